Context: an optimization exercise on an open-source flow, tuned for small area, a short achievable clock period and few clock cycles per item. The choices shown serve that exercise and are no tape-out recipe. The RTL was checked by simulation tests, not by an equivalence proof against the original design. Runs are listed by start time; runs that overlapped did not see each other's results, and the first one shown may already differ from the original design. Some runs may be left out. An edit can pass the tests and still lose a function that they never use.

--- flow/run.sh ---
#!/bin/bash
# synth_recipe.tcl (not shown) runs the flow's synth.tcl, then flattens the netlist and writes it again
# the make line also repeats each setting of config.mk as NAME=value (left out here)
make -C /OpenROAD-flow-scripts/flow DESIGN_CONFIG=/design/flow/config.mk WORK_HOME=/design/flow/orfs CLKGATE_MAP_FILE= SYNTH_SCRIPT=/design/flow/synth_recipe.tcl finish
--- flow/config.mk ---
export PLATFORM = sky130hd
export DESIGN_NAME = rational_add_mul_reduce
export DESIGN_NICKNAME = rational_add_mul_reduce
export VERILOG_FILES = /design/flow/design.v
export SDC_FILE = /design/flow/constraint.sdc
export NUM_CORES = 4
export LEC_CHECK = 0
export CAP_MARGIN = 20
export CORE_MARGIN = 2
export CORE_UTILIZATION = 40
export SLEW_MARGIN = 20
--- flow/constraint.sdc ---
create_clock -name core_clock -period 11.0 [get_ports {clk_i}]
set_input_delay 2.2000 -clock core_clock [delete_from_list [all_inputs] [get_ports {clk_i}]]
set_output_delay 2.2000 -clock core_clock [all_outputs]
set_load 0.01 [all_outputs]
--- flow/design.v ---
package ramr_pkg;
  localparam int unsigned DW = 35;
  localparam int unsigned CW = $clog2(DW);
  typedef struct packed {
    logic busy;
    logic done;
  } div_stat_t;
  typedef enum logic [3:0] {
    ST_IDLE,
    ST_GCD,
    ST_GWAIT,
    ST_RNUM,
    ST_RDEN,
    ST_STORE,
    ST_MSN0,
    ST_MSN1,
    ST_MSD,
    ST_MPN,
    ST_MPD,
    ST_OUT
  } state_e;
  typedef enum logic [1:0] {
    PH_FIRST,
    PH_SUM,
    PH_PROD
  } phase_e;
endpackage
module ramr_div (
  input  logic                              clk_i,
  input  logic                              rst_ni,
  input  logic                              start_i,
  input  logic signed [ramr_pkg::DW-1:0]    dividend_i,
  input  logic signed [ramr_pkg::DW-1:0]    divisor_i,
  output logic signed [ramr_pkg::DW-1:0]    quot_o,
  output logic signed [ramr_pkg::DW-1:0]    rem_o,
  output ramr_pkg::div_stat_t               stat_o
);
  logic [ramr_pkg::DW-1:0] rem_q, rem_d, quo_q, quo_d, dvs_q, dvs_d;
  logic [ramr_pkg::CW-1:0] cnt_q, cnt_d;
  logic          busy_q, busy_d, done_q, done_d;
  logic          qneg_q, qneg_d, rneg_q, rneg_d;
  logic [ramr_pkg::DW-1:0] shifted;
  logic [ramr_pkg::DW:0]   trial;
  assign shifted = {rem_q[ramr_pkg::DW-2:0], quo_q[ramr_pkg::DW-1]};
  assign trial   = {1'b0, shifted} - {1'b0, dvs_q};
  always_comb begin
    rem_d  = rem_q;
    quo_d  = quo_q;
    dvs_d  = dvs_q;
    cnt_d  = cnt_q;
    busy_d = busy_q;
    qneg_d = qneg_q;
    rneg_d = rneg_q;
    done_d = 1'b0;
    if (start_i) begin
      rem_d  = '0;
      quo_d  = dividend_i[ramr_pkg::DW-1] ? -dividend_i : dividend_i;
      dvs_d  = divisor_i[ramr_pkg::DW-1] ? -divisor_i : divisor_i;
      cnt_d  = '0;
      busy_d = 1'b1;
      qneg_d = dividend_i[ramr_pkg::DW-1] ^ divisor_i[ramr_pkg::DW-1];
      rneg_d = dividend_i[ramr_pkg::DW-1];
    end else if (busy_q) begin
      if (!trial[ramr_pkg::DW]) begin
        rem_d = trial[ramr_pkg::DW-1:0];
      end else begin
        rem_d = shifted;
      end
      quo_d = {quo_q[ramr_pkg::DW-2:0], ~trial[ramr_pkg::DW]};
      cnt_d = cnt_q + 1'b1;
      if (cnt_q == ramr_pkg::CW'(ramr_pkg::DW - 1)) begin
        busy_d = 1'b0;
        done_d = 1'b1;
      end
    end
  end
  always_ff @(posedge clk_i or negedge rst_ni) begin
    if (!rst_ni) begin
      busy_q <= 1'b0;
      done_q <= 1'b0;
      cnt_q  <= '0;
    end else begin
      busy_q <= busy_d;
      done_q <= done_d;
      cnt_q  <= cnt_d;
    end
  end
  always_ff @(posedge clk_i) begin
    rem_q  <= rem_d;
    quo_q  <= quo_d;
    dvs_q  <= dvs_d;
    qneg_q <= qneg_d;
    rneg_q <= rneg_d;
  end
  assign quot_o      = qneg_q ? -quo_q : quo_q;
  assign rem_o       = rneg_q ? -rem_q : rem_q;
  assign stat_o.busy = busy_q;
  assign stat_o.done = done_q;
endmodule
module rational_add_mul_reduce (
  input  logic               clk_i,
  input  logic               rst_ni,
  input  logic               in_valid_i,
  output logic               in_stall_o,
  input  logic signed [15:0] first_num_i,
  input  logic signed [15:0] first_den_i,
  input  logic signed [15:0] second_num_i,
  input  logic signed [15:0] second_den_i,
  output logic               out_valid_o,
  input  logic               out_stall_i,
  output logic signed [15:0] reduced_num_o,
  output logic signed [15:0] reduced_den_o,
  output logic signed [31:0] sum_num_o,
  output logic signed [30:0] sum_den_o,
  output logic signed [30:0] prod_num_o,
  output logic signed [30:0] prod_den_o,
  output logic               reduce_undefined_o,
  output logic               sum_undefined_o,
  output logic               prod_undefined_o
);
  ramr_pkg::state_e state_q, state_d;
  ramr_pkg::phase_e phase_q;
  logic signed [ramr_pkg::DW-1:0] m_q, n_q, num_q, den_q, t_q;
  logic signed [16:0]   rn_q, rd_q;
  logic signed [15:0]   bn_q, bd_q;
  logic                 undef_q, ua_q, us_q;
  logic signed [31:0]   sn_q;
  logic signed [30:0]   sd_q;
  logic                 out_valid_q;
  logic                 div_start;
  logic signed [ramr_pkg::DW-1:0] div_a, div_b, div_quot, div_rem;
  ramr_pkg::div_stat_t            div_stat;
  logic signed [16:0]   mul_a;
  logic signed [15:0]   mul_b;
  logic signed [32:0]   mul_p;
  logic signed [ramr_pkg::DW-1:0] mul_x;
  logic                 accept;
  assign accept = in_valid_i && (state_q == ramr_pkg::ST_IDLE);
  assign in_stall_o = (state_q != ramr_pkg::ST_IDLE);
  ramr_div u_div (
    .clk_i      (clk_i),
    .rst_ni     (rst_ni),
    .start_i    (div_start),
    .dividend_i (div_a),
    .divisor_i  (div_b),
    .quot_o     (div_quot),
    .rem_o      (div_rem),
    .stat_o     (div_stat)
  );
  assign mul_p = mul_a * mul_b;
  assign mul_x = ramr_pkg::DW'(mul_p);
  always_comb begin
    state_d = state_q;
    case (state_q)
      ramr_pkg::ST_IDLE:  if (accept) state_d = ramr_pkg::ST_GCD;
      ramr_pkg::ST_GCD: begin
        if (n_q != '0) state_d = ramr_pkg::ST_GWAIT;
        else if (m_q == '0) state_d = ramr_pkg::ST_STORE;
        else state_d = ramr_pkg::ST_RNUM;
      end
      ramr_pkg::ST_GWAIT: if (div_stat.done) state_d = ramr_pkg::ST_GCD;
      ramr_pkg::ST_RNUM:  if (div_stat.done) state_d = ramr_pkg::ST_RDEN;
      ramr_pkg::ST_RDEN:  if (div_stat.done) state_d = ramr_pkg::ST_STORE;
      ramr_pkg::ST_STORE: begin
        case (phase_q)
          ramr_pkg::PH_FIRST: state_d = ramr_pkg::ST_MSN0;
          ramr_pkg::PH_SUM:   state_d = ramr_pkg::ST_MPN;
          default:  state_d = ramr_pkg::ST_OUT;
        endcase
      end
      ramr_pkg::ST_MSN0:  state_d = ramr_pkg::ST_MSN1;
      ramr_pkg::ST_MSN1:  state_d = ramr_pkg::ST_MSD;
      ramr_pkg::ST_MSD:   state_d = ramr_pkg::ST_GCD;
      ramr_pkg::ST_MPN:   state_d = ramr_pkg::ST_MPD;
      ramr_pkg::ST_MPD:   state_d = ramr_pkg::ST_GCD;
      ramr_pkg::ST_OUT:   if (!out_valid_q || !out_stall_i) state_d = ramr_pkg::ST_IDLE;
      default:  state_d = ramr_pkg::ST_IDLE;
    endcase
  end
  always_comb begin
    div_start = 1'b0;
    div_a     = m_q;
    div_b     = n_q;
    mul_a     = rn_q;
    mul_b     = bd_q;
    case (state_q)
      ramr_pkg::ST_GCD: begin
        if (n_q != '0) begin
          div_start = 1'b1;
        end else if (m_q != '0) begin
          div_start = 1'b1;
          div_a     = num_q;
          div_b     = m_q;
        end
      end
      ramr_pkg::ST_RNUM: begin
        div_start = div_stat.done;
        div_a     = den_q;
        div_b     = m_q;
      end
      ramr_pkg::ST_MSN1: begin
        mul_a = rd_q;
        mul_b = bn_q;
      end
      ramr_pkg::ST_MSD, ramr_pkg::ST_MPD: begin
        mul_a = rd_q;
        mul_b = bd_q;
      end
      ramr_pkg::ST_MPN: begin
        mul_a = rn_q;
        mul_b = bn_q;
      end
      default: begin
        div_start = 1'b0;
      end
    endcase
  end
  always_ff @(posedge clk_i or negedge rst_ni) begin
    if (!rst_ni) begin
      state_q     <= ramr_pkg::ST_IDLE;
      phase_q     <= ramr_pkg::PH_FIRST;
      out_valid_q <= 1'b0;
    end else begin
      state_q <= state_d;
      if (accept) phase_q <= ramr_pkg::PH_FIRST;
      else if (state_q == ramr_pkg::ST_MSD) phase_q <= ramr_pkg::PH_SUM;
      else if (state_q == ramr_pkg::ST_MPD) phase_q <= ramr_pkg::PH_PROD;
      if (state_q == ramr_pkg::ST_OUT && state_d == ramr_pkg::ST_IDLE) out_valid_q <= 1'b1;
      else if (!out_stall_i) out_valid_q <= 1'b0;
    end
  end
  always_ff @(posedge clk_i) begin
    case (state_q)
      ramr_pkg::ST_IDLE: begin
        if (accept) begin
          num_q <= ramr_pkg::DW'(first_num_i);
          den_q <= ramr_pkg::DW'(first_den_i);
          m_q   <= ramr_pkg::DW'(first_num_i);
          n_q   <= ramr_pkg::DW'(first_den_i);
          bn_q  <= second_num_i;
          bd_q  <= second_den_i;
        end
      end
      ramr_pkg::ST_GCD: undef_q <= (n_q == '0) && (m_q == '0);
      ramr_pkg::ST_GWAIT: begin
        if (div_stat.done) begin
          m_q <= n_q;
          n_q <= div_rem;
        end
      end
      ramr_pkg::ST_RNUM: if (div_stat.done) num_q <= div_quot;
      ramr_pkg::ST_RDEN: if (div_stat.done) den_q <= div_quot;
      ramr_pkg::ST_STORE: begin
        case (phase_q)
          ramr_pkg::PH_FIRST: begin
            rn_q <= num_q[16:0];
            rd_q <= den_q[16:0];
            ua_q <= undef_q;
          end
          ramr_pkg::PH_SUM: begin
            sn_q <= num_q[31:0];
            sd_q <= den_q[30:0];
            us_q <= undef_q;
          end
          default: begin
            t_q <= t_q;
          end
        endcase
      end
      ramr_pkg::ST_OUT: begin
        if (!out_valid_q || !out_stall_i) begin
          reduced_num_o      <= rn_q[15:0];
          reduced_den_o      <= rd_q[15:0];
          sum_num_o          <= sn_q;
          sum_den_o          <= sd_q;
          prod_num_o         <= num_q[30:0];
          prod_den_o         <= den_q[30:0];
          reduce_undefined_o <= ua_q;
          sum_undefined_o    <= us_q;
          prod_undefined_o   <= undef_q;
        end
      end
      ramr_pkg::ST_MSN0: t_q <= mul_x;
      ramr_pkg::ST_MSN1: num_q <= t_q + mul_x;
      ramr_pkg::ST_MSD, ramr_pkg::ST_MPD: begin
        den_q <= mul_x;
        m_q   <= num_q;
        n_q   <= mul_x;
      end
      ramr_pkg::ST_MPN: num_q <= mul_x;
      default: begin
        t_q <= t_q;
      end
    endcase
  end
  assign out_valid_o = out_valid_q;
endmodule
==> impl_metrics.json, run 1 <==
{
  "outcome": "finished clean",
  "drt_iter0_drc": 3331,
  "crit_type": "reg2reg",
  "ys_seq_area_share_pct": 44.1,
  "worstHoldEndpoint": "sum_num_o[20]$_DFFE_PP_",
  "clk_latency_ns": 0.63,
  "drc": 0,
  "cp-start-kind": "flop",
  "clk_pin_slew_ns": 0.06,
  "syn_avg_cell_area_um2": 10.9,
  "path_max_fanout": 12,
  "gp_congestion": 0.944,
  "final_util_pct": 47.1,
  "finalWirelength_um": 125000,
  "layout_commonest_cell": "edfxtp_1",
  "cap_violations": 0,
  "final.setup_skew_ns": 0.0309,
  "finalSetupViolCount": 0,
  "start_util_pct": 40.4,
  "cp_common_cell": "fa_1",
  "fin_crit_sh_pct": 95.4,
  "drt-vias-per-instance": 5.69,
  "nets": 4346,
  "fp.dieW_um": 316,
  "yosys_warnings": 2,
  "core_area_um2": 96700,
  "syn_nets": 4102,
  "post-cts-setup-buffers": 0,
  "dieArea_um2": 100000,
  "grt_pass1_vias": 28100,
  "cts_tree": "built",
  "first_pass_iters": 8,
  "layout-drive-gt1-share_pct": 6.78,
  "multi_input_area_um2": 19900,
  "r2r_start": "state_q[0]$_DFF_PN0_",
  "grt_max_degree": 71,
  "rsz0062_at_grt": "no",
  "io_pins": 230,
  "final_cell_area_um2": 45500,
  "overflow": 0,
  "cts_max_path_buffers": 3,
  "netlist_area_um2": 39000,
  "place_area_um2": 43200,
  "synth_top_flop_cell": "edfxtp_1",
  "io_buffers": 229,
  "reg2reg_slack_ns": 0.51,
  "htree_levels": 3,
  "holdBufCountCts": 0,
  "end_kind": "flop",
  "post-place-ws_ns": 0.0931,
  "die_h_um": 316,
  "slew_violations": 0,
  "synth_cells": 3597,
  "place_hpwl_um": 96200,
  "grt_pass1_wl_um": 183000,
  "maxSlewHeadroom_pct": 22.8,
  "clock_sinks": 587,
  "critPathMaxStageDelay_ns": 0.58,
  "cts_resized": 0,
  "timing.setup.tns_ns": 0,
  "detail-route-antenna-nets": 0,
  "clockRootBuffer": "clkbuf_16",
  "hp-class": "reg2reg",
  "synthToLayoutAreaGrowth_pct": 16.6,
  "worst_pin_slew_ns": 1.15,
  "rows": 114,
  "n_fill_cell": 9008,
  "wire_per_inst_um": 24.1,
  "synth-edff-count": 537,
  "regArea_um2": 17200,
  "holdPathStages": 0,
  "cp_slowest_cell": "a2111oi_1",
  "rr_endpoint": "num_q[30]$_DFFE_PP_",
  "min_period_ns": 10.49,
  "antenna-diode-count": 0,
  "antenna_found_initial": 2,
  "ys_async_sr_fraction_pct": 2.56,
  "hp-start": "sn_q[20]$_DFFE_PP_",
  "synth.distinct_cells": 75,
  "max_freq_ghz": 0.0953,
  "final_cell_mix": "537 x edfxtp_1, 414 x inv_1, 397 x nand2_1",
  "worstPathRequired_ns": 11.36,
  "yosys_register_bits": 587,
  "setup_slack_ns": 0.508,
  "arrival_ns": 10.85,
  "via_count": 29400,
  "reg2reg_depth": 36,
  "numCtsBuffers": 67,
  "hold_viol": 0,
  "grt_use_total_pct": 24.7
}
[cell usage after synthesis, types with 10 or more instances]
cell      instances  area share, %
a222oi_1         19           0.49
nor2b_1          15           0.24
and3_1           23           0.37
buf_1            10          0.096
a221oi_1         12           0.27
xor2_1           94            2.1
nand2_1         398            3.8
o21ai_0         178            2.3
o221ai_1         16           0.36
o21a_1           15           0.29
a221o_1          34           0.87
or2_2            10           0.16
o31ai_1          35           0.67
or3_1            27           0.43
o41ai_1          12           0.27
a22oi_1          46           0.88
mux2i_1          87            2.2
clkbuf_1        126            1.2
dfxtp_1          35            1.8
a21o_1           52            1.0
nand4_1          10           0.16
nand3_1          35           0.45
fa_1            278             14
ha_1            159            5.1
nand2b_1         24           0.38
mux2_2           21           0.61
a31oi_1          17           0.27
o211ai_1         43           0.83
o21bai_1         12           0.23
inv_1           415            4.0
edfxtp_1        537             41
xnor2_1         129            2.9
a211oi_1         13           0.25
and2_1           15           0.24
nor2_1          282            2.7
nor3_1           33           0.42
a21oi_1         199            2.6
dfrtp_1          15           0.96
or4_1            17           0.33
[cell families after synthesis]
family | count (synthesis) | synth area share, %
and+or+nand+nor | 919 | 10.4
AOI/OAI and AO/OA | 766 | 12.9
DFF | 587 | 44.1
buffers and inverters | 557 | 5.40
adders and majority gates | 437 | 19.4
xor gates and xnor gates | 223 | 5.00
muxes | 108 | 2.84
[sequential cells by signal, indices dropped and copies added (netlist names), 33 cells and up]
signal,count
m_q,35
den_q,35
u_div.quo_q,35
n_q,35
u_div.rem_q,35
u_div.dvs_q,35
num_q,35
t_q,33
[worst max-delay path: cells and delay by family (launching register included)]
family,cells,cell delay (ns)
buffers and inverters,4,0.37
adder cells (fa/ha/maj),8,3.79
flip-flops,1,0.48
AND/OR/NAND/NOR,12,2.71
XOR/XNOR,2,0.23
AO/OA/AOI/OAI,10,2.58
[final cells by class]
cell class              count  area share [%]
clock inverters            38            1.06
inverters                 416            3.43
multi-input cells        2455            43.8
clock buffers              83            3.91
flip-flops and latches    587            37.8
well taps                1276            3.51
repair buffers            314            6.52
[per-stage QoR]
| stage | instances | hold WS (ns) |
|---|---|---|
| 3_5_place_dp | 5045 | 0.405 |
| 4_1_cts | 5166 | 0.413 |
| 3_3_place_gp | 5044 | 0.400 |
| 6_report | 5169 | 0.411 |
| 2_1_floorplan | 3597 | 0.400 |
| 5_1_grt | 5169 | 0.416 |
[layer usage]
layer	global-route usage (%)	up-vias	routed length (µm)
met5	0	-	13
met4	7.10	2	3380
met3	5.38	180	12000
met2	38.4	1391	56900
met1	34.7	14700	52400
li1	-	13100	-
[worst max-delay path by stage]
| stage | startpoint | endpoint | slack (ns) | cells after the start |
|---|---|---|---|---|
| after detailed placement | state_q[0]$_DFF_PN0_ | num_q[30]$_DFFE_PP_ | 0.09 | 35 |
| after CTS | state_q[0]$_DFF_PN0_ | num_q[30]$_DFFE_PP_ | 0.03 | 35 |
| after global placement | state_q[0]$_DFF_PN0_ | num_q[30]$_DFFE_PP_ | 0.13 | 35 |
| final | state_q[0]$_DFF_PN0_ | num_q[30]$_DFFE_PP_ | 0.51 | 36 |
| after floorplan | out_stall_i | prod_den_o[0]$_DFFE_PP_ | 0.55 | 1 |
| after global routing | state_q[0]$_DFF_PN0_ | num_q[30]$_DFFE_PP_ | 0.11 | 36 |
Testbench counts, summed over its fixed seeds: cycles 2,795,107, items 2,400.
Power of run 1 is not shown: default switching activity piles up to over one toggle a cycle in this logic, so the estimate is an artifact.
==> run 2: changes to the inputs <==
==> flow/design.v (replaced) <==
package ramr_pkg;
  localparam int unsigned NST  = 10;
  localparam int unsigned IDLE = 0;
  localparam int unsigned ABS  = 1;
  localparam int unsigned EUC  = 2;
  localparam int unsigned FIN  = 3;
  localparam int unsigned MUL  = 4;
  localparam int unsigned T1   = 5;
  localparam int unsigned C1   = 6;
  localparam int unsigned C2   = 7;
  localparam int unsigned C3   = 8;
  localparam int unsigned OUT  = 9;
  typedef enum logic [1:0] {
    G_FIRST,
    G_PROD,
    G_SUM
  } gcd_e;
endpackage
module ramr_div (
  input  logic [15:0] v_i,
  output logic [15:0] abs_o
);
  assign abs_o = v_i[15] ? (16'd0 - v_i) : v_i;
endmodule
module rational_add_mul_reduce (
  input  logic               clk_i,
  input  logic               rst_ni,
  input  logic               in_valid_i,
  output logic               in_stall_o,
  input  logic signed [15:0] first_num_i,
  input  logic signed [15:0] first_den_i,
  input  logic signed [15:0] second_num_i,
  input  logic signed [15:0] second_den_i,
  output logic               out_valid_o,
  input  logic               out_stall_i,
  output logic signed [15:0] reduced_num_o,
  output logic signed [15:0] reduced_den_o,
  output logic signed [31:0] sum_num_o,
  output logic signed [30:0] sum_den_o,
  output logic signed [30:0] prod_num_o,
  output logic signed [30:0] prod_den_o,
  output logic               reduce_undefined_o,
  output logic               sum_undefined_o,
  output logic               prod_undefined_o
);
  logic [ramr_pkg::NST-1:0] st_q, st_d;
  ramr_pkg::gcd_e gi_q, gi_d;
  logic [31:0] a_q, a_d, b_q, b_d;
  logic [31:0] sa_q, sa_d, sb_q, sb_d;
  logic [32:0] ta_q, ta_d, tb_q, tb_d;
  logic [4:0]  j_q, j_d;
  logic        jz_q, jz_d, up_q, up_d, k_q, k_d, pass_q, pass_d;
  logic        sx_q, sx_d, sy_q, sy_d;      
  logic        ssn_q, ssn_d, ssd_q, ssd_d;  
  logic        subs_q, subs_d, subt_q, subt_d;
  logic        az_q;
  logic [15:0] rn_q, rn_d, rd_q, rd_d;
  logic [31:0] pn_q, pn_d;                  
  logic [30:0] pd_q, pd_d;
  logic        ru_q, ru_d, pu_q, pu_d, su_q, su_d;
  logic [32:0] d1;        
  logic [33:0] d2;        
  logic        ge, ge2, bz;
  logic [31:0] ss;
  logic [32:0] tt;
  logic        gate_a, gate_b, sub_s, sub_t;
  logic [31:0] sa_op, sb_op;
  logic [32:0] ta_op, tb_op;
  logic [15:0] absx, absy;
  ramr_div u_absx (.v_i(rn_q), .abs_o(absx));
  ramr_div u_absy (.v_i(rd_q), .abs_o(absy));
  assign d1  = {1'b0, a_q} - {1'b0, b_q};
  assign d2  = {2'b0, a_q} - {1'b0, b_q, 1'b0};
  assign ge  = ~d1[32];
  assign ge2 = ~d2[33];
  assign bz  = (b_q == '0);
  assign gate_a = st_q[ramr_pkg::FIN] | st_q[ramr_pkg::C2];
  assign gate_b = st_q[ramr_pkg::FIN] & az_q;
  assign sub_s  = st_q[ramr_pkg::C2] ? sb_q[31] : subs_q;
  assign sub_t  = st_q[ramr_pkg::C2] ? tb_q[32] : subt_q;
  assign sa_op = gate_a ? '0 : sa_q;
  assign ta_op = gate_a ? '0 : ta_q;
  assign sb_op = gate_b ? '0 : sb_q;
  assign tb_op = gate_b ? '0 : tb_q;
  assign ss = sa_op + (sb_op ^ {32{sub_s}}) + {31'd0, sub_s};
  assign tt = ta_op + (tb_op ^ {33{sub_t}}) + {32'd0, sub_t};
  logic s_idle, s_abs, s_euc, s_fin, s_mul, s_t1, s_c1, s_c2, s_c3, s_out;
  assign s_idle = st_q[ramr_pkg::IDLE];
  assign s_abs  = st_q[ramr_pkg::ABS];
  assign s_euc  = st_q[ramr_pkg::EUC];
  assign s_fin  = st_q[ramr_pkg::FIN];
  assign s_mul  = st_q[ramr_pkg::MUL];
  assign s_t1   = st_q[ramr_pkg::T1];
  assign s_c1   = st_q[ramr_pkg::C1];
  assign s_c2   = st_q[ramr_pkg::C2];
  assign s_c3   = st_q[ramr_pkg::C3];
  assign s_out  = st_q[ramr_pkg::OUT];
  logic f_g1, f_gp, f_gs;
  assign f_g1 = s_fin & (gi_q == ramr_pkg::G_FIRST);
  assign f_gp = s_fin & (gi_q == ramr_pkg::G_PROD);
  assign f_gs = s_fin & (gi_q == ramr_pkg::G_SUM);
  logic e_end, e_up, e_act, e_dn, e_sw, e_add;
  assign e_end = s_euc & up_q & bz;
  assign e_up  = s_euc & up_q & ~bz & ge2;
  assign e_act = s_euc & ~(up_q & (bz | ge2));
  assign e_dn  = e_act & ~jz_q;
  assign e_sw  = e_act & jz_q;
  assign e_add = e_dn & ge;
  logic m_add;
  assign m_add = s_mul & b_q[0];
  logic ld_init;    
  assign ld_init = s_abs | s_c3 | f_gp;
  logic a_d1, a_b, a_abs, a_sa, a_pn;
  assign a_d1  = e_add;
  assign a_b   = e_sw | s_c1;
  assign a_abs = s_abs | f_g1;
  assign a_sa  = s_t1 | s_c3;
  assign a_pn  = f_gp;
  logic b_shl, b_shr, b_d1, b_a, b_abs, b_pd;
  assign b_shl = e_up;
  assign b_shr = e_dn | s_mul;
  assign b_d1  = (e_sw & ge) | (s_c2 & b_q[31]);
  assign b_a   = (e_sw & ~ge) | s_t1 | s_c1;
  assign b_abs = s_abs | f_g1;
  assign b_pd  = f_gp;
  logic sa_ss, sa_sb, sa_one, sa_zero;
  assign sa_ss   = e_add | m_add | s_c2 | f_gs;
  assign sa_sb   = e_sw | s_c1;
  assign sa_one  = ld_init;
  assign sa_zero = f_g1 | s_t1;
  logic sb_shl, sb_shr, sb_ss, sb_sa, sb_zero, sb_bd, sb_bn;
  assign sb_shl  = e_up | s_mul;
  assign sb_shr  = e_dn;
  assign sb_ss   = e_sw & ge;
  assign sb_sa   = (e_sw & ~ge) | s_c1;
  assign sb_zero = ld_init;
  assign sb_bd   = f_g1;
  assign sb_bn   = s_t1;
  logic ta_tt, ta_tb, ta_zero;
  assign ta_tt   = e_add | m_add | f_gs;
  assign ta_tb   = e_sw | s_c1;
  assign ta_zero = ld_init | f_g1;
  logic tb_shl, tb_shr, tb_tt, tb_ta, tb_one, tb_bn, tb_bd;
  assign tb_shl = e_up | s_mul;
  assign tb_shr = e_dn;
  assign tb_tt  = e_sw & ge;
  assign tb_ta  = (e_sw & ~ge) | s_c1;
  assign tb_one = ld_init;
  assign tb_bn  = f_g1;
  assign tb_bd  = s_t1;
  logic [31:0] sext_bn, sext_bd;
  assign sext_bn = {{16{pn_q[15]}}, pn_q[15:0]};
  assign sext_bd = {{16{pd_q[15]}}, pd_q[15:0]};
  always_comb begin
    a_d = a_q;
    if (a_d1)  a_d = d1[31:0];
    else if (a_b)     a_d = b_q;
    else if (a_abs)   a_d = {16'd0, absx};
    else if (a_sa)    a_d = sa_q;
    else if (a_pn)    a_d = pn_q;
    b_d = b_q;
    if (b_shl) b_d = {b_q[30:0], 1'b0};
    else if (b_shr)   b_d = {1'b0, b_q[31:1]};
    else if (b_d1)    b_d = d1[31:0];
    else if (b_a)     b_d = a_q;
    else if (b_abs)   b_d = {16'd0, absy};
    else if (b_pd)    b_d = {1'b0, pd_q};
    sa_d = sa_q;
    if (sa_ss) sa_d = ss;
    else if (sa_sb)   sa_d = sb_q;
    else if (sa_one)  sa_d = 32'd1;
    else if (sa_zero) sa_d = '0;
    sb_d = sb_q;
    if (sb_shl) sb_d = {sb_q[30:0], 1'b0};
    else if (sb_shr)   sb_d = {1'b0, sb_q[31:1]};
    else if (sb_ss)    sb_d = ss;
    else if (sb_sa)    sb_d = sa_q;
    else if (sb_zero)  sb_d = '0;
    else if (sb_bd)    sb_d = sext_bd;
    else if (sb_bn)    sb_d = sext_bn;
    ta_d = ta_q;
    if (ta_tt) ta_d = tt;
    else if (ta_tb)   ta_d = tb_q;
    else if (ta_zero) ta_d = '0;
    tb_d = tb_q;
    if (tb_shl) tb_d = {tb_q[31:0], 1'b0};
    else if (tb_shr)   tb_d = {1'b0, tb_q[32:1]};
    else if (tb_tt)    tb_d = tt;
    else if (tb_ta)    tb_d = ta_q;
    else if (tb_one)   tb_d = 33'd1;
    else if (tb_bn)    tb_d = {sext_bn[31], sext_bn};
    else if (tb_bd)    tb_d = {sext_bd[31], sext_bd};
  end
  always_comb begin
    rn_d = rn_q; rd_d = rd_q; pn_d = pn_q; pd_d = pd_q;
    ru_d = ru_q; pu_d = pu_q; su_d = su_q;
    if (s_idle) begin
      rn_d = first_num_i;
      rd_d = first_den_i;
      pn_d[15:0] = second_num_i;
      pd_d[15:0] = second_den_i;
    end
    if (f_g1) begin
      rn_d = tt[15:0];
      rd_d = ss[15:0];
      ru_d = az_q;
    end
    if (s_c2) pn_d = tt[31:0];
    if (s_c3) pd_d = b_q[30:0];
    if (f_gp) begin
      pn_d = {1'b0, tt[30:0]};
      pd_d = ss[30:0];
      pu_d = az_q;
    end
    if (f_gs) su_d = az_q;
  end
  always_comb begin
    st_d   = '0;
    gi_d   = gi_q;
    j_d    = j_q;
    jz_d   = jz_q;
    up_d   = up_q;
    k_d    = k_q;
    pass_d = pass_q;
    sx_d   = sx_q;  sy_d  = sy_q;
    ssn_d  = ssn_q; ssd_d = ssd_q;
    subs_d = subs_q;
    subt_d = subt_q;
    if (s_idle) begin
      if (in_valid_i) st_d[ramr_pkg::ABS] = 1'b1;
      else            st_d[ramr_pkg::IDLE] = 1'b1;
    end
    if (s_abs) begin
      sx_d = rn_q[15];
      sy_d = rd_q[15];
      gi_d = ramr_pkg::G_FIRST;
      st_d[ramr_pkg::EUC] = 1'b1;
    end
    if (s_euc) begin
      if (e_end) begin
        subs_d = ~k_q & (sx_q ^ sy_q);
        subt_d =  k_q & (sx_q ^ sy_q);
        st_d[ramr_pkg::FIN] = 1'b1;
      end else begin
        st_d[ramr_pkg::EUC] = 1'b1;
      end
      if (e_up) begin
        j_d  = j_q + 5'd1;
        jz_d = 1'b0;
      end
      if (e_dn) begin
        j_d  = j_q - 5'd1;
        jz_d = (j_q == 5'd1);
        up_d = 1'b0;
      end
      if (e_sw) begin
        k_d  = ~k_q;
        up_d = 1'b1;
      end
    end
    if (s_fin) begin
      case (gi_q)
        ramr_pkg::G_FIRST: begin
          pass_d = 1'b0;
          subs_d = sy_q;
          subt_d = sy_q;
          st_d[ramr_pkg::MUL] = 1'b1;
        end
        ramr_pkg::G_PROD: begin
          sx_d = ssn_q;
          sy_d = ssd_q;
          gi_d = ramr_pkg::G_SUM;
          st_d[ramr_pkg::EUC] = 1'b1;
        end
        default: st_d[ramr_pkg::OUT] = 1'b1;
      endcase
    end
    if (s_mul) begin
      if (b_q[31:1] == '0) begin
        if (pass_q) st_d[ramr_pkg::C1] = 1'b1;
        else        st_d[ramr_pkg::T1] = 1'b1;
      end else begin
        st_d[ramr_pkg::MUL] = 1'b1;
      end
    end
    if (s_t1) begin
      pass_d = 1'b1;
      subs_d = sx_q;
      subt_d = sx_q;
      st_d[ramr_pkg::MUL] = 1'b1;
    end
    if (s_c1) st_d[ramr_pkg::C2] = 1'b1;
    if (s_c2) begin
      ssn_d = tb_q[32];
      ssd_d = b_q[31];
      sx_d  = sb_q[31];
      sy_d  = b_q[31];
      st_d[ramr_pkg::C3] = 1'b1;
    end
    if (s_c3) begin
      gi_d = ramr_pkg::G_PROD;
      st_d[ramr_pkg::EUC] = 1'b1;
    end
    if (s_out) begin
      if (out_stall_i) st_d[ramr_pkg::OUT] = 1'b1;
      else             st_d[ramr_pkg::IDLE] = 1'b1;
    end
    if (ld_init) begin
      j_d  = '0;
      jz_d = 1'b1;
      up_d = 1'b1;
      k_d  = 1'b0;
      subs_d = 1'b0;
      subt_d = 1'b0;
    end
  end
  always_ff @(posedge clk_i or negedge rst_ni) begin
    if (!rst_ni) begin
      st_q <= ramr_pkg::NST'(1) << ramr_pkg::IDLE;
    end else begin
      st_q <= st_d;
    end
  end
  always_ff @(posedge clk_i) begin
    gi_q   <= gi_d;
    a_q    <= a_d;   b_q  <= b_d;
    sa_q   <= sa_d;  sb_q <= sb_d;
    ta_q   <= ta_d;  tb_q <= tb_d;
    j_q    <= j_d;   jz_q <= jz_d; up_q <= up_d; k_q <= k_d; pass_q <= pass_d;
    sx_q   <= sx_d;  sy_q <= sy_d; ssn_q <= ssn_d; ssd_q <= ssd_d;
    subs_q <= subs_d; subt_q <= subt_d;
    az_q   <= (a_q == '0);
    rn_q   <= rn_d;  rd_q <= rd_d; pn_q <= pn_d; pd_q <= pd_d;
    ru_q   <= ru_d;  pu_q <= pu_d; su_q <= su_d;
  end
  assign in_stall_o         = ~s_idle;
  assign out_valid_o        = s_out;
  assign reduced_num_o      = rn_q;
  assign reduced_den_o      = rd_q;
  assign sum_num_o          = ta_q[31:0];
  assign sum_den_o          = sa_q[30:0];
  assign prod_num_o         = pn_q[30:0];
  assign prod_den_o         = pd_q;
  assign reduce_undefined_o = ru_q;
  assign sum_undefined_o    = su_q;
  assign prod_undefined_o   = pu_q;
endmodule
==> impl_metrics.json, run 2 <==
{
  "holdBufCountCts": 0,
  "syn_avg_cell_area_um2": 8.77,
  "cp-start-kind": "flop",
  "timing.setup.tns_ns": 0,
  "die_h_um": 257,
  "overflow": 0,
  "cap_violations": 0,
  "ys_async_sr_fraction_pct": 3.13,
  "first_pass_iters": 6,
  "synth.area.top_cells": "edfxtp_1 34%, ha_1 6.3%, nand2_1 6.1%, xor2_1 4.0%, a21oi_1 3.6%",
  "clockRootBuffer": "clkbuf_16",
  "maxSlewHeadroom_pct": 23.6,
  "finalWirelength_um": 105000,
  "regArea_um2": 9360,
  "synthToLayoutAreaGrowth_pct": 14.6,
  "synth_top_area_share_pct": 34.1,
  "final_cell_mix": "410 x nand2_1, 290 x edfxtp_1, 229 x clkdlybuf4s50_1",
  "fp.dieW_um": 257,
  "max_freq_ghz": 0.184,
  "place_hpwl_um": 74800,
  "cts_resized": 0,
  "synth-edff-count": 290,
  "layout_commonest_cell": "nand2_1",
  "rsz0062_at_grt": "no",
  "multi_input_area_um2": 14500,
  "synthTopCellsByCount": "414 x nand2_1, 290 x edfxtp_1, 183 x a21oi_1, 183 x o21ai_0, 175 x nor2_1",
  "clk_pin_slew_ns": 0.06,
  "outcome": "finished clean",
  "clock_sinks": 320,
  "via_count": 24100,
  "dieArea_um2": 65900,
  "critPathBufInv": 2,
  "layout-drive-gt1-share_pct": 6.48,
  "drt-vias-per-instance": 6.30,
  "start_util_pct": 40.5,
  "slew_violations": 0,
  "yosys_register_bits": 320,
  "io_buffers": 229,
  "grt_use_total_pct": 30.7,
  "critPathMaxStageDelay_ns": 0.75,
  "syn_nets": 3110,
  "ys_seq_area_share_pct": 36.7,
  "antenna_found_initial": 4,
  "final.setup_skew_ns": 0.0135,
  "drt_iter0_drc": 3039,
  "nets": 3147,
  "netlist_area_um2": 25500,
  "cp_slowest_cell": "o31a_1",
  "finalSetupViolCount": 0,
  "synth_top_flop_cell": "edfxtp_1",
  "cts_max_path_buffers": 3,
  "clk_latency_ns": 0.58,
  "worstPathRequired_ns": 11.29,
  "rows": 92,
  "io_pins": 230,
  "top_regs": "ta_q: 33 flops, tb_q: 33 flops",
  "hold_viol": 0,
  "end_kind": "flop",
  "detail-route-antenna-nets": 0,
  "worst_pin_slew_ns": 1.12,
  "hp-class": "reg2reg",
  "wire_per_inst_um": 27.4,
  "synth_cells": 2911,
  "fin_crit_sh_pct": 49.5,
  "synth.distinct_cells": 101,
  "grt_pass1_vias": 23000,
  "core_area_um2": 63100,
  "yosysTopAreaCell": "edfxtp_1",
  "n_fill_cell": 6134,
  "drc": 0,
  "grt_max_degree": 137,
  "synth.most_common_cell": "nand2_1",
  "cpLargestDelayFamily": "simple AND/OR/NAND/NOR gates",
  "min_period_ns": 5.45,
  "cts_tree": "built",
  "crit_path_cell_trace": "inv_1, ha_1, nand4b_1, nor4_1, o21ai_1, a21oi_2, o31a_1, nand2b_1, a21oi_1, nand4_1, buf_4",
  "numCtsBuffers": 40,
  "crit_type": "reg2reg",
  "htree_levels": 2,
  "post-cts-setup-buffers": 0,
  "arrival_ns": 5.74,
  "gp_congestion": 0.938,
  "yosys_warnings": 1,
  "grt_pass1_wl_um": 154000,
  "path_max_fanout": 20
}
## run 2: kinds of logic after synthesis
logic type               Yosys count  synth area share, %
AO/OA/AOI/OAI                    970                 25.9
AND/OR/NAND/NOR                  914                 16.3
buffers and inverters            356                 6.90
flip-flops                       320                 36.7
XOR/XNOR                         179                 6.14
adder cells (fa/ha/maj)          131                 6.51
multiplexers                      41                 1.63
## run 2: layer usage
metal / up-vias / wire length [µm] / track usage [%]
met5: - / 0 / 0
met4: 0 / 3320 / 9.01
met3: 184 / 9240 / 5.83
met2: 1232 / 48900 / 50.0
met1: 11900 / 43500 / 41.4
li1: 10700 / - / -
## run 2: metrics by stage
| step | hold slack (ns) | cell area (µm²) | instances | utilization (%) | worst slack (ns) |
|---|---|---|---|---|---|
| 3_3_place_gp | 0.413 | 27900 | 3752 | 44.2 | 5.81 |
| 6_report | 0.434 | 29300 | 3827 | 46.4 | 5.55 |
| 4_1_cts | 0.435 | 29300 | 3824 | 46.4 | 5.60 |
| 3_5_place_dp | 0.429 | 27900 | 3752 | 44.2 | 5.61 |
| 2_1_floorplan | 0.398 | 25500 | 2911 | - | 6.46 |
| 5_1_grt | 0.481 | 29300 | 3825 | 46.4 | 5.34 |
## run 2: final cells by class
type	count	share of cell area (%)
Sequential cell	320	32.0
Tap cell	846	3.62
Multi-Input combinational cell	2235	49.7
Timing Repair Buffer	274	9.03
Inverter	77	0.987
Antenna cell	3	0.0256
Clock buffer	54	4.02
Clock inverter	18	0.654
## run 2: final timing paths
check,start,end,slack [ns],cells after the start
setup / recovery,b_q[28]$_DFFE_PP_,b_q[21]$_DFFE_PP_,5.55,11
hold / removal,pass_q$_SDFFE_PP1P_,st_q[5]$_DFF_PN0_,0.43,1
setup reg to reg,b_q[28]$_DFFE_PP_,b_q[21]$_DFFE_PP_,5.55,11
hold reg to reg,pass_q$_SDFFE_PP1P_,st_q[5]$_DFF_PN0_,0.43,1
max in group asynchronous,rst_ni,st_q[8]$_DFF_PN0_,8.33,1
min in group asynchronous,rst_ni,st_q[4]$_DFF_PN0_,2.10,1
## run 2: worst reg2reg max path, stage by stage, from the launching register on
cell	delay, ns
edfxtp_1	0.49
inv_1	0.11
ha_1	0.30
nand4b_1	0.19
nor4_1	0.57
o21ai_1	0.17
a21oi_2	0.46
o31a_1	0.76
nand2b_1	0.47
a21oi_1	0.44
nand4_1	0.67
buf_4	0.52
Testbench counts for the RTL of run 2, summed over its fixed seeds: cycles 320,763, items 2,400.
Power of run 2 is not shown: the default activity estimate is doubtful for this run.
==> run 3: changes to the inputs <==
--- a/flow/design.v
+++ b/flow/design.v
@@ -60,7 +60,8 @@
   logic        ru_q, ru_d, pu_q, pu_d, su_q, su_d;
   logic [32:0] d1;        
   logic [33:0] d2;        
-  logic        ge, ge2, bz;
+  logic [34:0] d4;        
+  logic        ge, ge2, ge4, bz;
   logic [31:0] ss;
   logic [32:0] tt;
   logic        gate_a, gate_b, sub_s, sub_t;
@@ -73,17 +74,9 @@
   assign d2  = {2'b0, a_q} - {1'b0, b_q, 1'b0};
   assign ge  = ~d1[32];
   assign ge2 = ~d2[33];
+  assign d4  = {3'b0, a_q} - {1'b0, b_q, 2'b0};
+  assign ge4 = ~d4[34];
   assign bz  = (b_q == '0);
-  assign gate_a = st_q[ramr_pkg::FIN] | st_q[ramr_pkg::C2];
-  assign gate_b = st_q[ramr_pkg::FIN] & az_q;
-  assign sub_s  = st_q[ramr_pkg::C2] ? sb_q[31] : subs_q;
-  assign sub_t  = st_q[ramr_pkg::C2] ? tb_q[32] : subt_q;
-  assign sa_op = gate_a ? '0 : sa_q;
-  assign ta_op = gate_a ? '0 : ta_q;
-  assign sb_op = gate_b ? '0 : sb_q;
-  assign tb_op = gate_b ? '0 : tb_q;
-  assign ss = sa_op + (sb_op ^ {32{sub_s}}) + {31'd0, sub_s};
-  assign tt = ta_op + (tb_op ^ {33{sub_t}}) + {32'd0, sub_t};
   logic s_idle, s_abs, s_euc, s_fin, s_mul, s_t1, s_c1, s_c2, s_c3, s_out;
   assign s_idle = st_q[ramr_pkg::IDLE];
   assign s_abs  = st_q[ramr_pkg::ABS];
@@ -95,19 +88,32 @@
   assign s_c2   = st_q[ramr_pkg::C2];
   assign s_c3   = st_q[ramr_pkg::C3];
   assign s_out  = st_q[ramr_pkg::OUT];
+  logic bc_q, bc_d, m_neg, m_two, m_add;
+  assign m_add = s_mul & ((b_q[1:0] != 2'b00) | bc_q) & ~(b_q[1] & b_q[0] & bc_q);
+  assign m_neg = b_q[1] & ~(b_q[0] & bc_q);
+  assign m_two = ((b_q[1:0] == 2'b01) & bc_q) | ((b_q[1:0] == 2'b10) & ~bc_q);
+  assign sub_s  = s_c2 ? sb_q[31] : (subs_q ^ (s_mul & m_neg));
+  assign sub_t  = s_c2 ? tb_q[32] : (subt_q ^ (s_mul & m_neg));
+  assign gate_a = st_q[ramr_pkg::FIN] | st_q[ramr_pkg::C2];
+  assign gate_b = st_q[ramr_pkg::FIN] & az_q;
+  assign sa_op = gate_a ? '0 : sa_q;
+  assign ta_op = gate_a ? '0 : ta_q;
+  assign sb_op = gate_b ? '0 : (s_mul & m_two) ? {sb_q[30:0], 1'b0} : sb_q;
+  assign tb_op = gate_b ? '0 : (s_mul & m_two) ? {tb_q[31:0], 1'b0} : tb_q;
+  assign ss = sa_op + (sb_op ^ {32{sub_s}}) + {31'd0, sub_s};
+  assign tt = ta_op + (tb_op ^ {33{sub_t}}) + {32'd0, sub_t};
   logic f_g1, f_gp, f_gs;
   assign f_g1 = s_fin & (gi_q == ramr_pkg::G_FIRST);
   assign f_gp = s_fin & (gi_q == ramr_pkg::G_PROD);
   assign f_gs = s_fin & (gi_q == ramr_pkg::G_SUM);
-  logic e_end, e_up, e_act, e_dn, e_sw, e_add;
+  logic e_end, e_up, e_up2, e_act, e_dn, e_sw, e_add;
   assign e_end = s_euc & up_q & bz;
-  assign e_up  = s_euc & up_q & ~bz & ge2;
-  assign e_act = s_euc & ~(up_q & (bz | ge2));
+  assign e_up2 = s_euc & up_q & ~bz & ge4;
+  assign e_up  = s_euc & up_q & ~bz & ge2 & ~ge4;
+  assign e_act = s_euc & ~(up_q & (bz | ge2));   
   assign e_dn  = e_act & ~jz_q;
   assign e_sw  = e_act & jz_q;
   assign e_add = e_dn & ge;
-  logic m_add;
-  assign m_add = s_mul & b_q[0];
   logic ld_init;    
   assign ld_init = s_abs | s_c3 | f_gp;
   logic a_d1, a_b, a_abs, a_sa, a_pn;
@@ -116,9 +122,12 @@
   assign a_abs = s_abs | f_g1;
   assign a_sa  = s_t1 | s_c3;
   assign a_pn  = f_gp;
-  logic b_shl, b_shr, b_d1, b_a, b_abs, b_pd;
+  logic b_shl2, b_shl, b_shr, b_d1, b_a, b_abs, b_pd;
+  assign b_shl2 = e_up2;
   assign b_shl = e_up;
-  assign b_shr = e_dn | s_mul;
+  assign b_shr = e_dn;
+  logic b_shr2;
+  assign b_shr2 = s_mul;
   assign b_d1  = (e_sw & ge) | (s_c2 & b_q[31]);
   assign b_a   = (e_sw & ~ge) | s_t1 | s_c1;
   assign b_abs = s_abs | f_g1;
@@ -128,8 +137,9 @@
   assign sa_sb   = e_sw | s_c1;
   assign sa_one  = ld_init;
   assign sa_zero = f_g1 | s_t1;
-  logic sb_shl, sb_shr, sb_ss, sb_sa, sb_zero, sb_bd, sb_bn;
-  assign sb_shl  = e_up | s_mul;
+  logic sb_shl2, sb_shl, sb_shr, sb_ss, sb_sa, sb_zero, sb_bd, sb_bn;
+  assign sb_shl2 = e_up2 | s_mul;
+  assign sb_shl  = e_up;
   assign sb_shr  = e_dn;
   assign sb_ss   = e_sw & ge;
   assign sb_sa   = (e_sw & ~ge) | s_c1;
@@ -140,8 +150,9 @@
   assign ta_tt   = e_add | m_add | f_gs;
   assign ta_tb   = e_sw | s_c1;
   assign ta_zero = ld_init | f_g1;
-  logic tb_shl, tb_shr, tb_tt, tb_ta, tb_one, tb_bn, tb_bd;
-  assign tb_shl = e_up | s_mul;
+  logic tb_shl2, tb_shl, tb_shr, tb_tt, tb_ta, tb_one, tb_bn, tb_bd;
+  assign tb_shl2 = e_up2 | s_mul;
+  assign tb_shl = e_up;
   assign tb_shr = e_dn;
   assign tb_tt  = e_sw & ge;
   assign tb_ta  = (e_sw & ~ge) | s_c1;
@@ -159,8 +170,10 @@
     else if (a_sa)    a_d = sa_q;
     else if (a_pn)    a_d = pn_q;
     b_d = b_q;
-    if (b_shl) b_d = {b_q[30:0], 1'b0};
+    if (b_shl2) b_d = {b_q[29:0], 2'b0};
+    else if (b_shl) b_d = {b_q[30:0], 1'b0};
     else if (b_shr)   b_d = {1'b0, b_q[31:1]};
+    else if (b_shr2)  b_d = {2'b0, b_q[31:2]};
     else if (b_d1)    b_d = d1[31:0];
     else if (b_a)     b_d = a_q;
     else if (b_abs)   b_d = {16'd0, absy};
@@ -171,7 +184,8 @@
     else if (sa_one)  sa_d = 32'd1;
     else if (sa_zero) sa_d = '0;
     sb_d = sb_q;
-    if (sb_shl) sb_d = {sb_q[30:0], 1'b0};
+    if (sb_shl2) sb_d = {sb_q[29:0], 2'b0};
+    else if (sb_shl) sb_d = {sb_q[30:0], 1'b0};
     else if (sb_shr)   sb_d = {1'b0, sb_q[31:1]};
     else if (sb_ss)    sb_d = ss;
     else if (sb_sa)    sb_d = sa_q;
@@ -183,7 +197,8 @@
     else if (ta_tb)   ta_d = tb_q;
     else if (ta_zero) ta_d = '0;
     tb_d = tb_q;
-    if (tb_shl) tb_d = {tb_q[31:0], 1'b0};
+    if (tb_shl2) tb_d = {tb_q[30:0], 2'b0};
+    else if (tb_shl) tb_d = {tb_q[31:0], 1'b0};
     else if (tb_shr)   tb_d = {1'b0, tb_q[32:1]};
     else if (tb_tt)    tb_d = tt;
     else if (tb_ta)    tb_d = ta_q;
@@ -226,6 +241,7 @@
     ssn_d  = ssn_q; ssd_d = ssd_q;
     subs_d = subs_q;
     subt_d = subt_q;
+    bc_d   = 1'b0;
     if (s_idle) begin
       if (in_valid_i) st_d[ramr_pkg::ABS] = 1'b1;
       else            st_d[ramr_pkg::IDLE] = 1'b1;
@@ -248,6 +264,10 @@
         j_d  = j_q + 5'd1;
         jz_d = 1'b0;
       end
+      if (e_up2) begin
+        j_d  = j_q + 5'd2;
+        jz_d = 1'b0;
+      end
       if (e_dn) begin
         j_d  = j_q - 5'd1;
         jz_d = (j_q == 5'd1);
@@ -276,7 +296,8 @@
       endcase
     end
     if (s_mul) begin
-      if (b_q[31:1] == '0) begin
+      bc_d = b_q[1];
+      if ((b_q[31:2] == '0) && !b_q[1]) begin
         if (pass_q) st_d[ramr_pkg::C1] = 1'b1;
         else        st_d[ramr_pkg::T1] = 1'b1;
       end else begin
@@ -328,7 +349,7 @@
     ta_q   <= ta_d;  tb_q <= tb_d;
     j_q    <= j_d;   jz_q <= jz_d; up_q <= up_d; k_q <= k_d; pass_q <= pass_d;
     sx_q   <= sx_d;  sy_q <= sy_d; ssn_q <= ssn_d; ssd_q <= ssd_d;
-    subs_q <= subs_d; subt_q <= subt_d;
+    subs_q <= subs_d; subt_q <= subt_d; bc_q <= bc_d;
     az_q   <= (a_q == '0);
     rn_q   <= rn_d;  rd_q <= rd_d; pn_q <= pn_d; pd_q <= pd_d;
     ru_q   <= ru_d;  pu_q <= pu_d; su_q <= su_d;
==> impl_metrics.json, run 3 <==
{
  "maxSlewHeadroom_pct": 19.5,
  "drt-vias-per-instance": 6.37,
  "ys_seq_area_share_pct": 33.5,
  "cts_max_path_buffers": 3,
  "antenna_found_initial": 2,
  "cap_violations": 0,
  "worstPathRequired_ns": 11.22,
  "syn_avg_cell_area_um2": 8.41,
  "critPathMaxStageDelay_ns": 0.84,
  "wire_per_inst_um": 26.9,
  "synth.area.top_cells": "edfxtp_1 31%, ha_1 7.2%, nand2_1 6.5%, a21oi_1 5.2%, o21ai_0 4.2%",
  "arrival_ns": 6.06,
  "yosys_warnings": 1,
  "finalSetupViolCount": 0,
  "top_regs": "ta_q: 33 flops, tb_q: 33 flops",
  "clock_sinks": 321,
  "layout_commonest_cell": "nand2_1",
  "place_hpwl_um": 81300,
  "cpLargestDelayFamily": "simple AND/OR/NAND/NOR gates",
  "slew_violations": 0,
  "grt_pass1_vias": 25300,
  "synth-edff-count": 287,
  "final.setup_skew_ns": 0.0281,
  "grt_max_degree": 87,
  "post-cts-setup-buffers": 0,
  "antenna-diode-count": 0,
  "synth_cells": 3324,
  "synthTopCellsByCount": "484 x nand2_1, 293 x a21oi_1, 287 x edfxtp_1, 233 x o21ai_0, 207 x nor2_1",
  "end_kind": "flop",
  "synth_top_area_share_pct": 30.8,
  "hold_viol": 0,
  "crit_type": "reg2reg",
  "outcome": "finished clean",
  "synth.distinct_cells": 96,
  "ys_async_sr_fraction_pct": 3.12,
  "clockRootBuffer": "clkbuf_16",
  "detail-route-antenna-nets": 0,
  "reg2reg_depth": 12,
  "worst_pin_slew_ns": 1.21,
  "critPathBufInv": 3,
  "yosysTopAreaCell": "edfxtp_1",
  "yosys_register_bits": 321,
  "io_pins": 230,
  "netlist_area_um2": 28000,
  "dieArea_um2": 72000,
  "rsz0062_at_grt": "no",
  "grt_use_total_pct": 31.0,
  "timing.setup.tns_ns": 0,
  "cp_slowest_cell": "nor2_4",
  "overflow": 0,
  "synthToLayoutAreaGrowth_pct": 13.0,
  "cp-start-kind": "flop",
  "core_area_um2": 68900,
  "numCtsBuffers": 41,
  "crit_path_cell_trace": "inv_1, ha_1, nand3_1, nor3_1, o2111ai_1, a311oi_2, o21ai_2, nor2_4, buf_4, nor3_2, nand2_2, buf_4",
  "syn_nets": 3555,
  "cts_tree": "built",
  "clk_pin_slew_ns": 0.06,
  "path_max_fanout": 52,
  "holdBufCountCts": 0,
  "synth.most_common_cell": "nand2_1",
  "min_period_ns": 5.84,
  "finalWirelength_um": 116000,
  "rows": 96,
  "cp_common_cell": "buf_4",
  "final_cell_mix": "481 x nand2_1, 293 x a21oi_1, 287 x edfxtp_1",
  "fp.dieW_um": 268,
  "max_freq_ghz": 0.171,
  "cts_resized": 0,
  "fin_crit_sh_pct": 53.1,
  "layout-drive-gt1-share_pct": 5.15,
  "synth_top_flop_cell": "edfxtp_1",
  "htree_levels": 2,
  "drt_iter0_drc": 3407,
  "holdPathStages": 1,
  "start_util_pct": 40.5,
  "grt_pass1_wl_um": 168000,
  "clk_latency_ns": 0.59,
  "nets": 3558,
  "io_buffers": 229,
  "gp_congestion": 0.979,
  "holdWs_ns": 0.466,
  "drc": 0,
  "die_h_um": 268,
  "via_count": 27300,
  "worst-path-stages": 12,
  "first_pass_iters": 8,
  "hp-class": "reg2reg",
  "n_fill_cell": 6855
}
## run 3: changes by cell type in the layout (fill, tap and decap cells not counted), sizes merged, moves of 16 or more
cell,change
a21oi,+109
a21boi,-30
a21o,-18
a221oi,+48
nor2,+31
nand2,+69
o2bb2ai,+16
a22oi,-50
ha,+32
a2111oi,-26
nand3,+45
a31o,-41
mux2i,+37
a211o,+16
## run 3: final timing paths
| kind | from | to | slack [ns] |
|---|---|---|---|
| min in group asynchronous | rst_ni | st_q[5]$_DFF_PN0_ | 2.04 |
| worst min-delay path | pass_q$_SDFFE_PP1P_ | st_q[5]$_DFF_PN0_ | 0.47 |
| worst min register to register | pass_q$_SDFFE_PP1P_ | st_q[5]$_DFF_PN0_ | 0.47 |
| worst max-delay path | b_q[9]$_DFFE_PP_ | sb_q[22]$_DFFE_PP_ | 5.16 |
| max in group asynchronous | rst_ni | st_q[8]$_DFF_PN0_ | 8.47 |
| worst max register to register | b_q[9]$_DFFE_PP_ | sb_q[22]$_DFFE_PP_ | 5.16 |
## run 3: metrics by stage
stage | area (µm²) | util [%] | setup slack [ns] | std cells
2_1_floorplan | 28000 | - | 6.37 | 3324
3_3_place_gp | 30300 | 43.9 | 5.41 | 4215
3_5_place_dp | 30300 | 43.9 | 5.32 | 4215
4_1_cts | 31600 | 45.8 | 5.26 | 4290
5_1_grt | 31600 | 45.8 | 4.85 | 4290
6_report | 31600 | 45.8 | 5.16 | 4290
## run 3: final cells by class
type                    count  area [µm²]  area share [%]
inverters                  80         300           0.951
flip-flops and latches    321        9350            29.6
multi-input cells        2605       16800            53.2
well taps                 931        1160            3.69
clock buffers              57        1150            3.64
clock inverters            18         164           0.519
repair buffers            278        2660            8.42
## run 3: kinds of logic after synthesis
kind of cell | Yosys count | synth area share, %
AND/OR/NAND/NOR | 1103 | 18.1
flip-flops | 321 | 33.5
adder cells (fa/ha/maj) | 163 | 7.38
AO/OA/AOI/OAI | 1079 | 25.6
buffers and inverters | 398 | 6.92
XOR/XNOR | 176 | 5.51
multiplexers | 84 | 3.04
## run 3: metal layers
metal	GRT usage (%)	up-vias	wire length, µm
li1	-	12300	-
met1	42.9	13100	47200
met2	48.2	1641	51800
met3	6.80	222	12900
met4	9.83	2	3670
met5	0	-	13
## run 3: worst register-to-register path: cells and delay by family (launching register included)
family          cells  cell delay, ns
fa+ha+maj           1            0.35
simple gates        5            1.90
flops               1            0.51
buf+inv             3            1.58
compound gates      3            1.08
Testbench counts for the RTL of run 3, summed over its fixed seeds: cycles 265,925, items 2,400.
Power of run 3 is not shown: the default activity estimate is doubtful for this run.
==> run 4: changes to the inputs <==
--- a/flow/config.mk
+++ b/flow/config.mk
@@ -7,5 +7,5 @@
 export LEC_CHECK = 0
 export CAP_MARGIN = 20
 export CORE_MARGIN = 2
-export CORE_UTILIZATION = 40
+export CORE_UTILIZATION = 65
 export SLEW_MARGIN = 20
==> impl_metrics.json, run 4 <==
{
  "regArea_um2": 9350,
  "via_count": 28800,
  "clock_sinks": 321,
  "netlist_area_um2": 28000,
  "max_freq_ghz": 0.169,
  "synthToLayoutAreaGrowth_pct": 11.0,
  "worstSetupEndpoint": "sb_q[18]$_DFFE_PP_",
  "crit_type": "reg2reg",
  "clockRootBuffer": "clkbuf_16",
  "fin_crit_sh_pct": 53.6,
  "finalWirelength_um": 110000,
  "numCtsBuffers": 38,
  "reg2reg_slack_ns": 5.10,
  "cp_slowest_cell": "buf_4",
  "post-cts-setup-buffers": 0,
  "met3_usage_pct": 13.4,
  "cts_resized": 0,
  "htree_levels": 2,
  "gp_congestion": 0.999,
  "yosysTopAreaCell": "edfxtp_1",
  "drt-vias-per-instance": 7.40,
  "holdPathStages": 1,
  "drc": 0,
  "synth_top_area_share_pct": 30.8,
  "synth.distinct_cells": 96,
  "path_max_fanout": 67,
  "cap_violations": 0,
  "clk_latency_ns": 0.58,
  "antenna_found_initial": 0,
  "syn_nets": 3555,
  "synthTopCellsByCount": "484 x nand2_1, 293 x a21oi_1, 287 x edfxtp_1, 233 x o21ai_0, 207 x nor2_1",
  "synth.area.top_cells": "edfxtp_1 31%, ha_1 7.2%, nand2_1 6.5%, a21oi_1 5.2%, o21ai_0 4.2%",
  "busiest_layer": "met2",
  "io_buffers": 229,
  "finalSetupViolCount": 0,
  "cp_common_cell": "buf_4",
  "r2r_start": "b_q[16]$_DFFE_PP_",
  "dieArea_um2": 44700,
  "multi_input_area_um2": 16800,
  "critPathMaxStageDelay_ns": 0.77,
  "top_regs": "ta_q: 33 flops, tb_q: 33 flops",
  "grt_pass1_wl_um": 164000,
  "synth-edff-count": 287,
  "detail-route-antenna-nets": 0,
  "synth.most_common_cell": "nand2_1",
  "cpLargestDelayFamily": "simple AND/OR/NAND/NOR gates",
  "syn_avg_cell_area_um2": 8.41,
  "worstPathRequired_ns": 11.18,
  "startpoint": "b_q[16]$_DFFE_PP_",
  "rsz0062_at_grt": "no",
  "hp-class": "reg2reg",
  "maxSlewHeadroom_pct": 18.7,
  "rows": 75,
  "nets": 3552,
  "layout_commonest_cell": "nand2_1",
  "first_pass_iters": 9,
  "final.setup_skew_ns": 0.0207,
  "synth_top_flop_cell": "edfxtp_1",
  "worst-path-stages": 12,
  "worst_pin_slew_ns": 1.22,
  "ys_async_sr_fraction_pct": 3.12,
  "layout-drive-gt1-share_pct": 4.95,
  "fp.dieW_um": 211,
  "drt_iter0_drc": 4949,
  "rr_endpoint": "sb_q[18]$_DFFE_PP_",
  "hold_viol": 0,
  "antenna-diode-count": 0,
  "ys_seq_area_share_pct": 33.5,
  "die_h_um": 211,
  "wire_per_inst_um": 28.2,
  "end_kind": "flop",
  "arrival_ns": 6.09,
  "cp-start-kind": "flop",
  "overflow": 0,
  "grt_pass1_vias": 27100,
  "clk_pin_slew_ns": 0.06,
  "grt_use_met1_pct": 63.0,
  "timing.setup.tns_ns": 0,
  "min_period_ns": 5.90,
  "core_area_um2": 42200,
  "start_util_pct": 66.2,
  "slew_violations": 0,
  "grt_max_degree": 83,
  "grt_use_total_pct": 48.1,
  "cts_tree": "built",
  "io_pins": 230,
  "final_cell_mix": "481 x nand2_1, 293 x a21oi_1, 287 x edfxtp_1",
  "place_hpwl_um": 76700,
  "holdBufCountCts": 0,
  "cts_max_path_buffers": 3,
  "reg2reg_depth": 12,
  "outcome": "finished clean",
  "yosys_warnings": 1,
  "met2_usage_pct": 71.2,
  "crit_path_cell_trace": "nor4_1, nand4_1, nor3_2, nor2_1, o21a_1, buf_4, nor2_4, buf_4, nor3_2, buf_4, nand2_2, buf_4",
  "critPathBufInv": 4,
  "synth_cells": 3324,
  "n_fill_cell": 3122,
  "yosys_register_bits": 321
}
## run 4: cells by family after synthesis
family	Yosys count	share of synthesized area, %
xor+xnor	176	5.51
simple gates	1103	18.1
compound gates	1079	25.6
buf+inv	398	6.92
flops	321	33.5
mux	84	3.04
fa+ha+maj	163	7.38
## run 4: layout make-up
| cell class | instances | share of cell area, % |
|---|---|---|
| repair buffers | 275 | 8.53 |
| inverters | 80 | 0.968 |
| clock buffers | 49 | 3.40 |
| flip-flops and latches | 321 | 30.1 |
| clock inverters | 21 | 0.613 |
| well taps | 539 | 2.17 |
| multi-input cells | 2605 | 54.2 |
## run 4: worst min path at each step
stage | start | endpoint | slack (ns)
2_1_floorplan | st_q[7]$_DFF_PN0_ | st_q[8]$_DFF_PN0_ | 0.41
3_3_place_gp | pass_q$_SDFFE_PP1P_ | st_q[5]$_DFF_PN0_ | 0.42
3_5_place_dp | pass_q$_SDFFE_PP1P_ | st_q[5]$_DFF_PN0_ | 0.45
4_1_cts | pass_q$_SDFFE_PP1P_ | st_q[5]$_DFF_PN0_ | 0.46
5_1_grt | pass_q$_SDFFE_PP1P_ | st_q[5]$_DFF_PN0_ | 0.50
6_report | pass_q$_SDFFE_PP1P_ | st_q[5]$_DFF_PN0_ | 0.47
## run 4: layer usage
layer,share of wire [%],vias up
li1,-,12300
met1,35,13400
met2,42,2581
met3,15,568
met4,7.1,0
met5,0,-
## run 4: stage by stage
step	util (%)	hold WS [ns]	area [µm²]	instances	setup slack, ns
after floorplan	-	0.408	28000	3324	6.37
final	73.5	0.465	31000	3890	5.10
after global placement	70.4	0.424	29700	3819	5.49
after global routing	73.5	0.497	31000	3890	4.79
after CTS	73.4	0.460	31000	3889	5.38
after detailed placement	70.4	0.447	29700	3819	5.43
Power of run 4 is not shown: the default activity estimate is doubtful for this run.
==> run 5: changes to the inputs <==
--- a/flow/design.v
+++ b/flow/design.v
@@ -114,6 +114,8 @@
   assign e_dn  = e_act & ~jz_q;
   assign e_sw  = e_act & jz_q;
   assign e_add = e_dn & ge;
+  logic r_zero;
+  assign r_zero = ge ? (a_q == b_q) : (a_q == '0);
   logic ld_init;    
   assign ld_init = s_abs | s_c3 | f_gp;
   logic a_d1, a_b, a_abs, a_sa, a_pn;
@@ -257,6 +259,10 @@
         subs_d = ~k_q & (sx_q ^ sy_q);
         subt_d =  k_q & (sx_q ^ sy_q);
         st_d[ramr_pkg::FIN] = 1'b1;
+      end else if (e_sw & r_zero) begin
+        subs_d =  k_q & (sx_q ^ sy_q);
+        subt_d = ~k_q & (sx_q ^ sy_q);
+        st_d[ramr_pkg::FIN] = 1'b1;
       end else begin
         st_d[ramr_pkg::EUC] = 1'b1;
       end
@@ -350,7 +356,7 @@
     j_q    <= j_d;   jz_q <= jz_d; up_q <= up_d; k_q <= k_d; pass_q <= pass_d;
     sx_q   <= sx_d;  sy_q <= sy_d; ssn_q <= ssn_d; ssd_q <= ssd_d;
     subs_q <= subs_d; subt_q <= subt_d; bc_q <= bc_d;
-    az_q   <= (a_q == '0);
+    az_q   <= (a_q == '0) & ~e_sw;
     rn_q   <= rn_d;  rd_q <= rd_d; pn_q <= pn_d; pd_q <= pd_d;
     ru_q   <= ru_d;  pu_q <= pu_d; su_q <= su_d;
   end
==> flow/flow/run.sh (new file) <==
#!/bin/bash
set -euo pipefail
bash standard.sh SETUP_SLACK_MARGIN=6.5 finish > make_finish.log 2>&1
==> flow/standard.sh (new file) <==
#!/bin/bash
# synth_recipe.tcl (not shown) runs the flow's synth.tcl, then flattens the netlist and writes it again
# the make line also repeats each setting of config.mk as NAME=value (left out here)
make -C /OpenROAD-flow-scripts/flow DESIGN_CONFIG=/design/flow/config.mk WORK_HOME=/design/flow/orfs CLKGATE_MAP_FILE= SYNTH_SCRIPT=/design/flow/synth_recipe.tcl "${@:-finish}"
--- a/flow/config.mk
+++ b/flow/config.mk
@@ -7,5 +7,5 @@
 export LEC_CHECK = 0
 export CAP_MARGIN = 20
 export CORE_MARGIN = 2
-export CORE_UTILIZATION = 65
+export CORE_UTILIZATION = 50
 export SLEW_MARGIN = 20
removed: flow/run.sh
==> impl_metrics.json, run 5 <==
{
  "outcome": "finished clean",
  "yosysTopAreaCell": "edfxtp_1",
  "finalWirelength_um": 125000,
  "met2_usage_pct": 63.8,
  "grt_use_total_pct": 41.2,
  "timing.setup.tns_ns": 0,
  "worstHoldEndpoint": "st_q[5]$_DFF_PN0_",
  "dieArea_um2": 56800,
  "io_buffers": 229,
  "grt_pass1_vias": 27100,
  "drt_iter0_drc": 3923,
  "final_cell_mix": "417 x nand2_1, 298 x a21oi_1, 287 x edfxtp_1",
  "synth.distinct_cells": 88,
  "place_hpwl_um": 80300,
  "top_regs": "ta_q: 33 flops, tb_q: 33 flops",
  "max_freq_ghz": 0.212,
  "wire_per_inst_um": 29.9,
  "maxSlewHeadroom_pct": 24.0,
  "clock_sinks": 321,
  "antenna_found_initial": 5,
  "crit_type": "reg2reg",
  "cts_tree": "built",
  "hp-start": "pass_q$_SDFFE_PP1P_",
  "worst_pin_slew_ns": 1.14,
  "holdWs_ns": 0.470,
  "yosys_register_bits": 321,
  "r2r_start": "st_q[3]$_DFF_PN0_",
  "hold_viol": 0,
  "overflow": 0,
  "io_pins": 230,
  "drt-vias-per-instance": 6.96,
  "die_h_um": 238,
  "syn_avg_cell_area_um2": 8.31,
  "drc": 0,
  "final.setup_skew_ns": 0.0247,
  "finalSetupViolCount": 0,
  "cap_violations": 0,
  "synth_top_flop_cell": "edfxtp_1",
  "nets": 3693,
  "end_kind": "flop",
  "holdPathStages": 1,
  "grt_use_met1_pct": 53.7,
  "final_cell_area_um2": 33700,
  "netlist_area_um2": 27500,
  "synth-edff-count": 287,
  "path_max_fanout": 63,
  "worstPathRequired_ns": 11.34,
  "rows": 85,
  "ys_async_sr_fraction_pct": 3.12,
  "rr_endpoint": "sb_q[24]$_DFFE_PP_",
  "syn_nets": 3538,
  "hp-class": "reg2reg",
  "rsz0062_at_grt": "yes",
  "layout_commonest_cell": "nand2_1",
  "detail-route-antenna-nets": 0,
  "fp.dieW_um": 238,
  "met3_usage_pct": 10.3,
  "slew_violations": 0,
  "numCtsBuffers": 41,
  "grt_pass1_wl_um": 175000,
  "synthToLayoutAreaGrowth_pct": 22.6,
  "grt_max_degree": 83,
  "min_period_ns": 4.72,
  "htree_levels": 2,
  "arrival_ns": 5.05,
  "gp_congestion": 1.00,
  "synth.most_common_cell": "nand2_1",
  "busiest_layer": "met2",
  "yosys_warnings": 1,
  "ys_seq_area_share_pct": 34.0,
  "cp-start-kind": "flop",
  "synth.area.top_cells": "edfxtp_1 31%, ha_1 7.3%, nand2_1 5.9%, a21oi_1 5.9%, o21ai_0 4.8%",
  "fin_crit_sh_pct": 42.9,
  "clk_latency_ns": 0.60,
  "reg2reg_slack_ns": 6.28,
  "synthTopCellsByCount": "432 x nand2_1, 323 x a21oi_1, 287 x edfxtp_1, 261 x o21ai_0, 213 x nor2_1",
  "core_area_um2": 54000,
  "reg2reg_depth": 18,
  "first_pass_iters": 13,
  "synth_cells": 3307,
  "start_util_pct": 50.9,
  "place_area_um2": 29600,
  "clk_pin_slew_ns": 0.06,
  "clockRootBuffer": "clkbuf_16",
  "cts_max_path_buffers": 3,
  "final_util_pct": 62.3,
  "synth_top_area_share_pct": 31.4,
  "layout-drive-gt1-share_pct": 12.1,
  "via_count": 29200
}
## run 5: worst max path at each step
stage                        startpoint            endpoint  slack [ns]
finish                st_q[3]$_DFF_PN0_  sb_q[24]$_DFFE_PP_        6.28
detailed placement  b_q[0]$_SDFFE_PP0P_  sa_q[29]$_DFFE_PP_        4.87
CTS                    b_q[9]$_DFFE_PP_   a_q[23]$_DFFE_PP_        6.39
global placement       b_q[2]$_DFFE_PP_  sa_q[25]$_DFFE_PP_        4.95
floorplan           b_q[1]$_SDFFE_PP0P_  tb_q[30]$_DFFE_PP_        6.51
global route          st_q[4]$_DFF_PN0_  sb_q[24]$_DFFE_PP_        6.21
## run 5: cell families (layout without fill, tap and decap cells)
kind of cell	Yosys count	in the layout	synth area share, %
fa+ha+maj	163	163	7.50
flops	321	321	34.0
mux	60	60	2.19
simple gates	1066	1070	17.8
compound gates	1105	1107	25.6
other cells	0	1	0
xor+xnor	184	184	5.87
buf+inv	408	590	7.08
## run 5: critical path, cell delays in order, from the launching register on
cell and delay (ns):
dfrtp_2 0.59, and2_2 0.24, buf_12 0.35, a21oi_2 0.07
xor2_1 0.16, ha_1 0.33, nor2b_4 0.14, o31a_1 0.31
o41a_1 0.45, o211ai_1 0.40, a21oi_2 0.15, o41ai_4 0.30
buf_4 0.21, buf_6 0.10, o211ai_1 0.12, a21oi_2 0.20
xnor2_2 0.10, o21ai_0 0.15, o21ai_0 0.09
## run 5: through the flow
step	cells	setup slack, ns
5_1_grt	4192	6.21
3_5_place_dp	3964	4.87
4_1_cts	4113	6.39
2_1_floorplan	3307	6.51
6_report	4192	6.28
3_3_place_gp	3964	4.95
## run 5: final cells by class
| class | instances | area (µm²) |
|---|---|---|
| diodes | 1 | 2.50 |
| clock buffers | 54 | 1130 |
| clock inverters | 22 | 241 |
| fillers | 4687 | 20400 |
| inverters | 88 | 333 |
| multi-input cells | 2584 | 17200 |
| flip-flops and latches | 321 | 9370 |
| well taps | 696 | 871 |
| repair buffers | 426 | 4520 |
## run 5: layer usage
metal	up-vias	routed length [µm]
met2	2217	55100
met3	494	16500
met5	-	35
met1	14000	46100
li1	12500	-
met4	6	7420
## run 5: timing repair
item | 4_1_cts | 5_1_grt
pin swaps | 42 | 63
cloned | 14 | 12
setup endpoints to repair | 430 | 299
hold endpoints to repair | 0 | 0
resized for setup | 121 | 108
setup buffers | 59 | 66
hold buffers | 0 | 0
Testbench counts for the RTL of run 5, summed over its fixed seeds: cycles 258,755, items 2,400.
Power of run 5 is not shown: the default activity estimate is doubtful for this run.
==> run 6: changes to the inputs <==
==> flow/run.sh (new file) <==
#!/bin/bash
# synth_recipe.tcl (not shown) runs the flow's synth.tcl, then flattens the netlist and writes it again
# the make line also repeats each setting of config.mk as NAME=value (left out here)
make -C /OpenROAD-flow-scripts/flow DESIGN_CONFIG=/design/flow/config.mk WORK_HOME=/design/flow/orfs CLKGATE_MAP_FILE= SYNTH_SCRIPT=/design/flow/synth_recipe.tcl finish
removed: flow/flow/run.sh
removed: flow/standard.sh
==> impl_metrics.json, run 6 <==
{
  "min_period_ns": 6.19,
  "fin_crit_sh_pct": 56.3,
  "path_max_fanout": 68,
  "final_cell_mix": "427 x nand2_1, 321 x a21oi_1, 287 x edfxtp_1",
  "synth.area.top_cells": "edfxtp_1 31%, ha_1 7.3%, nand2_1 5.9%, a21oi_1 5.9%, o21ai_0 4.8%",
  "wire_per_inst_um": 28.1,
  "worst_pin_slew_ns": 1.10,
  "gp_congestion": 0.997,
  "cp_slowest_cell": "a221oi_4",
  "drt_iter0_drc": 3452,
  "synthTopCellsByCount": "432 x nand2_1, 323 x a21oi_1, 287 x edfxtp_1, 261 x o21ai_0, 213 x nor2_1",
  "ys_async_sr_fraction_pct": 3.12,
  "drc": 0,
  "crit_path_cell_trace": "inv_1, ha_1, nor2b_1, o31a_1, o221a_1, o31ai_1, a32oi_1, a221oi_4, nor2_4, a211oi_4, buf_4, and2b_2, buf_4, nand2b_1, nand2_1",
  "slew_violations": 0,
  "numCtsBuffers": 40,
  "end_kind": "flop",
  "yosys_register_bits": 321,
  "rr_endpoint": "sa_q[24]$_DFFE_PP_",
  "hp-start": "pass_q$_SDFFE_PP1P_",
  "worstHoldEndpoint": "st_q[5]$_DFF_PN0_",
  "cp-start-kind": "flop",
  "reg2reg_slack_ns": 4.81,
  "rsz0062_at_grt": "no",
  "hold_viol": 0,
  "synth_cells": 3307,
  "clock_sinks": 321,
  "syn_avg_cell_area_um2": 8.31,
  "timing.setup.tns_ns": 0,
  "ys_seq_area_share_pct": 34.0,
  "finalWirelength_um": 113000,
  "netlist_area_um2": 27500,
  "worstPathRequired_ns": 11.33,
  "reg2reg_depth": 15,
  "rows": 85,
  "r2r_start": "b_q[2]$_DFFE_PP_",
  "drt-vias-per-instance": 6.82,
  "maxSlewHeadroom_pct": 25.9,
  "outcome": "finished clean",
  "top_regs": "ta_q: 33 flops, tb_q: 33 flops",
  "cts_tree": "built",
  "antenna_found_initial": 1,
  "critPathMaxStageDelay_ns": 0.76,
  "yosysTopAreaCell": "edfxtp_1",
  "via_count": 27500,
  "cts_max_path_buffers": 3,
  "final.setup_skew_ns": 0.0132,
  "layout-drive-gt1-share_pct": 4.82,
  "cts_resized": 0,
  "clockRootBuffer": "clkbuf_16",
  "holdPathStages": 1,
  "start_util_pct": 50.9,
  "fp.dieW_um": 238,
  "grt_max_degree": 83,
  "synth_top_flop_cell": "edfxtp_1",
  "post-cts-setup-buffers": 0,
  "clk_pin_slew_ns": 0.06,
  "synth-edff-count": 287,
  "synth_top_area_share_pct": 31.4,
  "nets": 3541,
  "synth.distinct_cells": 88,
  "detail-route-antenna-nets": 0,
  "clk_latency_ns": 0.58,
  "dieArea_um2": 56800,
  "core_area_um2": 54000,
  "io_buffers": 229,
  "cap_violations": 0,
  "first_pass_iters": 6,
  "grt_pass1_wl_um": 167000,
  "grt_use_total_pct": 38.9,
  "arrival_ns": 6.52,
  "finalSetupViolCount": 0,
  "overflow": 0,
  "io_pins": 230,
  "place_hpwl_um": 79700,
  "grt_pass1_vias": 26000,
  "crit_type": "reg2reg",
  "max_freq_ghz": 0.162,
  "syn_nets": 3538,
  "hp-class": "reg2reg",
  "synthToLayoutAreaGrowth_pct": 12.7,
  "cp_common_cell": "buf_4",
  "htree_levels": 2,
  "holdBufCountCts": 0,
  "die_h_um": 238,
  "yosys_warnings": 1,
  "holdWs_ns": 0.448,
  "layout_commonest_cell": "nand2_1",
  "synth.most_common_cell": "nand2_1"
}
==> run 6: worst max-delay path by stage <==
| stage | start | to | slack, ns | cells past startpoint |
|---|---|---|---|---|
| detailed placement | b_q[2]$_DFFE_PP_ | sa_q[24]$_DFFE_PP_ | 4.93 | 15 |
| finish | b_q[2]$_DFFE_PP_ | sa_q[24]$_DFFE_PP_ | 4.81 | 15 |
| CTS | b_q[2]$_DFFE_PP_ | sa_q[24]$_DFFE_PP_ | 4.88 | 15 |
| global placement | b_q[2]$_DFFE_PP_ | sa_q[24]$_DFFE_PP_ | 4.94 | 15 |
| floorplan | b_q[23]$_DFFE_PP_ | sb_q[10]$_DFFE_PP_ | 6.01 | 14 |
| global route | b_q[2]$_DFFE_PP_ | sa_q[31]$_DFFE_PP_ | 4.57 | 14 |
==> run 6: logic make-up after synthesis <==
family                     Yosys count  share of synthesized area [%]
DFF                                321                           34.0
buffers and inverters              408                           7.08
xor gates and xnor gates           184                           5.87
AOI/OAI and AO/OA                 1105                           25.6
muxes                               60                           2.19
adders and majority gates          163                           7.50
and+or+nand+nor                   1066                           17.8
==> run 6: cell type report <==
type	count	area [µm²]
diodes	1	2.50
clock buffers	47	1090
clock inverters	24	280
fillers	4907	23100
inverters	88	330
multi-input cells	2578	16300
flip-flops and latches	321	9350
well taps	696	871
repair buffers	281	2700
==> run 6: critical path: cells and delay by family (launching register included) <==
kind            cells  cell delay [ns]
buf+inv             3             1.28
flops               1             0.58
compound gates      6             2.58
fa+ha+maj           1             0.38
simple gates        5             1.07
==> run 6: through the flow <==
step	area, µm²	setup slack, ns	utilization, %	instances
floorplan	27500	6.01	-	3307
global placement	29600	4.94	54.7	3963
detailed placement	29600	4.93	54.7	3963
CTS	30900	4.88	57.2	4034
global route	31000	4.57	57.3	4035
finish	31000	4.81	57.3	4036
==> run 6: per-layer routing <==
layer / global-route usage, % / share of wire (%) / routed length, µm / vias to the layer above
met5: 0 / 0.011 / 12 / -
met4: 17.0 / 4.8 / 5410 / 2
met3: 8.64 / 11 / 12600 / 327
met2: 62.0 / 45 / 51600 / 1812
met1: 50.9 / 39 / 43900 / 13200
li1: - / - / - / 12200
Power of run 6 is not shown: the default activity estimate is doubtful for this run.
==> run 7: changes to the inputs <==
--- a/flow/design.v
+++ b/flow/design.v
@@ -88,18 +88,17 @@
   assign s_c2   = st_q[ramr_pkg::C2];
   assign s_c3   = st_q[ramr_pkg::C3];
   assign s_out  = st_q[ramr_pkg::OUT];
-  logic bc_q, bc_d, m_neg, m_two, m_add;
+  logic bc_q, bc_d, m_add;
   assign m_add = s_mul & ((b_q[1:0] != 2'b00) | bc_q) & ~(b_q[1] & b_q[0] & bc_q);
-  assign m_neg = b_q[1] & ~(b_q[0] & bc_q);
-  assign m_two = ((b_q[1:0] == 2'b01) & bc_q) | ((b_q[1:0] == 2'b10) & ~bc_q);
-  assign sub_s  = s_c2 ? sb_q[31] : (subs_q ^ (s_mul & m_neg));
-  assign sub_t  = s_c2 ? tb_q[32] : (subt_q ^ (s_mul & m_neg));
-  assign gate_a = st_q[ramr_pkg::FIN] | st_q[ramr_pkg::C2];
-  assign gate_b = st_q[ramr_pkg::FIN] & az_q;
+  logic ga_q, gb_q, xs_q, xt_q, two_q;
+  assign sub_s = xs_q;
+  assign sub_t = xt_q;
+  assign gate_a = ga_q;
+  assign gate_b = gb_q;
   assign sa_op = gate_a ? '0 : sa_q;
   assign ta_op = gate_a ? '0 : ta_q;
-  assign sb_op = gate_b ? '0 : (s_mul & m_two) ? {sb_q[30:0], 1'b0} : sb_q;
-  assign tb_op = gate_b ? '0 : (s_mul & m_two) ? {tb_q[31:0], 1'b0} : tb_q;
+  assign sb_op = gate_b ? '0 : two_q ? {sb_q[30:0], 1'b0} : sb_q;
+  assign tb_op = gate_b ? '0 : two_q ? {tb_q[31:0], 1'b0} : tb_q;
   assign ss = sa_op + (sb_op ^ {32{sub_s}}) + {31'd0, sub_s};
   assign tt = ta_op + (tb_op ^ {33{sub_t}}) + {32'd0, sub_t};
   logic f_g1, f_gp, f_gs;
@@ -341,6 +340,36 @@
       subt_d = 1'b0;
     end
   end
+  logic [1:0] nb;
+  logic       nbc, nsgn, n_neg, n_two;
+  always_comb begin
+    if (s_mul) begin
+      nb   = b_q[3:2];
+      nbc  = b_q[1];
+      nsgn = pass_q ? sx_q : sy_q;
+    end else if (s_t1) begin
+      nb   = a_q[1:0];
+      nbc  = 1'b0;
+      nsgn = sx_q;
+    end else begin
+      nb   = absy[1:0];
+      nbc  = 1'b0;
+      nsgn = sy_q;
+    end
+  end
+  assign n_neg = nb[1] & ~(nb[0] & nbc);
+  assign n_two = ((nb == 2'b01) & nbc) | ((nb == 2'b10) & ~nbc);
+  always_ff @(posedge clk_i) begin
+    ga_q  <= st_d[ramr_pkg::FIN] | st_d[ramr_pkg::C2];
+    gb_q  <= st_d[ramr_pkg::FIN] & (a_q == '0) & ~e_sw;
+    two_q <= st_d[ramr_pkg::MUL] & n_two;
+    xs_q  <= st_d[ramr_pkg::MUL] ? (nsgn ^ n_neg) :
+             st_d[ramr_pkg::C2]  ? sa_q[31] :
+             st_d[ramr_pkg::FIN] & subs_d;
+    xt_q  <= st_d[ramr_pkg::MUL] ? (nsgn ^ n_neg) :
+             st_d[ramr_pkg::C2]  ? ta_q[32] :
+             st_d[ramr_pkg::FIN] & subt_d;
+  end
   always_ff @(posedge clk_i or negedge rst_ni) begin
     if (!rst_ni) begin
       st_q <= ramr_pkg::NST'(1) << ramr_pkg::IDLE;
==> flow/flow/run.sh (new file) <==
#!/bin/bash
set -euo pipefail
bash standard.sh SETUP_SLACK_MARGIN=7 finish > make_finish.log 2>&1
==> flow/standard.sh (new file) <==
#!/bin/bash
# synth_recipe.tcl (not shown) runs the flow's synth.tcl, then flattens the netlist and writes it again
# the make line also repeats each setting of config.mk as NAME=value (left out here)
make -C /OpenROAD-flow-scripts/flow DESIGN_CONFIG=/design/flow/config.mk WORK_HOME=/design/flow/orfs CLKGATE_MAP_FILE= SYNTH_SCRIPT=/design/flow/synth_recipe.tcl "${@:-finish}"
removed: flow/run.sh
==> impl_metrics.json, run 7 <==
{
  "top_regs": "ta_q: 33 flops, tb_q: 33 flops",
  "synth_top_area_share_pct": 30.8,
  "io_buffers": 229,
  "finalSetupViolCount": 0,
  "synth-edff-count": 287,
  "dieArea_um2": 57900,
  "grt_pass1_wl_um": 188000,
  "top_layer": "met5",
  "clock_sinks": 325,
  "cts_tree": "built",
  "core_area_um2": 55200,
  "numCtsBuffers": 40,
  "synthToLayoutAreaGrowth_pct": 24.5,
  "layout_commonest_cell": "nand2_1",
  "drt_iter0_drc": 4663,
  "htree_levels": 2,
  "rsz0062_at_grt": "yes",
  "clockRootBuffer": "clkbuf_16",
  "overflow": 0,
  "die_h_um": 241,
  "maxSlewHeadroom_pct": 36.5,
  "synthTopCellsByCount": "343 x nand2_1, 287 x edfxtp_1, 282 x a21oi_1, 282 x nor2_1, 282 x o21ai_0",
  "timing.setup.tns_ns": 0,
  "wl_met1_um": 48700,
  "drt-vias-per-instance": 7.00,
  "gp_congestion": 1.03,
  "wire_per_inst_um": 31.5,
  "yosys.area_share.simple_pct": 17.3,
  "nets": 3737,
  "synth.distinct_cells": 90,
  "clk_pin_slew_ns": 0.06,
  "worst_pin_slew_ns": 0.950,
  "drc": 0,
  "n_fill_cell": 4771,
  "rows": 86,
  "place_hpwl_um": 89300,
  "max_freq_ghz": 0.243,
  "ys_async_sr_fraction_pct": 3.08,
  "cts_max_path_buffers": 3,
  "start_util_pct": 50.8,
  "synth.area.top_cells": "edfxtp_1 31%, ha_1 7.1%, a21oi_1 5.0%, o21ai_0 5.0%, nand2_1 4.6%",
  "io_pins": 230,
  "synth-compound-area-share_pct": 24.3,
  "slew_violations": 0,
  "hp-class": "reg2reg",
  "clk_latency_ns": 0.61,
  "yosys.area_share.xor_xnor_pct": 5.91,
  "layout-drive-gt1-share_pct": 15.0,
  "synth_comb_area_leader": "compound AO/OA/AOI/OAI gates",
  "finalWirelength_um": 135000,
  "syn_avg_cell_area_um2": 8.49,
  "outcome": "finished clean",
  "met2_length_um": 58300,
  "first_pass_iters": 13,
  "syn_nets": 3532,
  "yosysTopAreaCell": "edfxtp_1",
  "worstPathRequired_ns": 11.35,
  "grt_pass1_vias": 27300,
  "crit_type": "reg2reg",
  "antenna_found_initial": 12,
  "min_period_ns": 4.11,
  "synth_top_flop_cell": "edfxtp_1",
  "grt_max_degree": 82,
  "yosys_warnings": 1,
  "met3WireLength_um": 16400,
  "synth-adder-area-share_pct": 7.36,
  "detail-route-antenna-nets": 0,
  "hold_viol": 0,
  "grt_use_total_pct": 44.4,
  "end_kind": "flop",
  "netlist_area_um2": 28000,
  "via_count": 30000,
  "yosys_register_bits": 325,
  "path_max_fanout": 9,
  "final.setup_skew_ns": 0.0284,
  "fp.dieW_um": 241,
  "cap_violations": 0,
  "arrival_ns": 4.46,
  "cp-start-kind": "flop",
  "synthMuxAreaShare_pct": 4.65,
  "fin_crit_sh_pct": 37.4,
  "synth_cells": 3301,
  "holdBufCountCts": 0,
  "synth.most_common_cell": "nand2_1",
  "final_cell_mix": "334 x nand2_1, 287 x edfxtp_1, 268 x a21oi_1",
  "ys_seq_area_share_pct": 33.7
}
-- run 7: what timing repair did --
item,CTS,global route
gates cloned,18,7
resized for setup,169,137
pin swaps,32,70
endpoints found under the setup margin,461,358
setup buffers,94,90
-- run 7: kinds of logic after synthesis --
logic type,count (synthesis)
compound gates,1045
fa+ha+maj,163
xor+xnor,189
buf+inv,402
simple gates,1047
flops,325
mux,130
-- run 7: path summary, 6_finish.rpt --
kind | slack (ns) | endpoint | from | cells past startpoint
max | 6.89 | tb_q[32]$_DFFE_PP_ | two_q$_DFF_P_ | 15
min | 0.45 | pu_q$_DFFE_PP_ | az_q$_DFF_P_ | 0
max reg2reg | 6.89 | tb_q[32]$_DFFE_PP_ | two_q$_DFF_P_ | 15
min reg2reg | 0.45 | pu_q$_DFFE_PP_ | az_q$_DFF_P_ | 0
max in group asynchronous | 8.50 | st_q[6]$_DFF_PN0_ | rst_ni | 1
min in group asynchronous | 2.04 | st_q[4]$_DFF_PN0_ | rst_ni | 1
-- run 7: layer usage --
| metal | vias up | GRT usage, % |
|---|---|---|
| li1 | 12600 | - |
| met1 | 14300 | 56.0 |
| met2 | 2402 | 67.7 |
| met3 | 672 | 10.8 |
| met4 | 10 | 29.5 |
| met5 | - | 0 |
-- run 7: worst max-delay path, cell delays in order, from the launching register on --
cell       delay (ns)
dfxtp_4          0.45
buf_16           0.18
mux2i_1          0.20
nor2_1           0.07
xor2_1           0.16
ha_1             0.38
and3_1           0.22
a2111oi_4        0.49
a21oi_4          0.15
a21boi_4         0.21
o221a_4          0.23
o21ai_2          0.08
a221oi_2         0.35
mux2i_1          0.29
a21oi_1          0.10
a221o_1          0.27
-- run 7: cell type report --
cell class | instances | area, µm² | share of cell area, %
clock buffers | 46 | 1040 | 2.99
repair buffers | 475 | 4890 | 14.0
flip-flops and latches | 325 | 9450 | 27.1
multi-input cells | 2584 | 18000 | 51.6
clock inverters | 24 | 245 | 0.703
inverters | 80 | 304 | 0.872
well taps | 748 | 936 | 2.68
diodes | 2 | 5.00 | 0.0143
-- run 7: through the flow --
| stage | hold slack [ns] | setup slack, ns | std cells | utilization (%) | area (µm²) |
|---|---|---|---|---|---|
| 2_1_floorplan | 0.352 | 6.93 | 3301 | - | 28100 |
| 3_3_place_gp | 0.435 | 4.60 | 4003 | 54.7 | 30200 |
| 3_5_place_dp | 0.438 | 4.45 | 4003 | 54.7 | 30200 |
| 4_1_cts | 0.451 | 6.95 | 4185 | 60.5 | 33400 |
| 5_1_grt | 0.460 | 6.88 | 4282 | 63.2 | 34900 |
| 6_report | 0.451 | 6.89 | 4284 | 63.2 | 34900 |
Testbench counts for the RTL of run 7, summed over its fixed seeds: cycles 258,755, items 2,400.
Power of run 7 is not shown: the default activity estimate is doubtful for this run.
==> run 8: changes to the inputs <==
--- a/flow/design.v
+++ b/flow/design.v
@@ -90,11 +90,11 @@
   assign s_out  = st_q[ramr_pkg::OUT];
   logic bc_q, bc_d, m_add;
   assign m_add = s_mul & ((b_q[1:0] != 2'b00) | bc_q) & ~(b_q[1] & b_q[0] & bc_q);
-  logic ga_q, gb_q, xs_q, xt_q, two_q;
+  logic ga_q, xs_q, xt_q, two_q;
   assign sub_s = xs_q;
   assign sub_t = xt_q;
   assign gate_a = ga_q;
-  assign gate_b = gb_q;
+  assign gate_b = 1'b0;
   assign sa_op = gate_a ? '0 : sa_q;
   assign ta_op = gate_a ? '0 : ta_q;
   assign sb_op = gate_b ? '0 : two_q ? {sb_q[30:0], 1'b0} : sb_q;
@@ -116,7 +116,9 @@
   logic r_zero;
   assign r_zero = ge ? (a_q == b_q) : (a_q == '0);
   logic ld_init;    
+  logic init_nz;    
   assign ld_init = s_abs | s_c3 | f_gp;
+  assign init_nz = s_abs ? (rn_q != '0) : s_c3 ? (sa_q != '0) : (pn_q != '0);
   logic a_d1, a_b, a_abs, a_sa, a_pn;
   assign a_d1  = e_add;
   assign a_b   = e_sw | s_c1;
@@ -135,9 +137,9 @@
   assign b_pd  = f_gp;
   logic sa_ss, sa_sb, sa_one, sa_zero;
   assign sa_ss   = e_add | m_add | s_c2 | f_gs;
-  assign sa_sb   = e_sw | s_c1;
+  assign sa_sb   = e_sw;
   assign sa_one  = ld_init;
-  assign sa_zero = f_g1 | s_t1;
+  assign sa_zero = f_g1 | s_t1 | s_c1;
   logic sb_shl2, sb_shl, sb_shr, sb_ss, sb_sa, sb_zero, sb_bd, sb_bn;
   assign sb_shl2 = e_up2 | s_mul;
   assign sb_shl  = e_up;
@@ -149,8 +151,8 @@
   assign sb_bn   = s_t1;
   logic ta_tt, ta_tb, ta_zero;
   assign ta_tt   = e_add | m_add | f_gs;
-  assign ta_tb   = e_sw | s_c1;
-  assign ta_zero = ld_init | f_g1;
+  assign ta_tb   = e_sw;
+  assign ta_zero = ld_init | f_g1 | s_c1;
   logic tb_shl2, tb_shl, tb_shr, tb_tt, tb_ta, tb_one, tb_bn, tb_bd;
   assign tb_shl2 = e_up2 | s_mul;
   assign tb_shl = e_up;
@@ -203,7 +205,7 @@
     else if (tb_shr)   tb_d = {1'b0, tb_q[32:1]};
     else if (tb_tt)    tb_d = tt;
     else if (tb_ta)    tb_d = ta_q;
-    else if (tb_one)   tb_d = 33'd1;
+    else if (tb_one)   tb_d = {32'd0, init_nz};
     else if (tb_bn)    tb_d = {sext_bn[31], sext_bn};
     else if (tb_bd)    tb_d = {sext_bd[31], sext_bd};
   end
@@ -360,8 +362,7 @@
   assign n_neg = nb[1] & ~(nb[0] & nbc);
   assign n_two = ((nb == 2'b01) & nbc) | ((nb == 2'b10) & ~nbc);
   always_ff @(posedge clk_i) begin
-    ga_q  <= st_d[ramr_pkg::FIN] | st_d[ramr_pkg::C2];
-    gb_q  <= st_d[ramr_pkg::FIN] & (a_q == '0) & ~e_sw;
+    ga_q  <= st_d[ramr_pkg::FIN];
     two_q <= st_d[ramr_pkg::MUL] & n_two;
     xs_q  <= st_d[ramr_pkg::MUL] ? (nsgn ^ n_neg) :
              st_d[ramr_pkg::C2]  ? sa_q[31] :
==> flow/flow/run.sh (replaced) <==
#!/bin/bash
set -euo pipefail
bash standard.sh SETUP_SLACK_MARGIN=7 \
  "BUFFER_PORTS_ARGS=-buffer_cell sky130_fd_sc_hd__buf_4" finish > make_finish.log 2>&1
==> impl_metrics.json, run 8 <==
{
  "outcome": "finished clean",
  "synth-edff-count": 287,
  "wire_per_inst_um": 29.8,
  "cp_slowest_cell": "o22ai_1",
  "synth.most_common_cell": "edfxtp_1",
  "antenna_found_initial": 1,
  "cts_tree": "built",
  "layout-drive-gt1-share_pct": 19.1,
  "clock_sinks": 323,
  "slew_violations": 0,
  "dieArea_um2": 57700,
  "synth_top_flop_cell": "edfxtp_1",
  "synthToLayoutAreaGrowth_pct": 18.5,
  "clk_latency_ns": 0.60,
  "cp-start-kind": "flop",
  "yosysTopAreaCell": "edfxtp_1",
  "synth.distinct_cells": 97,
  "grt_pass1_vias": 26500,
  "timing.setup.tns_ns": 0,
  "detail-route-antenna-nets": 0,
  "overflow": 0,
  "netlist_area_um2": 27900,
  "die_h_um": 240,
  "min_period_ns": 4.09,
  "syn_avg_cell_area_um2": 8.74,
  "drt-vias-per-instance": 6.87,
  "numCtsBuffers": 40,
  "grt_pass1_wl_um": 173000,
  "synth.area.top_cells": "edfxtp_1 31%, ha_1 7.2%, a21oi_1 4.6%, mux2i_1 4.5%, o21ai_0 4.5%",
  "io_buffers": 229,
  "fp.dieW_um": 240,
  "grt_max_degree": 83,
  "maxSlewHeadroom_pct": 23.3,
  "synthTopCellsByCount": "287 x edfxtp_1, 268 x nand2_1, 254 x a21oi_1, 248 x o21ai_0, 193 x nor2_1",
  "cpLargestDelayFamily": "compound AO/OA/AOI/OAI gates",
  "cp_common_cell": "buf_4",
  "final_util_pct": 60.0,
  "crit_type": "reg2reg",
  "layout_commonest_cell": "buf_4",
  "core_area_um2": 55100,
  "path_max_fanout": 8,
  "clk_pin_slew_ns": 0.06,
  "nets": 3562,
  "fin_crit_sh_pct": 37.2,
  "syn_nets": 3423,
  "worst_pin_slew_ns": 1.14,
  "via_count": 28300,
  "hold_viol": 0,
  "n_fill_cell": 4888,
  "clockRootBuffer": "clkbuf_16",
  "final.setup_skew_ns": 0.0288,
  "start_util_pct": 50.6,
  "synth_cells": 3192,
  "htree_levels": 2,
  "critPathBufInv": 4,
  "synth_top_area_share_pct": 30.9,
  "yosys_warnings": 1,
  "final_cell_area_um2": 33000,
  "rows": 86,
  "worstPathRequired_ns": 11.46,
  "io_pins": 230,
  "drt_iter0_drc": 3853,
  "gp_congestion": 0.974,
  "critPathMaxStageDelay_ns": 0.56,
  "rsz0062_at_grt": "yes",
  "drc": 0,
  "first_pass_iters": 9,
  "cts_max_path_buffers": 3,
  "yosys_register_bits": 323,
  "top_regs": "ta_q: 33 flops, tb_q: 33 flops",
  "finalWirelength_um": 123000,
  "crit_path_cell_trace": "inv_1, ha_1, a21oi_1, o211ai_1, a211o_1, a41oi_4, buf_4, o21ai_4, buf_4, buf_4, a21oi_1, nand3_1, o22ai_1, a211o_1",
  "finalSetupViolCount": 0,
  "max_freq_ghz": 0.244,
  "ys_seq_area_share_pct": 33.7,
  "grt_use_total_pct": 40.4,
  "final_cell_mix": "365 x buf_4, 287 x edfxtp_1, 260 x nand2_1",
  "hp-class": "reg2reg",
  "place_area_um2": 29400,
  "cap_violations": 0,
  "place_hpwl_um": 82800,
  "arrival_ns": 4.55,
  "end_kind": "flop",
  "ys_async_sr_fraction_pct": 3.10
}
## run 8: cell count changes in the layout (fill, tap and decap cells not counted), moves of 19 or more
| cell | delta |
|---|---|
| clkdlybuf4s50_1 | -228 |
| buf_4 | +178 |
| nor2_1 | -82 |
| nand2_1 | -74 |
| xor2_1 | -71 |
| xnor2_1 | +63 |
| o21ai_0 | -30 |
| a211oi_1 | +21 |
| a222oi_1 | -21 |
| o22ai_1 | +21 |
| a21oi_1 | -19 |
## run 8: cells by family after synthesis
group,count (synthesis),share of synthesized area (%)
fa+ha+maj,163,7.39
xor+xnor,184,5.78
buf+inv,398,6.91
flops,323,33.7
simple gates,899,15.6
mux,133,4.81
compound gates,1092,25.8
## run 8: worst paths after layout
| check | start | endpoint | slack, ns | cells past startpoint |
|---|---|---|---|---|
| worst min register to register | gi_q[1]$_SDFF_PP0_ | gi_q[1]$_SDFF_PP0_ | 0.52 | 2 |
| worst min-delay path | gi_q[1]$_SDFF_PP0_ | gi_q[1]$_SDFF_PP0_ | 0.52 | 2 |
| max in group asynchronous | rst_ni | st_q[0]$_DFF_PN1_ | 9.32 | 1 |
| worst max register to register | b_q[15]$_DFFE_PP_ | b_q[13]$_DFFE_PP_ | 6.91 | 14 |
| worst max-delay path | b_q[15]$_DFFE_PP_ | b_q[13]$_DFFE_PP_ | 6.91 | 14 |
| min in group asynchronous | rst_ni | st_q[9]$_DFF_PN0_ | 1.45 | 1 |
## run 8: through the flow
stage | instances | setup WS, ns | hold WS (ns)
floorplan | 3192 | 6.97 | 0.405
global placement | 3901 | 5.80 | 0.473
detailed placement | 3901 | 5.84 | 0.487
CTS | 4030 | 6.96 | 0.497
global route | 4109 | 6.83 | 0.539
finish | 4113 | 6.91 | 0.519
## run 8: area by class of cell
type                    count  area [µm²]  share of cell area, %
diodes                      4        10.0                 0.0303
clock buffers              56        1130                   3.43
clock inverters            16         194                  0.587
inverters                  81         307                  0.928
multi-input cells        2476       17500                   52.8
flip-flops and latches    323        9420                   28.5
well taps                 748         936                   2.83
repair buffers            409        3590                   10.9
## run 8: repair_timing
action                                  4_1_cts  5_1_grt
gates resized for setup                     137       89
setup buffers                                48       69
hold buffers                                  0        0
pin swaps                                    29       37
cloned                                        9       10
endpoints found under the setup margin      445      379
## run 8: routing by layer
metal  wire, µm  track usage, %  part of all wire, %
met1      46700            52.6                   38
met2      54800            62.5                   45
met3      13700            9.33                   11
met4       7530            21.2                  6.1
met5          0               0                    0
## run 8: worst min-delay path, delay by kind of cell, from the launching register on
kind / cells / cell delay [ns]
DFF: 1 / 0.32
AOI/OAI and AO/OA: 1 / 0.07
and+or+nand+nor: 1 / 0.08
Testbench counts for the RTL of run 8, summed over its fixed seeds: cycles 258,755, items 2,400.
Power of run 8 is not shown: the default activity estimate is doubtful for this run.
==> run 9: changes to the inputs <==
--- a/flow/design.v
+++ b/flow/design.v
@@ -88,17 +88,22 @@
   assign s_c2   = st_q[ramr_pkg::C2];
   assign s_c3   = st_q[ramr_pkg::C3];
   assign s_out  = st_q[ramr_pkg::OUT];
-  logic bc_q, bc_d, m_add;
-  assign m_add = s_mul & ((b_q[1:0] != 2'b00) | bc_q) & ~(b_q[1] & b_q[0] & bc_q);
-  logic ga_q, xs_q, xt_q, two_q;
+  logic bc_q, bc_d, m_add, m_sh1, m_bc;
+  logic [1:0] m_n4;
+  assign m_n4  = b_q[1:0] + {1'b0, bc_q};
+  assign m_add = s_mul & m_n4[0];
+  assign m_sh1 = (m_n4 == 2'd2);
+  assign m_bc  = (m_n4 == 2'd3) | ((m_n4 == 2'd0) & b_q[1] & b_q[0] & bc_q) |
+                 ((m_n4 == 2'd2) & b_q[0] & bc_q);
+  logic ga_q, xs_q, xt_q;
   assign sub_s = xs_q;
   assign sub_t = xt_q;
   assign gate_a = ga_q;
   assign gate_b = 1'b0;
   assign sa_op = gate_a ? '0 : sa_q;
   assign ta_op = gate_a ? '0 : ta_q;
-  assign sb_op = gate_b ? '0 : two_q ? {sb_q[30:0], 1'b0} : sb_q;
-  assign tb_op = gate_b ? '0 : two_q ? {tb_q[31:0], 1'b0} : tb_q;
+  assign sb_op = gate_b ? '0 : sb_q;
+  assign tb_op = gate_b ? '0 : tb_q;
   assign ss = sa_op + (sb_op ^ {32{sub_s}}) + {31'd0, sub_s};
   assign tt = ta_op + (tb_op ^ {33{sub_t}}) + {32'd0, sub_t};
   logic f_g1, f_gp, f_gs;
@@ -128,9 +133,9 @@
   logic b_shl2, b_shl, b_shr, b_d1, b_a, b_abs, b_pd;
   assign b_shl2 = e_up2;
   assign b_shl = e_up;
-  assign b_shr = e_dn;
+  assign b_shr = e_dn | (s_mul & m_sh1);
   logic b_shr2;
-  assign b_shr2 = s_mul;
+  assign b_shr2 = s_mul & ~m_sh1;
   assign b_d1  = (e_sw & ge) | (s_c2 & b_q[31]);
   assign b_a   = (e_sw & ~ge) | s_t1 | s_c1;
   assign b_abs = s_abs | f_g1;
@@ -141,8 +146,8 @@
   assign sa_one  = ld_init;
   assign sa_zero = f_g1 | s_t1 | s_c1;
   logic sb_shl2, sb_shl, sb_shr, sb_ss, sb_sa, sb_zero, sb_bd, sb_bn;
-  assign sb_shl2 = e_up2 | s_mul;
-  assign sb_shl  = e_up;
+  assign sb_shl2 = e_up2 | (s_mul & ~m_sh1);
+  assign sb_shl  = e_up | (s_mul & m_sh1);
   assign sb_shr  = e_dn;
   assign sb_ss   = e_sw & ge;
   assign sb_sa   = (e_sw & ~ge) | s_c1;
@@ -154,8 +159,8 @@
   assign ta_tb   = e_sw;
   assign ta_zero = ld_init | f_g1 | s_c1;
   logic tb_shl2, tb_shl, tb_shr, tb_tt, tb_ta, tb_one, tb_bn, tb_bd;
-  assign tb_shl2 = e_up2 | s_mul;
-  assign tb_shl = e_up;
+  assign tb_shl2 = e_up2 | (s_mul & ~m_sh1);
+  assign tb_shl = e_up | (s_mul & m_sh1);
   assign tb_shr = e_dn;
   assign tb_tt  = e_sw & ge;
   assign tb_ta  = (e_sw & ~ge) | s_c1;
@@ -303,8 +308,8 @@
       endcase
     end
     if (s_mul) begin
-      bc_d = b_q[1];
-      if ((b_q[31:2] == '0) && !b_q[1]) begin
+      bc_d = m_bc;
+      if (((m_sh1 ? b_q[31:1] : {1'b0, b_q[31:2]}) == '0) && !m_bc) begin
         if (pass_q) st_d[ramr_pkg::C1] = 1'b1;
         else        st_d[ramr_pkg::T1] = 1'b1;
       end else begin
@@ -342,12 +347,12 @@
       subt_d = 1'b0;
     end
   end
-  logic [1:0] nb;
-  logic       nbc, nsgn, n_neg, n_two;
+  logic [1:0] nb, nn4;
+  logic       nbc, nsgn, n_neg;
   always_comb begin
     if (s_mul) begin
-      nb   = b_q[3:2];
-      nbc  = b_q[1];
+      nb   = m_sh1 ? b_q[2:1] : b_q[3:2];
+      nbc  = m_bc;
       nsgn = pass_q ? sx_q : sy_q;
     end else if (s_t1) begin
       nb   = a_q[1:0];
@@ -359,11 +364,10 @@
       nsgn = sy_q;
     end
   end
-  assign n_neg = nb[1] & ~(nb[0] & nbc);
-  assign n_two = ((nb == 2'b01) & nbc) | ((nb == 2'b10) & ~nbc);
+  assign nn4   = nb + {1'b0, nbc};
+  assign n_neg = (nn4 == 2'd3);
   always_ff @(posedge clk_i) begin
     ga_q  <= st_d[ramr_pkg::FIN];
-    two_q <= st_d[ramr_pkg::MUL] & n_two;
     xs_q  <= st_d[ramr_pkg::MUL] ? (nsgn ^ n_neg) :
              st_d[ramr_pkg::C2]  ? sa_q[31] :
              st_d[ramr_pkg::FIN] & subs_d;
==> impl_metrics.json, run 9 <==
{
  "cts_tree": "built",
  "n_fill_cell": 4772,
  "grt_pass1_wl_um": 170000,
  "finalSetupViolCount": 0,
  "synthTopCellsByCount": "383 x nand2_1, 309 x o21ai_0, 294 x a21oi_1, 287 x edfxtp_1, 171 x nor2_1",
  "cp_slowest_cell": "a21oi_2",
  "clockRootBuffer": "clkbuf_16",
  "synth.distinct_cells": 92,
  "yosysTopAreaCell": "edfxtp_1",
  "clk_latency_ns": 0.58,
  "maxSlewHeadroom_pct": 21.8,
  "via_count": 28100,
  "finalWirelength_um": 120000,
  "die_h_um": 238,
  "crit_type": "reg2reg",
  "cpLargestDelayFamily": "compound AO/OA/AOI/OAI gates",
  "io_buffers": 229,
  "synth_cells": 3232,
  "place_area_um2": 28700,
  "place_hpwl_um": 81700,
  "netlist_area_um2": 27300,
  "synth_top_area_share_pct": 31.6,
  "cp-start-kind": "flop",
  "hold_viol": 0,
  "io_pins": 230,
  "timing.setup.tns_ns": 0,
  "syn_nets": 3465,
  "critPathBufInv": 3,
  "yosys_warnings": 1,
  "syn_avg_cell_area_um2": 8.45,
  "end_kind": "flop",
  "critPathMaxStageDelay_ns": 0.82,
  "path_max_fanout": 12,
  "drt_iter0_drc": 3808,
  "final_cell_mix": "375 x nand2_1, 359 x buf_4, 303 x o21ai_0",
  "start_util_pct": 50.6,
  "top_regs": "ta_q: 33 flops, tb_q: 33 flops",
  "layout-drive-gt1-share_pct": 18.0,
  "worst_pin_slew_ns": 1.17,
  "synth_top_flop_cell": "edfxtp_1",
  "cp_common_cell": "buf_4",
  "min_period_ns": 4.06,
  "drt-vias-per-instance": 6.85,
  "synth.area.top_cells": "edfxtp_1 32%, ha_1 7.4%, o21ai_0 5.7%, a21oi_1 5.4%, nand2_1 5.3%",
  "worstPathRequired_ns": 11.45,
  "dpl.cell_count": 3898,
  "final_cell_area_um2": 32000,
  "detail-route-antenna-nets": 0,
  "cap_violations": 0,
  "final.setup_skew_ns": 0.0216,
  "htree_levels": 2,
  "cts_max_path_buffers": 3,
  "slew_violations": 0,
  "fin_crit_sh_pct": 36.9,
  "ys_async_sr_fraction_pct": 3.09,
  "crit_path_cell_trace": "buf_4, nor4_2, nand4_1, buf_4, or4_4, o211ai_2, o21a_4, a211oi_4, buf_12, a21oi_2, a32oi_1, o21ai_1, mux2_2",
  "outcome": "finished clean",
  "synthToLayoutAreaGrowth_pct": 17.3,
  "overflow": 0,
  "drc": 0,
  "dieArea_um2": 56500,
  "holdBufCountCts": 0,
  "layoutNonFillerInstCount": 4098,
  "yosys_register_bits": 324,
  "layout_commonest_cell": "nand2_1",
  "rows": 85,
  "first_pass_iters": 9,
  "nets": 3604,
  "grt_max_degree": 84,
  "grt_use_total_pct": 40.1,
  "core_area_um2": 53900,
  "hp-class": "reg2reg",
  "ys_seq_area_share_pct": 34.5,
  "max_freq_ghz": 0.247,
  "arrival_ns": 4.50,
  "fp.dieW_um": 238,
  "antenna_found_initial": 3,
  "wire_per_inst_um": 29.2,
  "numCtsBuffers": 40,
  "grt_pass1_vias": 25900,
  "synth.most_common_cell": "nand2_1",
  "clk_pin_slew_ns": 0.06,
  "gp_congestion": 0.985,
  "rsz0062_at_grt": "yes",
  "clock_sinks": 324,
  "synth-edff-count": 287,
  "final_util_pct": 59.4
}
==> run 9: per-stage QoR <==
stage	hold WS (ns)	setup slack, ns
6_report	0.460	6.94
5_1_grt	0.489	6.91
4_1_cts	0.469	6.98
3_3_place_gp	0.426	5.75
3_5_place_dp	0.457	5.71
2_1_floorplan	0.419	7.01
==> run 9: logic make-up after synthesis <==
group	count (synthesis)	synth area share, %
and+or+nand+nor	1031	17.9
AOI/OAI and AO/OA	1105	25.7
buffers and inverters	384	6.93
DFF	324	34.5
xor gates and xnor gates	187	6.00
adders and majority gates	165	7.64
muxes	36	1.33
==> run 9: worst paths after layout <==
check,startpoint,endpoint,slack [ns],cells past startpoint
max,b_q[15]$_DFFE_PP_,b_q[31]$_DFFE_PP_,6.94,13
min,pass_q$_SDFFE_PP1P_,st_q[5]$_DFF_PN0_,0.46,1
max reg2reg,b_q[15]$_DFFE_PP_,b_q[31]$_DFFE_PP_,6.94,13
min reg2reg,pass_q$_SDFFE_PP1P_,st_q[5]$_DFF_PN0_,0.46,1
max in group asynchronous,rst_ni,st_q[0]$_DFF_PN1_,9.27,1
min in group asynchronous,rst_ni,st_q[9]$_DFF_PN0_,1.48,1
==> run 9: timing repair <==
action,4_1_cts,5_1_grt
gates resized for setup,97,86
setup buffers,50,62
gates cloned,10,5
pin swaps,15,21
setup endpoints to repair,429,268
==> run 9: worst register-to-register path: stages (launching register included) <==
cell and delay (ns):
edfxtp_1 0.49, buf_4 0.18, nor4_2 0.38, nand4_1 0.14, buf_4 0.20, or4_4 0.50
o211ai_2 0.13, o21a_4 0.26, a211oi_4 0.10, buf_12 0.17, a21oi_2 0.82, a32oi_1 0.25
o21ai_1 0.15, mux2_2 0.16
==> run 9: final cells by class <==
cell class / instances / area [µm²] / area share, %
inverter: 79 / 300 / 0.938
sequential: 324 / 9430 / 29.5
clock inverter: 17 / 129 / 0.403
antenna: 2 / 5.00 / 0.0156
timing repair buffer: 397 / 3470 / 10.9
tap: 696 / 871 / 2.72
clock buffer: 54 / 1100 / 3.45
multi-input combinational: 2529 / 16700 / 52.2
==> run 9: per-layer routing <==
layer	GRT usage, %	vias to the layer above	wire [µm]
met5	0	-	15
met4	19.8	2	6810
met3	8.31	359	13200
met2	62.3	1895	53500
met1	53.3	13600	46300
li1	-	12200	-
Testbench counts for the RTL of run 9, summed over its fixed seeds: cycles 262,350, items 2,400.
Power of run 9 is not shown: the default activity estimate is doubtful for this run.
==> run 10: changes to the inputs <==
--- a/flow/config.mk
+++ b/flow/config.mk
@@ -7,5 +7,5 @@
 export LEC_CHECK = 0
 export CAP_MARGIN = 20
 export CORE_MARGIN = 2
-export CORE_UTILIZATION = 50
+export CORE_UTILIZATION = 60
 export SLEW_MARGIN = 20
==> impl_metrics.json, run 10 <==
{
  "outcome": "finished clean",
  "clock_sinks": 324,
  "timing.setup.tns_ns": 0,
  "synthTopCellsByCount": "383 x nand2_1, 309 x o21ai_0, 294 x a21oi_1, 287 x edfxtp_1, 171 x nor2_1",
  "layout-drive-gt1-share_pct": 18.1,
  "dieArea_um2": 47200,
  "finalSetupViolCount": 0,
  "place_hpwl_um": 76300,
  "nets": 3616,
  "start_util_pct": 60.4,
  "fp.dieW_um": 217,
  "final.setup_skew_ns": 0.0257,
  "core_area_um2": 45200,
  "synth_top_area_share_pct": 31.6,
  "path_max_fanout": 23,
  "yosysTopAreaCell": "edfxtp_1",
  "cts_max_path_buffers": 3,
  "ys_seq_area_share_pct": 34.5,
  "worst_pin_slew_ns": 1.18,
  "min_period_ns": 4.03,
  "antenna_found_initial": 1,
  "overflow": 0,
  "grt_max_degree": 93,
  "hold_viol": 0,
  "synth.area.top_cells": "edfxtp_1 32%, ha_1 7.4%, o21ai_0 5.7%, a21oi_1 5.4%, nand2_1 5.3%",
  "rsz0062_at_grt": "yes",
  "htree_levels": 2,
  "n_fill_cell": 3571,
  "fin_crit_sh_pct": 36.6,
  "final_cell_mix": "377 x nand2_1, 361 x buf_4, 306 x o21ai_0",
  "synth-compound-area-share_pct": 25.7,
  "regArea_um2": 9420,
  "synth_top_flop_cell": "edfxtp_1",
  "first_pass_iters": 9,
  "cap_violations": 0,
  "synth-adder-area-share_pct": 7.64,
  "yosys_warnings": 1,
  "drc": 0,
  "synth_cells": 3232,
  "cpLargestDelayFamily": "simple AND/OR/NAND/NOR gates",
  "holdBufCountCts": 0,
  "cp-start-kind": "flop",
  "synth-edff-count": 287,
  "wl_met1_um": 41000,
  "yosys.area_share.xor_xnor_pct": 6.00,
  "synth_comb_area_leader": "compound AO/OA/AOI/OAI gates",
  "arrival_ns": 4.30,
  "synthMuxAreaShare_pct": 1.33,
  "critPathBufInv": 2,
  "hp-class": "reg2reg",
  "cts_tree": "built",
  "met2_length_um": 50200,
  "yosys_register_bits": 324,
  "antenna-diode-count": 0,
  "grt_use_total_pct": 45.6,
  "critPathMaxStageDelay_ns": 0.44,
  "multi_input_area_um2": 16700,
  "clk_latency_ns": 0.59,
  "netlist_area_um2": 27300,
  "syn_avg_cell_area_um2": 8.45,
  "detail-route-antenna-nets": 0,
  "syn_nets": 3465,
  "met3WireLength_um": 15500,
  "io_buffers": 229,
  "yosys.area_share.simple_pct": 17.9,
  "ys_async_sr_fraction_pct": 3.09,
  "slew_violations": 0,
  "rows": 78,
  "worstPathRequired_ns": 11.27,
  "maxSlewHeadroom_pct": 21.4,
  "numCtsBuffers": 40,
  "grt_pass1_vias": 26600,
  "layout_commonest_cell": "nand2_1",
  "cp_common_cell": "and3_4",
  "clockRootBuffer": "clkbuf_16",
  "die_h_um": 217,
  "clk_pin_slew_ns": 0.06,
  "drt_iter0_drc": 4274,
  "via_count": 28900,
  "max_freq_ghz": 0.248,
  "end_kind": "flop",
  "drt-vias-per-instance": 7.21,
  "synth.most_common_cell": "nand2_1",
  "gp_congestion": 1.08,
  "synth.distinct_cells": 92,
  "crit_path_cell_trace": "inv_1, ha_1, fa_2, nand2b_1, a211oi_2, o311ai_2, and3_4, o31a_1, buf_4, o211ai_2, and2_4, and3_4, nand2b_2",
  "grt_pass1_wl_um": 163000,
  "top_layer": "met5",
  "io_pins": 230,
  "synthToLayoutAreaGrowth_pct": 17.6,
  "wire_per_inst_um": 28.8,
  "finalWirelength_um": 116000,
  "cp_slowest_cell": "and2_4",
  "top_regs": "ta_q: 33 flops, tb_q: 33 flops",
  "crit_type": "reg2reg"
}
[run 10: worst reg2reg max path, cell delays in order (launching register included)]
cell      delay [ns]
edfxtp_1        0.39
inv_1           0.06
ha_1            0.22
fa_2            0.36
nand2b_1        0.19
a211oi_2        0.34
o311ai_2        0.17
and3_4          0.23
o31a_1          0.24
buf_4           0.17
o211ai_2        0.20
and2_4          0.44
and3_4          0.42
nand2b_2        0.26
[run 10: layout make-up]
cell class,count,share of cell area (%)
multi-input cells,2529,51.9
flip-flops and latches,324,29.3
repair buffers,409,11.4
clock buffers,51,3.44
well taps,600,2.34
inverters,79,0.935
clock inverters,23,0.651
[run 10: worst paths after layout]
path / slack [ns] / cells after the start / endpoint / start
min in group asynchronous: 1.46 / 1 / st_q[9]$_DFF_PN0_ / rst_ni
min: 0.47 / 0 / su_q$_DFFE_PP_ / az_q$_DFF_P_
max: 6.97 / 13 / b_q[15]$_DFFE_PP_ / a_q[0]$_DFFE_PP_
max reg2reg: 6.97 / 13 / b_q[15]$_DFFE_PP_ / a_q[0]$_DFFE_PP_
min reg2reg: 0.47 / 0 / su_q$_DFFE_PP_ / az_q$_DFF_P_
max in group asynchronous: 9.29 / 1 / st_q[0]$_DFF_PN1_ / rst_ni
[run 10: timing repair]
item / CTS / global route
endpoints found under the setup margin: 405 / 308
pin swaps: 13 / 32
cloned: 8 / 11
resized for setup: 102 / 85
setup buffers: 52 / 65
[run 10: routing by layer]
metal	vias to the layer above	GRT usage, %
met1	13600	58.3
li1	12300	-
met4	2	29.7
met5	-	0
met2	2455	69.3
met3	595	10.6
[run 10: metrics by stage]
step / hold WS [ns] / setup slack (ns) / util, % / cell area, µm² / instances
after floorplan: 0.419 / 7.01 / - / 27300 / 3232
after global placement: 0.432 / 5.57 / 63.3 / 28600 / 3803
after detailed placement: 0.445 / 5.44 / 63.4 / 28600 / 3804
after CTS: 0.453 / 7.00 / 68.6 / 31000 / 3938
after global routing: 0.477 / 6.84 / 71.1 / 32100 / 4015
final: 0.468 / 6.97 / 71.1 / 32100 / 4015
[run 10: kinds of logic after synthesis]
| family | after synthesis |
|---|---|
| XOR/XNOR | 187 |
| adder cells (fa/ha/maj) | 165 |
| multiplexers | 36 |
| AND/OR/NAND/NOR | 1031 |
| flip-flops | 324 |
| buffers and inverters | 384 |
| AO/OA/AOI/OAI | 1105 |
Power of run 10 is not shown: the default activity estimate is doubtful for this run.
==> run 11: changes to the inputs <==
==> flow/flow/run.sh (replaced) <==
#!/bin/bash
set -euo pipefail
bash standard.sh SETUP_SLACK_MARGIN=7 \
  "BUFFER_PORTS_ARGS=-buffer_cell sky130_fd_sc_hd__buf_1" finish > make_finish.log 2>&1
--- a/flow/config.mk
+++ b/flow/config.mk
@@ -7,5 +7,5 @@
 export LEC_CHECK = 0
 export CAP_MARGIN = 20
 export CORE_MARGIN = 2
-export CORE_UTILIZATION = 60
+export CORE_UTILIZATION = 50
 export SLEW_MARGIN = 20
==> impl_metrics.json, run 11 <==
{
  "detail-route-antenna-nets": 0,
  "finalSetupViolCount": 0,
  "cap_violations": 0,
  "hold_viol": 0,
  "syn_avg_cell_area_um2": 8.45,
  "numCtsBuffers": 41,
  "io_buffers": 229,
  "rsz0062_at_grt": "yes",
  "synth-compound-area-share_pct": 25.7,
  "worst_pin_slew_ns": 1.10,
  "regArea_um2": 9430,
  "rr_endpoint": "b_q[19]$_DFFE_PP_",
  "synth_comb_area_leader": "compound AO/OA/AOI/OAI gates",
  "n_fill_cell": 4865,
  "gp_congestion": 0.974,
  "grt_use_met1_pct": 52.1,
  "arrival_ns": 4.36,
  "clock_sinks": 324,
  "r2r_start": "a_q[0]$_DFFE_PP_",
  "hp-class": "reg2reg",
  "top_regs": "ta_q: 33 flops, tb_q: 33 flops",
  "finalWirelength_um": 120000,
  "worstHoldEndpoint": "st_q[5]$_DFF_PN0_",
  "synth.area.top_cells": "edfxtp_1 32%, ha_1 7.4%, o21ai_0 5.7%, a21oi_1 5.4%, nand2_1 5.3%",
  "holdPathStages": 1,
  "yosysTopAreaCell": "edfxtp_1",
  "synth_top_area_share_pct": 31.6,
  "reg2reg_slack_ns": 6.96,
  "final.setup_skew_ns": 0.0151,
  "yosys_warnings": 1,
  "drc": 0,
  "outcome": "finished clean",
  "clockRootBuffer": "clkbuf_16",
  "met2_usage_pct": 61.3,
  "cts_tree": "built",
  "timing.setup.tns_ns": 0,
  "synth_cells": 3232,
  "drt-vias-per-instance": 6.79,
  "fp.dieW_um": 238,
  "htree_levels": 2,
  "ys_seq_area_share_pct": 34.5,
  "synth.most_common_cell": "nand2_1",
  "yosys.area_share.xor_xnor_pct": 6.00,
  "min_period_ns": 4.04,
  "antenna_found_initial": 2,
  "netlist_area_um2": 27300,
  "die_h_um": 238,
  "synth-adder-area-share_pct": 7.64,
  "synthTopCellsByCount": "383 x nand2_1, 309 x o21ai_0, 294 x a21oi_1, 287 x edfxtp_1, 171 x nor2_1",
  "holdBufCountCts": 0,
  "core_area_um2": 53900,
  "fin_crit_sh_pct": 36.7,
  "synthMuxAreaShare_pct": 1.33,
  "setup_slack_ns": 6.96,
  "first_pass_iters": 6,
  "grt_pass1_wl_um": 167000,
  "grt_pass1_vias": 25300,
  "ys_async_sr_fraction_pct": 3.09,
  "start_util_pct": 50.6,
  "multi_input_area_um2": 16800,
  "wire_per_inst_um": 28.9,
  "maxSlewHeadroom_pct": 25.9,
  "post-place-ws_ns": 5.52,
  "final_cell_mix": "376 x nand2_1, 301 x o21ai_0, 287 x edfxtp_1",
  "busiest_layer": "met2",
  "cp-start-kind": "flop",
  "reg2reg_depth": 17,
  "synth_top_flop_cell": "edfxtp_1",
  "io_pins": 230,
  "cts_max_path_buffers": 3,
  "grt_use_total_pct": 39.4,
  "drt_iter0_drc": 3694,
  "place_hpwl_um": 82100,
  "layout-drive-gt1-share_pct": 12.4,
  "yosys.area_share.simple_pct": 17.9,
  "max_freq_ghz": 0.248,
  "clk_pin_slew_ns": 0.07,
  "nets": 3639,
  "yosys_register_bits": 324,
  "slew_violations": 0,
  "clk_latency_ns": 0.58,
  "synth-edff-count": 287,
  "end_kind": "flop",
  "layout_commonest_cell": "nand2_1",
  "crit_type": "reg2reg",
  "worstPathRequired_ns": 11.33,
  "synthToLayoutAreaGrowth_pct": 16.1,
  "rows": 85,
  "met3_usage_pct": 8.54,
  "dieArea_um2": 56500,
  "synth.distinct_cells": 92,
  "hp-start": "pass_q$_SDFFE_PP1P_",
  "via_count": 28100,
  "grt_max_degree": 83,
  "syn_nets": 3465,
  "overflow": 0,
  "path_max_fanout": 5
}
[run 11: per-stage QoR]
stage / instance area [µm²] / instances / hold WS [ns] / utilization, %
final: 31700 / 4136 / 0.459 / 58.8
after global routing: 31700 / 4134 / 0.470 / 58.8
after CTS: 30300 / 4026 / 0.458 / 56.2
after detailed placement: 27900 / 3900 / 0.442 / 51.7
after global placement: 27900 / 3900 / 0.428 / 51.7
after floorplan: 27300 / 3232 / 0.419 / -
[run 11: worst max-delay path by stage]
stage / to / from / cells past startpoint
after floorplan: ta_q[0]$_DFFE_PP_ / b_q[1]$_SDFFE_PP0P_ / 12
after global placement: sb_q[2]$_DFFE_PP_ / b_q[14]$_DFFE_PP_ / 12
after detailed placement: sb_q[5]$_DFFE_PP_ / b_q[1]$_SDFFE_PP0P_ / 15
after CTS: tb_q[20]$_DFFE_PP_ / b_q[22]$_DFFE_PP_ / 11
after global routing: tb_q[18]$_DFFE_PP_ / a_q[0]$_DFFE_PP_ / 17
final: b_q[19]$_DFFE_PP_ / a_q[0]$_DFFE_PP_ / 17
[run 11: cells by family (layout without fill, tap and decap cells)]
logic type               Yosys count  after routing
AO/OA/AOI/OAI                   1105           1105
XOR/XNOR                         187            187
adder cells (fa/ha/maj)          165            165
buffers and inverters            384            585
flip-flops                       324            324
multiplexers                      36             36
other                              0              4
AND/OR/NAND/NOR                 1031           1034
[run 11: final cells by class]
type | instances | share of cell area, %
multi-input cells | 2527 | 52.8
flip-flops and latches | 324 | 29.7
repair buffers | 433 | 9.23
clock buffers | 54 | 3.75
well taps | 696 | 2.75
inverters | 79 | 0.947
clock inverters | 19 | 0.707
diodes | 4 | 0.0316
[run 11: repair_timing]
| action | in CTS | in global routing |
|---|---|---|
| gates resized for setup | 101 | 96 |
| gates cloned | 6 | 9 |
| setup endpoints to repair | 416 | 311 |
| endpoints found under the hold margin | 0 | 0 |
| pin swaps | 17 | 39 |
| setup buffers | 47 | 96 |
[run 11: worst max-delay path, stage by stage (launching register included)]
cell and delay [ns]:
edfxtp_1 0.37, inv_2 0.06, ha_4 0.16, fa_2 0.40
nand2b_4 0.16, a211oi_4 0.29, o311ai_4 0.13, and3_4 0.21
o31a_1 0.40, buf_4 0.19, a211oi_4 0.30, buf_12 0.15
a21oi_4 0.05, buf_12 0.21, nor2_4 0.18, clkbuf_16 0.20
a221oi_2 0.06, a221o_1 0.26
[run 11: layer usage]
layer / part of all wire, % / wire [µm]
met5: 0.058 / 69
met4: 5.6 / 6690
met3: 11 / 13000
met2: 45 / 53700
met1: 39 / 46100
Power of run 11 is not shown: the default activity estimate is doubtful for this run.
==> run 12: changes to the inputs <==
==> flow/flow/run.sh (replaced) <==
#!/bin/bash
set -euo pipefail
bash standard.sh SETUP_SLACK_MARGIN=7.2 \
  "BUFFER_PORTS_ARGS=-buffer_cell sky130_fd_sc_hd__buf_1" finish > make_finish.log 2>&1
==> impl_metrics.json, run 12 <==
{
  "rows": 85,
  "via_count": 28100,
  "outcome": "finished clean",
  "n_fill_cell": 4856,
  "cp_common_cell": "buf_4",
  "synth_cells": 3232,
  "clockRootBuffer": "clkbuf_16",
  "synth.distinct_cells": 92,
  "detail-route-antenna-nets": 0,
  "busiest_layer": "met2",
  "met2_usage_pct": 64.2,
  "finalWirelength_um": 121000,
  "nets": 3665,
  "min_period_ns": 3.86,
  "finalSetupViolCount": 0,
  "gp_congestion": 0.988,
  "syn_nets": 3465,
  "crit_type": "reg2reg",
  "final.setup_skew_ns": 0.0384,
  "max_freq_ghz": 0.259,
  "ys_async_sr_fraction_pct": 3.09,
  "hold_viol": 0,
  "ys_seq_area_share_pct": 34.5,
  "synthToLayoutAreaGrowth_pct": 18.2,
  "synthTopCellsByCount": "383 x nand2_1, 309 x o21ai_0, 294 x a21oi_1, 287 x edfxtp_1, 171 x nor2_1",
  "die_h_um": 238,
  "top_regs": "ta_q: 33 flops, tb_q: 33 flops",
  "grt_use_total_pct": 40.5,
  "start_util_pct": 50.6,
  "crit_path_cell_trace": "inv_2, ha_1, nand4_1, or4_1, o211ai_1, buf_4, o21a_4, a31oi_4, buf_4, clkbuf_16, a311oi_1, a21oi_1, o21ai_0",
  "fp.dieW_um": 238,
  "hp-class": "reg2reg",
  "cp-start-kind": "flop",
  "fin_crit_sh_pct": 35.1,
  "first_pass_iters": 7,
  "synth_top_area_share_pct": 31.6,
  "clk_latency_ns": 0.60,
  "antenna_found_initial": 0,
  "met3_usage_pct": 8.76,
  "path_max_fanout": 13,
  "grt_pass1_wl_um": 171000,
  "slew_violations": 0,
  "grt_max_degree": 81,
  "core_area_um2": 53900,
  "dieArea_um2": 56500,
  "yosys_register_bits": 324,
  "critPathMaxStageDelay_ns": 0.58,
  "synth_top_flop_cell": "edfxtp_1",
  "cp_slowest_cell": "or4_1",
  "holdBufCountCts": 0,
  "layout-drive-gt1-share_pct": 14.3,
  "htree_levels": 2,
  "yosys_warnings": 1,
  "holdWs_ns": 0.451,
  "timing.setup.tns_ns": 0,
  "rsz0062_at_grt": "yes",
  "cap_violations": 0,
  "worstPathRequired_ns": 11.42,
  "grt_use_met1_pct": 53.1,
  "end_kind": "flop",
  "syn_avg_cell_area_um2": 8.45,
  "arrival_ns": 4.28,
  "yosysTopAreaCell": "edfxtp_1",
  "numCtsBuffers": 41,
  "io_buffers": 229,
  "maxSlewHeadroom_pct": 26.0,
  "synth-edff-count": 287,
  "cts_tree": "built",
  "drt-vias-per-instance": 6.76,
  "overflow": 0,
  "hp-start": "az_q$_DFF_P_",
  "clk_pin_slew_ns": 0.06,
  "final_cell_mix": "373 x nand2_1, 294 x o21ai_0, 287 x edfxtp_1",
  "netlist_area_um2": 27300,
  "cts_max_path_buffers": 3,
  "place_hpwl_um": 81300,
  "wire_per_inst_um": 29.0,
  "drc": 0,
  "drt_iter0_drc": 3902,
  "grt_pass1_vias": 26100,
  "synth.most_common_cell": "nand2_1",
  "layout_commonest_cell": "nand2_1",
  "synth.area.top_cells": "edfxtp_1 32%, ha_1 7.4%, o21ai_0 5.7%, a21oi_1 5.4%, nand2_1 5.3%",
  "worst_pin_slew_ns": 1.10,
  "io_pins": 230,
  "clock_sinks": 324,
  "r2r_start": "b_q[15]$_DFFE_PP_",
  "startpoint": "b_q[15]$_DFFE_PP_"
}
-- run 12: changes by cell type in the layout (fill, tap and decap cells not counted), moves of 8 or more --
cell / previous run / this run
buf_4: 161 / 178
a221oi_1: 19 / 27
xor2_2: 6 / 15
a221oi_2: 9 / 1
inv_1: 74 / 66
inv_2: 4 / 12
xor2_1: 112 / 103
-- run 12: cell type report --
type / instances / area [µm²] / area share, %
clock buffer: 55 / 1130 / 3.50
antenna: 1 / 2.50 / 0.00775
tap: 696 / 871 / 2.70
inverter: 79 / 300 / 0.930
sequential: 324 / 9430 / 29.2
multi-input combinational: 2532 / 17100 / 53.1
clock inverter: 20 / 249 / 0.771
timing repair buffer: 454 / 3150 / 9.77
-- run 12: final timing paths --
check | endpoint | slack (ns) | cells past startpoint
min in group asynchronous | st_q[3]$_DFF_PN0_ | 1.66 | 1
max in group asynchronous | st_q[8]$_DFF_PN0_ | 8.81 | 1
min reg2reg | pu_q$_DFFE_PP_ | 0.45 | 0
min | pu_q$_DFFE_PP_ | 0.45 | 0
max | a_q[5]$_DFFE_PP_ | 7.14 | 13
max reg2reg | a_q[5]$_DFFE_PP_ | 7.14 | 13
-- run 12: repair_timing --
| action | in CTS | in global routing |
|---|---|---|
| setup buffers | 77 | 88 |
| setup endpoints to repair | 431 | 372 |
| pin swaps | 29 | 55 |
| resized for setup | 144 | 130 |
| gates cloned | 14 | 8 |
-- run 12: worst max-delay path, delay by kind of cell (launching register included) --
family	cells	cell delay, ns
adder cells (fa/ha/maj)	1	0.33
flip-flops	1	0.46
AO/OA/AOI/OAI	6	1.38
buffers and inverters	4	0.73
AND/OR/NAND/NOR	2	0.79
-- run 12: cell families (layout without fill, tap and decap cells) --
kind of cell,count (synthesis),in the layout,share of synthesized area (%)
AOI/OAI and AO/OA,1105,1106,25.7
and+or+nand+nor,1031,1038,17.9
buffers and inverters,384,608,6.93
DFF,324,324,34.5
xor gates and xnor gates,187,187,6.00
adders and majority gates,165,165,7.64
muxes,36,36,1.33
other,0,1,0
-- run 12: metrics by stage --
stage | worst slack, ns | utilization (%) | instances | area, µm²
finish | 7.14 | 59.9 | 4161 | 32300
global route | 7.10 | 59.9 | 4160 | 32300
CTS | 7.12 | 57.3 | 4064 | 30900
detailed placement | 5.53 | 51.7 | 3898 | 27900
global placement | 5.66 | 51.7 | 3898 | 27900
floorplan | 7.05 | - | 3232 | 27300
-- run 12: per-layer routing --
metal	vias to the layer above	share of wire (%)
met2	1753	46
met3	357	10
met5	-	0
met1	13700	39
li1	12300	-
met4	0	5.3
Power of run 12 is not shown: the default activity estimate is doubtful for this run.

==> separate check: timing with driven ports <==
The flow's constraints put no driver on any port. The routed layouts listed below were extracted and timed again, unchanged, in two steps.
Step 1 (the two cells are an assumption about what drives the block):
set clk [get_ports {clk_i}]
set_driving_cell -lib_cell sky130_fd_sc_hd__clkbuf_16 $clk
set_driving_cell -lib_cell sky130_fd_sc_hd__buf_2 [delete_from_list [all_inputs] $clk]
Step 2 adds t to the input delays and takes it off the output delays; t is the mean of the earliest and latest rising clock arrival at the registers after step 1. Input paths then give back, and output paths get back, about the clock's delay inside the block.
a / b / c = no drivers / after step 1 / after step 2; a / b = the first two.
run | t, ns | setup slack, ns | worst hold slack (ns) | worst setup path after step 2
run 1 | 0.684 | 0.508 / 0.508 / 0.508 | 0.411 / 0.411 / 0.411 | register to register
run 2 | 0.635 | 5.554 / 5.554 / 5.554 | 0.434 / 0.434 / 0.434 | register to register
run 3 | 0.644 | 5.156 / 5.156 / 5.156 | 0.466 / 0.466 / 0.466 | register to register
run 4 | 0.627 | 5.099 / 5.099 / 5.099 | 0.465 / 0.465 / 0.465 | register to register
run 5 | 0.645 | 6.283 / 6.283 / 6.283 | 0.470 / 0.470 / 0.470 | register to register
run 6 | 0.638 | 4.808 / 4.808 / 4.808 | 0.448 / 0.448 / 0.448 | register to register
run 7 | 0.666 | 6.887 / 6.887 / 6.887 | 0.451 / 0.451 / 0.451 | register to register
run 8 | 0.639 | 6.907 / 6.907 / 6.907 | 0.519 / 0.519 / 0.519 | register to register
run 9 | 0.641 | 6.944 / 6.944 / 6.944 | 0.460 / 0.460 / 0.460 | register to register
run 10 | 0.645 | 6.972 / 6.972 / 6.972 | 0.468 / 0.468 / 0.468 | register to register
run 11 | 0.637 | 6.962 / 6.962 / 6.962 | 0.459 / 0.459 / 0.459 | register to register
run 12 | 0.649 | 7.139 / 7.139 / 7.139 | 0.451 / 0.451 / 0.451 | register to register
After both steps every run listed still meets setup and hold.
